This design comes from an exercise in tuning for small area, a short achievable clock period and few clock cycles on the open sky130 flow, not from production work.
Function was checked by simulation only, so behaviour that the tests miss may differ from the original.
Order is by start time. A run may have started before the one above it ended, and the first run may already hold edits.
Not every run is shown, and edits may drop behaviour that the tests do not exercise.

==> flow/design.v <==
package krt_pkg;
	localparam logic [2:0] CMD_INSERT = 3'd0;
	localparam logic [2:0] CMD_DELETE = 3'd1;
	localparam logic [2:0] CMD_LOOKUP = 3'd2;
	localparam logic [2:0] CMD_SCAN   = 3'd3;
	localparam logic [2:0] CMD_READ   = 3'd4;
	localparam logic [2:0] ST_OK        = 3'd0;
	localparam logic [2:0] ST_FULL      = 3'd1;
	localparam logic [2:0] ST_DUP       = 3'd2;
	localparam logic [2:0] ST_NOT_FOUND = 3'd3;
	localparam logic [2:0] ST_BAD_INDEX = 3'd4;
	localparam logic [2:0] ST_NONE      = 3'd5;
	typedef struct packed {
		logic [2:0]  cmd;
		logic [30:0] item_key;
		logic [15:0] item_quantity;
		logic [31:0] item_price;
		logic [4:0]  entry_index;
	} cmd_t;
	typedef struct packed {
		logic [2:0]  status;
		logic [4:0]  found_index;
		logic [30:0] found_key;
		logic [15:0] found_quantity;
		logic [31:0] found_price;
		logic [5:0]  records_held;
		logic        last_result;
	} result_t;
	typedef enum logic [2:0] {
		BK_IDLE,
		BK_SEARCH,
		BK_SHIFT,
		BK_SCAN,
		BK_READ,
		BK_WRITE
	} bk_state_t;
endpackage
module krt_front (
	input  logic           clk,
	input  logic           arst_n,
	input  logic           start,
	input  krt_pkg::cmd_t  cmd_in,
	output logic           busy,
	output logic           q_valid,
	output krt_pkg::cmd_t  q_head,
	input  logic           q_pop
);
	logic [86:0] slot_q [2];  
	logic [1:0] fill_q;
	logic       rd_q;
	logic       push;
	logic       known;
	assign known = (cmd_in.cmd <= krt_pkg::CMD_READ);
	assign busy = (fill_q == 2'd2);
	assign push = start && !busy && known;
	assign q_valid = (fill_q != 2'd0);
	assign q_head = slot_q[rd_q];
	always_ff @(posedge clk or negedge arst_n) begin
		if (!arst_n) begin
			fill_q <= 2'd0;
			rd_q <= 1'b0;
		end else begin
			if (q_pop) rd_q <= ~rd_q;
			fill_q <= fill_q + {1'b0, push} - {1'b0, q_pop};
		end
	end
	always_ff @(posedge clk) begin
		if (push) slot_q[rd_q ^ fill_q[0]] <= cmd_in;
	end
endmodule
module krt_back #(
	parameter int CAPACITY = 32
) (
	input  logic             clk,
	input  logic             arst_n,
	input  logic             q_valid,
	input  krt_pkg::cmd_t    q_head,
	output logic             q_pop,
	input  logic [15:0]      threshold,
	output logic             strobe,
	output krt_pkg::result_t result
);
	localparam int AW = $clog2(CAPACITY);
	localparam int CW = $clog2(CAPACITY + 1);
	logic [30:0] key_mem [CAPACITY];
	logic [15:0] qty_mem [CAPACITY];
	logic [31:0] price_mem [CAPACITY];
	krt_pkg::bk_state_t state_q, state_d;
	krt_pkg::cmd_t      op_q;
	logic [CW-1:0] count_q, count_d;
	logic [AW-1:0] ptr_q, ptr_d;
	logic [AW-1:0] rd_addr;
	logic          rd_pend_q, rd_pend_d;
	logic [AW-1:0] rd_idx_q;
	logic [30:0]   rk_q;
	logic [15:0]   rq_q;
	logic [31:0]   rp_q;
	logic          rd_done_q, rd_done_d;
	logic          we;
	logic [AW-1:0] wa;
	logic [30:0]   wk;
	logic [15:0]   wq;
	logic [31:0]   wp;
	logic          take;
	logic          held_q, held_d;
	logic [93:0]   held_r_q, held_r_d;  
	logic          o_v;
	logic [93:0]   o_r;  
	logic          rd_last;
	function automatic logic [5:0] to6(input logic [CW-1:0] v);
		to6 = v;
	endfunction
	always_ff @(posedge clk) begin
		rk_q <= key_mem[rd_addr];
		rq_q <= qty_mem[rd_addr];
		rp_q <= price_mem[rd_addr];
		if (we) begin
			key_mem[wa] <= wk;
			qty_mem[wa] <= wq;
			price_mem[wa] <= wp;
		end
	end
	always_ff @(posedge clk or negedge arst_n) begin
		if (!arst_n) begin
			state_q <= krt_pkg::BK_IDLE;
			count_q <= '0;
			ptr_q <= '0;
			rd_pend_q <= 1'b0;
			rd_done_q <= 1'b0;
			held_q <= 1'b0;
			strobe <= 1'b0;
		end else begin
			state_q <= state_d;
			count_q <= count_d;
			ptr_q <= ptr_d;
			rd_pend_q <= rd_pend_d;
			rd_done_q <= rd_done_d;
			held_q <= held_d;
			strobe <= o_v;
		end
	end
	always_ff @(posedge clk) begin
		if (take) op_q <= q_head;
		rd_idx_q <= ptr_q;
		held_r_q <= held_r_d;
		result <= o_r;
	end
	always_comb begin
		state_d = state_q;
		count_d = count_q;
		ptr_d = ptr_q;
		rd_pend_d = 1'b0;
		rd_done_d = rd_done_q;
		held_d = held_q;
		held_r_d = held_r_q;
		rd_addr = ptr_q;
		take = 1'b0;
		q_pop = 1'b0;
		we = 1'b0;
		wa = ptr_q;
		wk = rk_q;
		wq = rq_q;
		wp = rp_q;
		o_v = 1'b0;
		o_r = '0;
		o_r[6:1] = to6(count_q);
		o_r[0] = 1'b1;
		rd_last = (CW'(ptr_q) + CW'(1) == count_q);
		case (state_q)
			krt_pkg::BK_IDLE: begin
				if (q_valid) begin
					take = 1'b1;
					q_pop = 1'b1;
					ptr_d = '0;
					rd_done_d = 1'b0;
					case (q_head.cmd)
						krt_pkg::CMD_READ: begin
							ptr_d = AW'(q_head.entry_index);
							state_d = krt_pkg::BK_READ;
						end
						krt_pkg::CMD_SCAN: state_d = krt_pkg::BK_SCAN;
						default: state_d = krt_pkg::BK_SEARCH;
					endcase
				end
			end
			krt_pkg::BK_READ: begin
				if (!rd_pend_q && CW'(op_q.entry_index) < count_q
				    && 32'(op_q.entry_index) < CAPACITY) begin
					rd_pend_d = 1'b1;
				end else begin
					o_v = 1'b1;
					state_d = krt_pkg::BK_IDLE;
					if (rd_pend_q) begin
						o_r[93:91] = krt_pkg::ST_OK;
						o_r[90:86] = 5'(rd_idx_q);
						o_r[85:55] = rk_q;
						o_r[54:39] = rq_q;
						o_r[38:7] = rp_q;
					end else o_r[93:91] = krt_pkg::ST_BAD_INDEX;
				end
			end
			krt_pkg::BK_SEARCH: begin
				if (op_q.cmd == krt_pkg::CMD_INSERT && count_q == CW'(CAPACITY)) begin
					o_v = 1'b1;
					o_r[93:91] = krt_pkg::ST_FULL;
					state_d = krt_pkg::BK_IDLE;
				end else if (rd_pend_q && rk_q == op_q.item_key) begin
					o_v = 1'b1;
					state_d = krt_pkg::BK_IDLE;
					if (op_q.cmd == krt_pkg::CMD_INSERT) begin
						o_r[93:91] = krt_pkg::ST_DUP;
					end else begin
						o_r[93:91] = krt_pkg::ST_OK;
						o_r[90:86] = 5'(rd_idx_q);
						o_r[85:55] = rk_q;
						o_r[54:39] = rq_q;
						o_r[38:7] = rp_q;
						if (op_q.cmd == krt_pkg::CMD_DELETE) begin
							count_d = count_q - CW'(1);
							o_r[6:1] = to6(count_d);
							ptr_d = rd_idx_q + AW'(1);
							state_d = krt_pkg::BK_SHIFT;
						end
					end
				end else if (CW'(ptr_q) < count_q) begin
					rd_pend_d = 1'b1;
					if (!rd_last) ptr_d = ptr_q + AW'(1);
					else if (rd_pend_q && rd_idx_q == ptr_q) rd_pend_d = 1'b0;
					if (rd_last && rd_pend_q && rd_idx_q == ptr_q)
						state_d = krt_pkg::BK_WRITE;
				end else begin
					state_d = krt_pkg::BK_WRITE;
				end
			end
			krt_pkg::BK_WRITE: begin
				o_v = 1'b1;
				state_d = krt_pkg::BK_IDLE;
				if (op_q.cmd == krt_pkg::CMD_INSERT) begin
					we = 1'b1;
					wa = AW'(count_q);
					wk = op_q.item_key;
					wq = op_q.item_quantity;
					wp = op_q.item_price;
					count_d = count_q + CW'(1);
					o_r[93:91] = krt_pkg::ST_OK;
					o_r[90:86] = 5'(count_q);
					o_r[85:55] = op_q.item_key;
					o_r[54:39] = op_q.item_quantity;
					o_r[38:7] = op_q.item_price;
					o_r[6:1] = to6(count_d);
				end else o_r[93:91] = krt_pkg::ST_NOT_FOUND;
			end
			krt_pkg::BK_SHIFT: begin
				if (rd_pend_q) begin
					we = 1'b1;
					wa = rd_idx_q - AW'(1);
				end
				if (CW'(ptr_q) <= count_q && !(rd_pend_q && CW'(rd_idx_q) == count_q)
				    && CW'(ptr_q) != CW'(0)) begin
					rd_pend_d = 1'b1;
					if (CW'(ptr_q) != count_q) ptr_d = ptr_q + AW'(1);
					else if (rd_pend_q && rd_idx_q == ptr_q) rd_pend_d = 1'b0;
				end
				if (!rd_pend_d) state_d = krt_pkg::BK_IDLE;
			end
			krt_pkg::BK_SCAN: begin
				if (rd_pend_q && rq_q <= threshold) begin
					if (held_q) begin
						o_v = 1'b1;
						o_r = held_r_q;
						o_r[0] = 1'b0;
					end
					held_d = 1'b1;
					held_r_d = '0;
					held_r_d[93:91] = krt_pkg::ST_OK;
					held_r_d[90:86] = 5'(rd_idx_q);
					held_r_d[85:55] = rk_q;
					held_r_d[54:39] = rq_q;
					held_r_d[38:7] = rp_q;
					held_r_d[6:1] = to6(count_q);
					held_r_d[0] = 1'b1;
				end
				if (!rd_done_q && CW'(ptr_q) < count_q) begin
					rd_pend_d = 1'b1;
					if (rd_last) rd_done_d = 1'b1;
					else ptr_d = ptr_q + AW'(1);
				end else if (!rd_pend_q) begin
					state_d = krt_pkg::BK_IDLE;
					held_d = 1'b0;
					o_v = 1'b1;
					if (held_q) o_r = held_r_q;
					else o_r[93:91] = krt_pkg::ST_NONE;
				end
			end
			default: state_d = krt_pkg::BK_IDLE;
		endcase
	end
endmodule
module keyed_record_table_unit #(
	parameter int CAPACITY = 32
) (
	input  logic             clk,
	input  logic             arst_n,
	input  logic             start,
	output logic             busy,
	input  logic [86:0]      command,
	output logic             strobe,
	output logic [93:0]      result,
	input  logic             cfg_valid,
	output logic             cfg_ready,
	input  logic [15:0]      cfg_data
);
	logic          q_valid;
	logic          q_pop;
	krt_pkg::cmd_t q_head;
	logic [15:0]   threshold_q;
	krt_pkg::cmd_t    command_s;
	krt_pkg::result_t result_s;
	assign command_s = command;
	assign result = result_s;
	assign cfg_ready = 1'b1;
	always_ff @(posedge clk or negedge arst_n) begin
		if (!arst_n) threshold_q <= '0;
		else if (cfg_valid && cfg_ready) threshold_q <= cfg_data;
	end
	krt_front u_front (
		.clk(clk), .arst_n(arst_n), .start(start), .cmd_in(command_s), .busy(busy),
		.q_valid(q_valid), .q_head(q_head), .q_pop(q_pop)
	);
	krt_back #(.CAPACITY(CAPACITY)) u_back (
		.clk(clk), .arst_n(arst_n), .q_valid(q_valid), .q_head(q_head),
		.q_pop(q_pop), .threshold(threshold_q), .strobe(strobe), .result(result_s)
	);
endmodule
==> flow/run.sh <==
#!/bin/bash
# synth_recipe.tcl (not shown) runs the flow's synth.tcl, then flattens the netlist and writes it again
# the make line also repeats each setting of config.mk as NAME=value (left out here)
make -C /OpenROAD-flow-scripts/flow DESIGN_CONFIG=/design/flow/config.mk WORK_HOME=/design/flow/orfs CLKGATE_MAP_FILE= SYNTH_SCRIPT=/design/flow/synth_recipe.tcl finish
==> flow/config.mk <==
export PLATFORM = sky130hd
export DESIGN_NAME = keyed_record_table_unit
export DESIGN_NICKNAME = keyed_record_table_unit
export VERILOG_FILES = /design/flow/design.v
export SDC_FILE = /design/flow/constraint.sdc
export NUM_CORES = 4
export LEC_CHECK = 0
export CAP_MARGIN = 20
export CORE_MARGIN = 2
export CORE_UTILIZATION = 40
export SLEW_MARGIN = 20
==> flow/constraint.sdc <==
create_clock -name core_clock -period 7.0 [get_ports {clk}]
set_input_delay 1.4000 -clock core_clock [delete_from_list [all_inputs] [get_ports {clk}]]
set_output_delay 1.4000 -clock core_clock [all_outputs]
set_load 0.01 [all_outputs]
==> run notes, run 1 <==
- The first global-routing pass estimated 417000 µm of wire.
- The number of cells after detailed placement is 9360.
- In this run, CTS created clock tree buffers numbering 320.
- Synthesis produced a netlist with a net count of 5539.
- In this run the core area contains 198 standard-cell rows.
- The mean number of vias per cell is 5.63.
- The synthesized netlist contains 69 unique library cells.
- The floorplan core area is 291000 µm².
- The clock net in this run drives a total of 3094 sinks.
- Dividing the detail-routed wire length by the instance count gives 29.3 µm.
- The arrival time of data at the critical path endpoint is 5.42 ns.
- The run finished with no timing, DRC or antenna violations.
- The launch instance of the worst register-to-register path is u_back.state_q[1].
- TritonCTS built the clock tree.
- Of the cells placed in the final design, the portion with a size suffix greater than 1 is 0.256.
- The critical path starts at u_back.state_q[1].
- The number of hold-slack violations in the final timing report is 0.
- Clock latency on the worst-skew pair, taken at its later pin, is 0.89 ns.
- The actual slew at the worst max-slew pin is 1.11 ns.
- The share of synthesized area in the top cell type comes to 0.740.
- Across the run, the number of max-cap violations was 0.
- The total count of max-transition violations in the final report was 0.
- The endpoint type of the worst setup path is a flip-flop.
- STA classifies the critical path startpoint as a flip-flop.
- The classification of the worst-slack hold path is flip-flop to flip-flop.
- In this run the remaining antenna-violating nets after routing total 0.
- At the end of the flow, the number of nets in the layout was 5929.
- After synthesis, the mean cell area works out to 21.6 µm².
- The type of the worst setup path is flip-flop to flip-flop.
- The via count of the first global-routing pass came to 56900.
- The post-synthesis instance area is 117000 µm².
- The buffer cell driving the clock tree root is sky130_fd_sc_hd__clkbuf_16.
- For the final database, setup skew stands at 0.0546 ns.
- Setup repair after global routing left no endpoint under its margin.
- The congestion estimate from routability-driven global placement came to 0.825.
- The normalized max-slew margin is 0.257.
- For this run, the register share of the synthesized area comes to 0.779.
- The pre-antenna-repair detailed-routing pass consisted of 6 iterations.
- The number of instances resized during post-cts repair is 0.
- The total overflow left after global routing is 0.
- Counting flops with an async set or reset pin after synthesis yields a share of 0.0120.
- The total negative setup slack is 0 ns.
- The largest area contributor in the netlist is sky130_fd_sc_hd__edfxtp_1.
- After clock tree synthesis, the clock-pin slew on the worst setup and hold paths is 0.06 ns.
- Setup violations remaining at the end of the flow were counted as 0.
- The top achievable clock speed is 202 MHz.
- The H-tree depth reported by CTS is 5.
- The commonest register cell after synthesis is sky130_fd_sc_hd__edfxtp_1.
- The critical path data required time is 7.46 ns.
- Excluding fillers, the count of instances in the completed layout stands at 9946.
- In this run the worst path has a maximum fanout of 23.
- The most numerous cell in the Yosys netlist is sky130_fd_sc_hd__edfxtp_1.
- The buffer count from post-CTS setup fixing is 0.
- After synthesis, the cell types taking the most area are sky130_fd_sc_hd__edfxtp_1, sky130_fd_sc_hd__mux4_2, sky130_fd_sc_hd__dfxtp_1.
- The all-layer global routing usage is 0.195.
- The floorplan die width is 544 µm.
- The estimated wirelength of the detail-placed design is 160000 µm.
- The Yosys step of the flow raised 3 warnings.
- In the finished design, the share of the clock period the worst path needs comes to 0.708.
- The starting density of the core is 0.402.
- Counting instances in the post-synthesis netlist gives the leading cell types as sky130_fd_sc_hd__edfxtp_1, sky130_fd_sc_hd__mux4_2, sky130_fd_sc_hd__nand2_1.
- The startpoint of the tightest hold check path is u_back.op_q[43].
- After detailed routing, the total wire length is 292000 µm.
- Entering global routing, the biggest net connects 139 pins.
- The layout overhead on the synthesized area is 15.7%.
- The synthesized design contains 3094 register bits.
- The die covers 296000 µm².
- The gate count of the mapped netlist is 5398.
- The maximum count of clock buffers along a single path is 4.
- During I/O placement, the number of pins put on the boundary was 204.
- The synthesized design contains 2879 enable-type register cells.
- The worst path in the final design needs a cycle of 4.96 ns, including I/O delays and setup.
- The number of violations reported at the end of detailed-routing iteration 0 is 6732.
- The number of I/O port buffers is 202.
- The number of antenna violations at the first check in global routing is 15.
- After detailed routing, the number of remaining DRC violations is 0.
- The routed layout has 56000 vias.
- The height of the die is 544 µm.
- The number of buffers inserted by hold repair at cts is 0.
kinds of logic (layout without fill, tap and decap cells):
| logic type | after synthesis | after routing | share of synthesized area |
|---|---|---|---|
| xor gates and xnor gates | 62 | 62 | 0.00477 |
| DFF | 3094 | 3094 | 0.779 |
| muxes | 882 | 882 | 0.161 |
| and+or+nand+nor | 766 | 766 | 0.0271 |
| AOI/OAI and AO/OA | 239 | 239 | 0.0142 |
| other | 1 | 6 | 0.0000321 |
| buffers and inverters | 320 | 963 | 0.0104 |
| adders and majority gates | 34 | 34 | 0.00364 |
placed cells by master (no fill, tap or decap), types with 47 or more instances in the layout:
cell / instances
sky130_fd_sc_hd__nand2_1: 575
sky130_fd_sc_hd__a22oi_1: 78
sky130_fd_sc_hd__buf_4: 89
sky130_fd_sc_hd__inv_1: 47
sky130_fd_sc_hd__clkinv_1: 47
sky130_fd_sc_hd__mux4_2: 790
sky130_fd_sc_hd__clkbuf_16: 329
sky130_fd_sc_hd__edfxtp_1: 2879
sky130_fd_sc_hd__clkdlybuf4s50_1: 201
sky130_fd_sc_hd__dfxtp_1: 178
sky130_fd_sc_hd__xnor2_1: 52
sky130_fd_sc_hd__clkbuf_1: 77
sky130_fd_sc_hd__mux2_2: 85
worst paths after layout:
kind	endpoint	slack, ns	cells after the start
max	u_back.price_mem[12][13]	2.04	7
min	u_back.result[45]	0.46	2
max reg2reg	u_back.price_mem[12][13]	2.04	7
min reg2reg	u_back.result[45]	0.46	2
max in group asynchronous	u_front.rd_q	5.96	1
min in group asynchronous	u_front.fill_q[1]	0.55	1
per-layer routing:
metal / up-vias / GRT usage / share of wire
met4: 8 / 0.0429 / 0.019
li1: 23100 / - / -
met3: 372 / 0.0342 / 0.072
met5: - / 0.00308 / 0.00055
met1: 30300 / 0.279 / 0.43
met2: 2190 / 0.313 / 0.48
stage by stage:
| stage | instance area, µm² | setup WS, ns | hold slack (ns) | util |
|---|---|---|---|---|
| after detailed placement | 124000 | 2.19 | 0.448 | 0.428 |
| after CTS | 135000 | 2.14 | 0.467 | 0.464 |
| final | 135000 | 2.04 | 0.463 | 0.465 |
| after global placement | 124000 | 2.20 | 0.445 | 0.428 |
| after floorplan | 117000 | 0.931 | 0.368 | - |
| after global routing | 135000 | 1.82 | 0.476 | 0.464 |
worst max-delay path, cell delays in order, from the launching register on:
cell,delay [ns]
sky130_fd_sc_hd__dfrtp_1,0.77
sky130_fd_sc_hd__and3b_1,0.42
sky130_fd_sc_hd__o21ai_0,0.92
sky130_fd_sc_hd__a222oi_1,0.17
sky130_fd_sc_hd__buf_4,0.26
sky130_fd_sc_hd__or3_1,0.53
sky130_fd_sc_hd__nor2_4,0.81
sky130_fd_sc_hd__buf_4,0.60
area by class of cell:
cell class / instances / area [µm²]
Inverter: 51 / 211
Timing Repair Buffer: 337 / 3580
Clock inverter: 150 / 1660
Antenna cell: 5 / 12.5
Tap cell: 3900 / 4880
Fill cell: 24000 / 156000
Sequential cell: 3094 / 91000
Multi-Input combinational cell: 1984 / 25000
Clock buffer: 425 / 8780
state kept, by name (all words and copies together), names as in the netlist, 16 cells and up:
signal,flops
u_back.price_mem,1024
u_back.held_r_q,90
u_back.rq_q,16
u_back.result,94
u_back.qty_mem,512
u_back.rk_q,31
threshold_q,16
u_back.key_mem,992
u_back.rp_q,32
u_front.slot_q,174
u_back.op_q,87
Testbench counts, summed over its fixed seeds: cycles 69,769.
Power of run 1 is not shown: the default activity estimate is doubtful for this run.
==> run 2, diff against run 1 <==
==> flow/design.v (replaced) <==
package krt_pkg;
	localparam logic [2:0] CMD_INSERT = 3'd0;
	localparam logic [2:0] CMD_DELETE = 3'd1;
	localparam logic [2:0] CMD_LOOKUP = 3'd2;
	localparam logic [2:0] CMD_SCAN   = 3'd3;
	localparam logic [2:0] CMD_READ   = 3'd4;
	localparam logic [2:0] ST_OK        = 3'd0;
	localparam logic [2:0] ST_FULL      = 3'd1;
	localparam logic [2:0] ST_DUP       = 3'd2;
	localparam logic [2:0] ST_NOT_FOUND = 3'd3;
	localparam logic [2:0] ST_BAD_INDEX = 3'd4;
	localparam logic [2:0] ST_NONE      = 3'd5;
	typedef struct packed {
		logic [2:0]  cmd;
		logic [30:0] item_key;
		logic [15:0] item_quantity;
		logic [31:0] item_price;
		logic [4:0]  entry_index;
	} cmd_t;
	typedef struct packed {
		logic [2:0]  status;
		logic [4:0]  found_index;
		logic [30:0] found_key;
		logic [15:0] found_quantity;
		logic [31:0] found_price;
		logic [5:0]  records_held;
		logic        last_result;
	} result_t;
	typedef enum logic [2:0] {
		BK_IDLE,
		BK_SEARCH,
		BK_SHIFT,
		BK_SCAN,
		BK_READ,
		BK_WRITE
	} bk_state_t;
endpackage
module keyed_record_table_unit #(
	parameter int CAPACITY = 32
) (
	input  logic             clk,
	input  logic             arst_n,
	input  logic             start,
	output logic             busy,
	input  logic [86:0]      command,
	output logic             strobe,
	output logic [93:0]      result,
	input  logic             cfg_valid,
	output logic             cfg_ready,
	input  logic [15:0]      cfg_data
);
	localparam int N = 32;
	function automatic logic [N-1:0] pre_or(input logic [N-1:0] v);
		logic [N-1:0] a;
		a = {v[N-2:0], 1'b0};
		for (int d = 1; d < N; d = d * 2) a = a | (a << d);
		pre_or = a;
	endfunction
	function automatic logic [4:0] enc32(input logic [N-1:0] oh);
		logic [4:0] e;
		e = '0;
		for (int i = 0; i < N; i++) if (oh[i]) e = e | 5'(i);
		enc32 = e;
	endfunction
	logic [30:0] key_m [N];
	logic [15:0] qty_m [N];
	logic [31:0] pr_m [N];
	logic [4:0]  rank_m [N];
	logic [N-1:0] vld_q;
	logic [5:0]  held_q;
	logic [15:0] thr_q;
	logic [N-1:0] qle_q;
	logic         qchg_q;
	logic [4:0]   fq_q;
	logic [N-1:0] fr_q;
	logic         fnone_q, fz_q;
	logic         a_v;
	logic [2:0]   a_cmd;
	logic [30:0]  a_key;
	logic [15:0]  a_qty;
	logic [31:0]  a_pr;
	logic [4:0]   a_idx;
	logic         b_v;
	logic [2:0]   b_cmd;
	logic [30:0]  b_key;
	logic [15:0]  b_qty;
	logic [31:0]  b_pr;
	logic [4:0]   b_idx;
	logic [N-1:0] h_q;
	logic         b_cont;
	logic [4:0]   jq_q;
	logic [N-1:0] rem_q;
	logic         zq_q;
	logic         c_v;
	logic [2:0]   c_st;
	logic [4:0]   c_idx;
	logic [5:0]   c_held;
	logic         c_last;
	logic [N-1:0] sel_q;
	logic         rc_act;
	logic [5:0]   rc_pos;
	logic         rc_v1, rc_v2;
	logic [4:0]   rc_p1, rc_p2;
	assign cfg_ready = 1'b1;
	logic b_ins, b_del, b_look, b_scan, b_read;
	assign b_ins  = (b_cmd == krt_pkg::CMD_INSERT);
	assign b_del  = (b_cmd == krt_pkg::CMD_DELETE);
	assign b_look = (b_cmd == krt_pkg::CMD_LOOKUP);
	assign b_scan = (b_cmd == krt_pkg::CMD_SCAN);
	assign b_read = (b_cmd == krt_pkg::CMD_READ);
	logic bx, b_done, b_free, adv;
	logic any_h;
	logic [4:0] p;
	logic full;
	logic ins_ok, del_ok;
	logic [N-1:0] free_oh;
	logic rc_go;
	assign full = held_q[5];
	assign bx = b_v && !rc_act && !(b_scan && !b_cont && qchg_q);
	always_comb begin
		any_h = |h_q;
		p = '0;
		for (int s = 0; s < N; s++) if (h_q[s]) p = p | rank_m[s];
	end
	assign ins_ok = bx && b_ins && !full && !any_h;
	assign del_ok = bx && b_del && any_h;
	assign free_oh = ~vld_q & ~pre_or(~vld_q);
	assign rc_go = rc_act && (rc_pos < held_q);
	logic [N-1:0] sx, sx_pre, sx_low;
	logic [4:0] s_idx;
	logic s_last, s_more2;
	always_comb begin
		sx = b_cont ? rem_q : fr_q;
		sx_pre = pre_or(sx);
		sx_low = sx & ~sx_pre;
		s_idx = b_cont ? jq_q : fq_q;
		s_last = b_cont ? zq_q : fz_q;
		s_more2 = |(sx & sx_pre);
	end
	logic [4:0] ridx;
	logic [N-1:0] eqsel, sel_d;
	always_comb begin
		ridx = rc_act ? rc_pos[4:0] : (b_read ? b_idx : s_idx);
		for (int s = 0; s < N; s++) eqsel[s] = vld_q[s] && (rank_m[s] == ridx);
		sel_d = '0;
		if (rc_act) sel_d = eqsel;
		else if (b_read || (b_scan && !(!b_cont && fnone_q))) sel_d = eqsel;
		else if (b_look || b_del) sel_d = h_q;
		else if (b_ins && !full && !any_h) sel_d = free_oh;
	end
	logic [2:0] st;
	logic [4:0] r_idx;
	logic [5:0] r_held;
	logic r_last;
	always_comb begin
		st = krt_pkg::ST_OK;
		r_idx = '0;
		r_held = held_q;
		r_last = 1'b1;
		case (b_cmd)
			krt_pkg::CMD_INSERT: begin
				if (full) st = krt_pkg::ST_FULL;
				else if (any_h) st = krt_pkg::ST_DUP;
				else begin
					r_idx = held_q[4:0];
					r_held = held_q + 6'd1;
				end
			end
			krt_pkg::CMD_DELETE: begin
				if (any_h) begin
					r_idx = p;
					r_held = held_q - 6'd1;
				end else st = krt_pkg::ST_NOT_FOUND;
			end
			krt_pkg::CMD_LOOKUP: begin
				if (any_h) r_idx = p;
				else st = krt_pkg::ST_NOT_FOUND;
			end
			krt_pkg::CMD_SCAN: begin
				if (!b_cont && fnone_q) st = krt_pkg::ST_NONE;
				else begin
					r_idx = s_idx;
					r_last = s_last;
				end
			end
			default: begin
				if ({1'b0, b_idx} < held_q) r_idx = b_idx;
				else st = krt_pkg::ST_BAD_INDEX;
			end
		endcase
	end
	logic s_go;
	assign s_go = bx && b_scan && !(!b_cont && fnone_q) && !s_last;
	assign b_done = bx && !s_go;
	assign b_free = !b_v || b_done;
	assign adv = a_v && b_free;
	logic [N-1:0] hit_a, h_d;
	logic keq;
	always_comb begin
		for (int s = 0; s < N; s++) hit_a[s] = vld_q[s] && (key_m[s] == a_key);
		keq = (a_key == b_key);
		h_d = (hit_a & ~({N{del_ok}} & h_q)) | ({N{ins_ok && keq}} & free_oh);
	end
	logic [N-1:0] below_p;
	logic new_le;
	always_comb begin
		for (int j = 0; j < N; j++) below_p[j] = (5'(j) < p);
	end
	assign new_le = (b_qty <= thr_q);
	for (genvar s = 0; s < N; s++) begin : g_slot
		always_ff @(posedge clk) begin
			if (free_oh[s]) begin
				key_m[s] <= b_key;
				qty_m[s] <= b_qty;
				pr_m[s] <= b_pr;
			end
			if (ins_ok && free_oh[s]) rank_m[s] <= held_q[4:0];
			else if (del_ok && rank_m[s] > p) rank_m[s] <= rank_m[s] - 5'd1;
		end
	end
	logic [N-1:0] fpre;
	always_comb fpre = pre_or(qle_q);
	always_ff @(posedge clk or negedge arst_n) begin
		if (!arst_n) begin
			vld_q <= '0;
			held_q <= '0;
			qle_q <= '0;
			qchg_q <= 1'b0;
			thr_q <= '0;
			rc_act <= 1'b0;
			rc_pos <= '0;
			rc_v1 <= 1'b0;
			rc_v2 <= 1'b0;
		end else begin
			if (ins_ok) begin
				vld_q <= vld_q | free_oh;
				held_q <= held_q + 6'd1;
				qle_q[held_q[4:0]] <= new_le;
			end else if (del_ok) begin
				vld_q <= vld_q & ~h_q;
				held_q <= held_q - 6'd1;
				qle_q <= (qle_q & below_p) | ({1'b0, qle_q[N-1:1]} & ~below_p);
			end else if (rc_v2) begin
				qle_q[rc_p2] <= (result[54:39] <= thr_q);
			end
			qchg_q <= ins_ok || del_ok || rc_v2;
			rc_v1 <= rc_go;
			rc_v2 <= rc_v1;
			if (cfg_valid) begin
				thr_q <= cfg_data;
				rc_act <= 1'b1;
				rc_pos <= '0;
			end else if (rc_act) begin
				if (rc_go) rc_pos <= rc_pos + 6'd1;
				else if (!rc_v1 && !rc_v2) rc_act <= 1'b0;
			end
		end
	end
	always_ff @(posedge clk) begin
		rc_p1 <= rc_pos[4:0];
		rc_p2 <= rc_p1;
		fq_q <= enc32(qle_q & ~fpre);
		fr_q <= qle_q & fpre;
		fnone_q <= ~|qle_q;
		fz_q <= ~|(qle_q & fpre);
	end
	logic take, known_in, a_next_v, b_stall_next, busy_d;
	assign take = start && !busy;
	assign known_in = (command[86:84] <= krt_pkg::CMD_READ);
	assign a_next_v = take ? known_in : (a_v && !adv);
	always_comb begin
		if (adv) b_stall_next = (a_cmd == krt_pkg::CMD_SCAN);
		else if (s_go) b_stall_next = s_more2;
		else b_stall_next = b_v && !b_done;
		busy_d = (a_next_v && b_stall_next) || cfg_valid || (rc_act && (rc_go || rc_v1 || rc_v2));
	end
	always_ff @(posedge clk or negedge arst_n) begin
		if (!arst_n) begin
			a_v <= 1'b0;
			b_v <= 1'b0;
			b_cont <= 1'b0;
			c_v <= 1'b0;
			busy <= 1'b0;
			strobe <= 1'b0;
		end else begin
			busy <= busy_d;
			a_v <= a_next_v;
			if (adv) b_v <= 1'b1;
			else if (b_done) b_v <= 1'b0;
			if (s_go) b_cont <= 1'b1;
			else if (bx) b_cont <= 1'b0;
			c_v <= bx;
			strobe <= c_v;
		end
	end
	always_ff @(posedge clk) begin
		if (!busy) begin
			a_cmd <= command[86:84];
			a_key <= command[83:53];
			a_qty <= command[52:37];
			a_pr <= command[36:5];
			a_idx <= command[4:0];
		end
		if (adv) begin
			b_cmd <= a_cmd;
			b_key <= a_key;
			b_qty <= a_qty;
			b_pr <= a_pr;
			b_idx <= a_idx;
			h_q <= h_d;
		end
		if (s_go) begin
			jq_q <= enc32(sx_low);
			rem_q <= sx & sx_pre;
			zq_q <= ~|(sx & sx_pre);
		end
		c_st <= st;
		c_idx <= r_idx;
		c_held <= r_held;
		c_last <= r_last;
		sel_q <= sel_d;
	end
	logic [30:0] m_key;
	logic [15:0] m_qty;
	logic [31:0] m_pr;
	always_comb begin
		m_key = '0;
		m_qty = '0;
		m_pr = '0;
		for (int s = 0; s < N; s++) begin
			m_key = m_key | (key_m[s] & {31{sel_q[s]}});
			m_qty = m_qty | (qty_m[s] & {16{sel_q[s]}});
			m_pr = m_pr | (pr_m[s] & {32{sel_q[s]}});
		end
	end
	always_ff @(posedge clk) result <= {c_st, c_idx, m_key, m_qty, m_pr, c_held, c_last};
endmodule
==> run 2 against run 1 <==
Now fails the layout checks on max-slew violations. First-iteration DRC count rose to 2.7 times the previous value. Critical endpoint is now rank_m[12][0]. Final area up 18%. Critical path type unchanged. Via count up 81%. Critical path depth up 1. Global-route usage up 19 points. Wire length up 140%. Register-to-register slack better by 0.12 ns. Clock skew up 0.033 ns. Flip-flop and latch count up 127. Final cell count up 50%. Utilization down 0.11 points.
==> run notes, run 2 <==
- Traced cell by cell, the critical path runs through nor4_1, and4_1, nand2_1, inv_1, nor2_4, buf_12, o21ai_0, o21ai_0.
- The number of instances resized during post-cts repair is 0.
- The multi-input combinational cells in the finished layout cover a total of 41800 µm².
- The clock arrives with 0.0873 ns of skew.
- The actual slew at the worst max-slew pin is 1.52 ns.
- The CTS tree is built.
- In this run the tool buffered the top-level ports with 202 buffer cells.
- The type of element launching the critical path is a flip-flop.
- Leaving out fill and tap cells, the most frequent cells in the layout are sky130_fd_sc_hd__edfxtp_1, sky130_fd_sc_hd__a22oi_1, sky130_fd_sc_hd__xnor2_1, sky130_fd_sc_hd__xor2_1, sky130_fd_sc_hd__nand4_1.
- The total negative setup slack is 0 ns.
- In the post-synthesis netlist, the biggest area contributors are sky130_fd_sc_hd__edfxtp_1, sky130_fd_sc_hd__a22oi_1, sky130_fd_sc_hd__xnor2_1.
- Among all flip-flop cells after synthesis, the most frequent one is sky130_fd_sc_hd__edfxtp_1.
- Setup violations remaining at the end of the flow were counted as 0.
- The global placement routability congestion is 1.12.
- The number of violations reported at the end of detailed-routing iteration 0 is 18200.
- The normalized max-slew margin is -0.0100.
- The total routed wirelength is 692000 µm.
- The per-instance average area after synthesis is 14.2 µm².
- The share of synthesized flip-flops with an asynchronous set or reset is 0.0317.
- Counting the buffers created by CTS gives 351.
- The cell family contributing the most delay on the critical path is simple AND/OR/NAND/NOR gates.
- The type of the worst setup path is flip-flop to flip-flop.
- The sequential cells in the finished layout cover a total of 94400 µm².
- From synthesis to final layout, the design area changed by 15.0%.
- Clock-pin slew was measured on the worst setup and hold paths at 0.06 ns.
- Based on the critical path, the design can be clocked at up to 207 MHz.
- Measured on the finished design, the core utilization comes to 0.463.
- The most numerous cell type found on the critical path is sky130_fd_sc_hd__o21ai_0.
- The register bank with the most flops is pr_m.
- The tightest hold path in the finished design has a slack of 0.326 ns.
- For the worst setup path, the data required time is 7.58 ns.
- The classification of the worst-slack hold path is flip-flop to flip-flop.
- CTS built an H-tree with a depth of 5.
- The floorplan step set the die height to 592 µm.
- The later pin in the worst-skew pair is clocked with a latency of 1.01 ns.
- In this run the core area contains 215 standard-cell rows.
- The most numerous cell in the Yosys netlist is sky130_fd_sc_hd__edfxtp_1.
- From left edge to right edge, the die measures 592 µm.
- The number of enable-type register cells in the synthesized netlist is 2930.
- The initial utilization of the core area, before any placement, comes to 0.403.
- The highest fanout seen on the critical path is 67.
- By count the netlist is led by sky130_fd_sc_hd__edfxtp_1, sky130_fd_sc_hd__a22oi_1, sky130_fd_sc_hd__xnor2_1.
- Summed over all instances, the cell type with the most area after synthesis is sky130_fd_sc_hd__edfxtp_1.
- The share of the Yosys chip area taken by registers is 0.682.
- The flow ran to the end, but the layout failed its checks.
- After technology mapping, the gate count stands at 9735.
- The first-pass GRT wire length is 901000 µm.
- The via count of the first global-routing pass is 92900.
- The via count is 101000.
- The TritonCTS sink count is 3221.
- The remaining design rule violation count is 0.
- The number of antenna violations at the first check in global routing is 82.
- After clock tree synthesis, the setup repair step added 0 buffers.
- The largest single stage delay on the critical path is 0.93 ns.
- The largest individual stage delay along the critical path comes from the cell sky130_fd_sc_hd__nor2_4.
- For the finished layout, the period the worst path requires is 4.84 ns.
- The pin count of the biggest net entering global routing is 81.
- The share of cells above drive strength 1 is 0.100.
- The arrival time of data at the critical path endpoint is 5.42 ns.
- The estimated wirelength of the detail-placed design is 438000 µm.
- The number of buffers inserted by hold repair at cts is 0.
- The full die area is 351000 µm².
- The number of nets with antenna violations after routing is 0.
- The total count of max-transition violations in the final report is 8.
- The post-synthesis instance area is 138000 µm².
- The tool flagged a number of max-cap violations equal to 0.
- The largest registers in the layout are pr_m x1024, key_m x992, qty_m x512.
- STA classifies the critical path endpoint as a flip-flop.
- The total overflow reported by the global router is 0.
- The sum of buffers and inverters on the critical path is 2.
- Dividing the detail-routed wire length by the instance count gives 46.5 µm.
- The maximum count of clock buffers along a single path is 4.
- The count of yosys warnings during synthesis is 5.
- The pre-antenna-repair detailed-routing pass consisted of 8 iterations.
- The number of hold-slack violations in the final timing report is 0.
- The all-layer global routing usage is 0.386.
- After filler insertion, the fill cell instance count of the layout stands at 30000.
- The final layout contains 10300 nets.
- The buffer cell driving the clock tree root is sky130_fd_sc_hd__clkbuf_16.
- In the finished design, the share of the clock period the worst path needs comes to 0.692.
- The floorplan core area is 344000 µm².
- The register with the most flip-flops in the layout has 1024 of them.
- Synthesis produced a netlist with a net count of 10100.
- Pin placement for this block handled 204 I/O pins.
- Synthesis inferred 3221 register bits.
- Of the post-synthesis cell area, the dominant cell type holds 0.636.
- In this run the layout check failures are max-slew violations.
- The library cell used most frequently in the layout, excluding fill and tap cells, is sky130_fd_sc_hd__edfxtp_1.
- Yosys mapped the design onto 87 distinct sky130hd cell types.
- Setup repair after global routing left no endpoint under its margin.
- In the routed layout, each cell is associated on average with a via count of 6.80.
==> run 2: worst register-to-register path, stage by stage, from the launching register on <==
cell and delay, ns:
sky130_fd_sc_hd__edfxtp_1 0.68, sky130_fd_sc_hd__nor4_1 0.18, sky130_fd_sc_hd__and4_1 0.24, sky130_fd_sc_hd__nand2_1 0.55, sky130_fd_sc_hd__inv_1 0.47, sky130_fd_sc_hd__nor2_4 0.93
sky130_fd_sc_hd__buf_12 0.45, sky130_fd_sc_hd__o21ai_0 0.26, sky130_fd_sc_hd__o21ai_0 0.70
==> run 2: routing by layer <==
layer / GRT usage / vias to the layer above / share of wire
met5: 0 / - / 0.00025
met1: 0.511 / 52200 / 0.38
met4: 0.228 / 28 / 0.072
met2: 0.570 / 8464 / 0.43
met3: 0.104 / 1739 / 0.12
li1: - / 38700 / -
==> run 2: stage by stage <==
stage | instance area (µm²) | instances | setup slack, ns
floorplan | 138000 | 9735 | -1.14
finish | 159000 | 14900 | 2.16
detailed placement | 147000 | 14200 | 2.36
CTS | 159000 | 14800 | 2.24
global placement | 147000 | 14200 | 2.19
global route | 159000 | 14800 | 2.11
==> run 2: area by class of cell <==
class,count,area share
Antenna cell,36,0.000566
Clock buffer,448,0.0589
Clock inverter,197,0.0130
Inverter,135,0.00325
Multi-Input combinational cell,5748,0.263
Sequential cell,3221,0.593
Tap cell,4557,0.0358
Timing Repair Buffer,537,0.0326
==> run 2: path summary, 6_finish.rpt <==
| kind | startpoint | to | slack [ns] | depth (start not counted) |
|---|---|---|---|---|
| max | h_q[19] | rank_m[12][0] | 2.16 | 8 |
| min | rc_p1[3] | rc_p2[3] | 0.33 | 0 |
| max reg2reg | h_q[19] | rank_m[12][0] | 2.16 | 8 |
| min reg2reg | rc_p1[3] | rc_p2[3] | 0.33 | 0 |
| max in group asynchronous | arst_n | b_cont | 4.93 | 2 |
| min in group asynchronous | arst_n | held_q[2] | 0.54 | 1 |
==> run 2: cells by family (layout without fill, tap and decap cells) <==
family,count (synthesis),count (layout),synth area share
flip-flops,3221,3221,0.682
AO/OA/AOI/OAI,2218,2218,0.114
AND/OR/NAND/NOR,1926,1926,0.0739
XOR/XNOR,1289,1289,0.0816
buffers and inverters,766,1317,0.0214
adder cells (fa/ha/maj),244,244,0.0220
multiplexers,70,70,0.00515
other,1,37,0.0000271
Testbench counts for the RTL of run 2, summed over its fixed seeds: cycles 5,128.
Power of run 2 is not shown: the default activity estimate is doubtful for this run.
==> run 3, diff against run 2 <==
--- a/flow/design.v
+++ b/flow/design.v
@@ -74,19 +74,13 @@
 	logic [4:0]   fq_q;
 	logic [N-1:0] fr_q;
 	logic         fnone_q, fz_q;
-	logic         a_v;
-	logic [2:0]   a_cmd;
-	logic [30:0]  a_key;
-	logic [15:0]  a_qty;
-	logic [31:0]  a_pr;
-	logic [4:0]   a_idx;
 	logic         b_v;
 	logic [2:0]   b_cmd;
-	logic [30:0]  b_key;
-	logic [15:0]  b_qty;
-	logic [31:0]  b_pr;
 	logic [4:0]   b_idx;
+	logic         b_le;
 	logic [N-1:0] h_q;
+	logic         anyh_q;
+	logic [N-1:0] claim_q;
 	logic         b_cont;
 	logic [4:0]   jq_q;
 	logic [N-1:0] rem_q;
@@ -113,18 +107,26 @@
 	logic [4:0] p;
 	logic full;
 	logic ins_ok, del_ok;
-	logic [N-1:0] free_oh;
+	logic ins_will;
+	logic [N-1:0] vld_n, nclaim, wfree;
 	logic rc_go;
 	assign full = held_q[5];
 	assign bx = b_v && !rc_act && !(b_scan && !b_cont && qchg_q);
 	always_comb begin
-		any_h = |h_q;
+		any_h = anyh_q;
 		p = '0;
 		for (int s = 0; s < N; s++) if (h_q[s]) p = p | rank_m[s];
 	end
-	assign ins_ok = bx && b_ins && !full && !any_h;
+	assign ins_will = b_v && b_ins && !full && !any_h;
+	assign ins_ok = bx && ins_will;
 	assign del_ok = bx && b_del && any_h;
-	assign free_oh = ~vld_q & ~pre_or(~vld_q);
+	assign vld_n = ins_ok ? (vld_q | claim_q) : del_ok ? (vld_q & ~h_q) : vld_q;
+	always_comb begin
+		logic [N-1:0] fr;
+		fr = ~vld_q & ~(ins_will ? claim_q : '0);
+		wfree = fr;
+		nclaim = fr & ~pre_or(fr);
+	end
 	assign rc_go = rc_act && (rc_pos < held_q);
 	logic [N-1:0] sx, sx_pre, sx_low;
 	logic [4:0] s_idx;
@@ -146,7 +148,7 @@
 		if (rc_act) sel_d = eqsel;
 		else if (b_read || (b_scan && !(!b_cont && fnone_q))) sel_d = eqsel;
 		else if (b_look || b_del) sel_d = h_q;
-		else if (b_ins && !full && !any_h) sel_d = free_oh;
+		else if (ins_will) sel_d = claim_q;
 	end
 	logic [2:0] st;
 	logic [4:0] r_idx;
@@ -192,29 +194,22 @@
 	logic s_go;
 	assign s_go = bx && b_scan && !(!b_cont && fnone_q) && !s_last;
 	assign b_done = bx && !s_go;
-	assign b_free = !b_v || b_done;
-	assign adv = a_v && b_free;
-	logic [N-1:0] hit_a, h_d;
-	logic keq;
-	always_comb begin
-		for (int s = 0; s < N; s++) hit_a[s] = vld_q[s] && (key_m[s] == a_key);
-		keq = (a_key == b_key);
-		h_d = (hit_a & ~({N{del_ok}} & h_q)) | ({N{ins_ok && keq}} & free_oh);
+	logic [N-1:0] h_d;
+	always_comb begin
+		for (int s = 0; s < N; s++) h_d[s] = vld_n[s] && (key_m[s] == command[83:53]);
 	end
 	logic [N-1:0] below_p;
-	logic new_le;
 	always_comb begin
 		for (int j = 0; j < N; j++) below_p[j] = (5'(j) < p);
 	end
-	assign new_le = (b_qty <= thr_q);
 	for (genvar s = 0; s < N; s++) begin : g_slot
 		always_ff @(posedge clk) begin
-			if (free_oh[s]) begin
-				key_m[s] <= b_key;
-				qty_m[s] <= b_qty;
-				pr_m[s] <= b_pr;
+			if (wfree[s]) begin
+				key_m[s] <= command[83:53];
+				qty_m[s] <= command[52:37];
+				pr_m[s] <= command[36:5];
 			end
-			if (ins_ok && free_oh[s]) rank_m[s] <= held_q[4:0];
+			if (ins_ok && claim_q[s]) rank_m[s] <= held_q[4:0];
 			else if (del_ok && rank_m[s] > p) rank_m[s] <= rank_m[s] - 5'd1;
 		end
 	end
@@ -233,16 +228,15 @@
 			rc_v2 <= 1'b0;
 		end else begin
 			if (ins_ok) begin
-				vld_q <= vld_q | free_oh;
 				held_q <= held_q + 6'd1;
-				qle_q[held_q[4:0]] <= new_le;
+				qle_q[held_q[4:0]] <= b_le;
 			end else if (del_ok) begin
-				vld_q <= vld_q & ~h_q;
 				held_q <= held_q - 6'd1;
 				qle_q <= (qle_q & below_p) | ({1'b0, qle_q[N-1:1]} & ~below_p);
 			end else if (rc_v2) begin
 				qle_q[rc_p2] <= (result[54:39] <= thr_q);
 			end
+			vld_q <= vld_n;
 			qchg_q <= ins_ok || del_ok || rc_v2;
 			rc_v1 <= rc_go;
 			rc_v2 <= rc_v1;
@@ -264,19 +258,17 @@
 		fnone_q <= ~|qle_q;
 		fz_q <= ~|(qle_q & fpre);
 	end
-	logic take, known_in, a_next_v, b_stall_next, busy_d;
-	assign take = start && !busy;
+	logic known_in, busy_d;
 	assign known_in = (command[86:84] <= krt_pkg::CMD_READ);
-	assign a_next_v = take ? known_in : (a_v && !adv);
 	always_comb begin
-		if (adv) b_stall_next = (a_cmd == krt_pkg::CMD_SCAN);
-		else if (s_go) b_stall_next = s_more2;
-		else b_stall_next = b_v && !b_done;
-		busy_d = (a_next_v && b_stall_next) || cfg_valid || (rc_act && (rc_go || rc_v1 || rc_v2));
+		if (!busy) busy_d = start && ((command[86:84] == krt_pkg::CMD_SCAN)
+		                              || (command[86:84] == krt_pkg::CMD_DELETE && &vld_n));
+		else if (s_go) busy_d = s_more2;
+		else busy_d = b_v && !b_done;
+		if (cfg_valid || (rc_act && (rc_go || rc_v1 || rc_v2))) busy_d = 1'b1;
 	end
 	always_ff @(posedge clk or negedge arst_n) begin
 		if (!arst_n) begin
-			a_v <= 1'b0;
 			b_v <= 1'b0;
 			b_cont <= 1'b0;
 			c_v <= 1'b0;
@@ -284,8 +276,7 @@
 			strobe <= 1'b0;
 		end else begin
 			busy <= busy_d;
-			a_v <= a_next_v;
-			if (adv) b_v <= 1'b1;
+			if (!busy) b_v <= start && known_in;
 			else if (b_done) b_v <= 1'b0;
 			if (s_go) b_cont <= 1'b1;
 			else if (bx) b_cont <= 1'b0;
@@ -295,19 +286,12 @@
 	end
 	always_ff @(posedge clk) begin
 		if (!busy) begin
-			a_cmd <= command[86:84];
-			a_key <= command[83:53];
-			a_qty <= command[52:37];
-			a_pr <= command[36:5];
-			a_idx <= command[4:0];
-		end
-		if (adv) begin
-			b_cmd <= a_cmd;
-			b_key <= a_key;
-			b_qty <= a_qty;
-			b_pr <= a_pr;
-			b_idx <= a_idx;
+			b_cmd <= command[86:84];
+			b_idx <= command[4:0];
+			b_le <= (command[52:37] <= thr_q);
 			h_q <= h_d;
+			claim_q <= nclaim;
+			anyh_q <= |h_d;
 		end
 		if (s_go) begin
 			jq_q <= enc32(sx_low);
--- a/flow/config.mk
+++ b/flow/config.mk
@@ -8,4 +8,5 @@
 export CAP_MARGIN = 20
 export CORE_MARGIN = 2
 export CORE_UTILIZATION = 40
-export SLEW_MARGIN = 20
+export SETUP_SLACK_MARGIN = 4
+export SLEW_MARGIN = 30
==> run 3 against run 2 <==
Register-to-register slack gained 1.5 ns. Final area increased by 2.6%. Fmax rose by 45%. Utilization increased by 2.7 points. Wire length increased by 1.7%. Count of clock-buffer cells in the layout up 5. Worst setup slack gained 1.5 ns. The run now finishes clean. Synthesized area fell by 3.4%. Critical path type is now primary input to flip-flop.
==> run notes, run 3 <==
- The run finished with no timing, DRC or antenna violations.
- The startpoint of the tightest hold check path is c_held[5].
- The number of hold-slack violations in the final timing report is 0.
- The worst path in the final design needs a cycle of 3.33 ns, including I/O delays and setup.
- The number of distinct library cells after synthesis is 99.
- The starting density of the core is 0.401.
- The synthesized netlist occupies a cell area of 134000 µm².
- The tool flagged a number of max-cap violations equal to 0.
- The layout overhead on the synthesized area is 22.1%.
- The final worst clock skew is 0.117 ns.
- The CTS tree is built.
- The largest registers in the layout are pr_m x1024, key_m x992, qty_m x512.
- After clock tree synthesis, the clock-pin slew on the worst setup and hold paths is 0.06 ns.
- The H-tree depth reported by CTS is 5.
- The multi-input combinational cell area is 45200 µm².
- The per-instance average area after synthesis is 14.1 µm².
- The via count of the first global-routing pass came to 92800.
- The fraction of the yosys area taken by sequential cells is 0.676.
- Detailed placement ended at an HPWL of 418000 µm.
- The type of the worst setup path is primary input to flip-flop.
- The total overflow reported by the global router is 0.
- The TritonCTS sink count is 3088.
- Entering global routing, the biggest net connects 83 pins.
- The most numerous cell in the Yosys netlist is sky130_fd_sc_hd__edfxtp_1.
- The highest fanout seen on the critical path is 64.
- Setup repair after global routing could not meet its margin everywhere.
- The first TritonRoute pass finished after 7 iterations.
- For this run, global-route usage on met1 was measured as 0.504.
- The cell sitting at the root of the clock tree is a sky130_fd_sc_hd__clkbuf_16.
- In the synthesized netlist, the number of instances is 9462.
- The critical path's slowest cell is sky130_fd_sc_hd__nand4_1.
- The launch instance of the worst register-to-register path is rank_m[18][1].
- The synthesized design contains 2798 enable-type register cells.
- The largest area contributor in the netlist is sky130_fd_sc_hd__edfxtp_1.
- The number of ports placed on the die boundary is 204.
- The fill cell instance count of the final layout is 28300.
- In this run the tightest slew margin relative to its limit is 0.182.
- The layer with the highest usage is met2.
- The arrival time of data at the critical path endpoint is 4.13 ns.
- The register with the most flip-flops in the layout has 1024 of them.
- The count of buffers added on input and output ports is 202.
- The floorplan row count is 212.
- Across every metal layer, demand over resource in global routing totals 0.401.
- The clock network latency to the later pin of the worst-skew pair is 1.03 ns.
- For this run, the leading register cell type out of synthesis is sky130_fd_sc_hd__edfxtp_1.
- The global placement routability congestion is 1.11.
- In this run the remaining antenna-violating nets after routing total 0.
- The top achievable clock speed is 300 MHz.
- The number of buffers and inverters on the critical path is 1.
- In the final layout, flip-flops and latches occupy 90500 µm².
- The share of cells above drive strength 1 is 0.188.
- The number of cells on the worst reg-to-reg path is 14.
- The worst setup slack for register-to-register paths is 3.69 ns.
- The first-pass GRT wire length is 904000 µm.
- The beginning of the critical path is command[80].
- After floorplanning, the core was sized to cover 333000 µm².
- The total count of max-transition violations in the final report is 0.
- The type of element launching the critical path is a primary input.
- The final cycle utilization of the critical path is 0.476.
- The share of synthesized flip-flops with an asynchronous set or reset is 0.0327.
- When the netlist entered floorplanning its net count stood at 9812.
- The mean number of vias per cell is 6.87.
- The number of antenna violations at the first check in global routing is 90.
- The met2 layer usage reported by global route is 0.586.
- By area the synthesized netlist is led by sky130_fd_sc_hd__edfxtp_1, sky130_fd_sc_hd__xnor2_1, sky130_fd_sc_hd__a22oi_1.
- The number of buffers created by CTS is 340.
- After detailed routing, the average wire length per cell comes to 47.7 µm.
- The count of yosys warnings during synthesis is 5.
- In this run the deepest clock path goes through 4 buffers.
- The die covers 339000 µm².
- STA puts the critical path data required time at 7.81 ns.
- The peak per-stage delay on the critical path is 0.66 ns.
- In this run the vertical extent of the chip is 582 µm.
- The number of nets in the layout is 10400.
- Setup violations remaining at the end of the flow were counted as 0.
- The most common cell after layout, fill and taps aside is sky130_fd_sc_hd__edfxtp_1.
- Detailed routing inserted a total of 101000 vias.
- The library cells used most frequently in the layout, excluding fill and tap cells, are sky130_fd_sc_hd__edfxtp_1, sky130_fd_sc_hd__xnor2_1, sky130_fd_sc_hd__a22oi_1, sky130_fd_sc_hd__nand4_1, sky130_fd_sc_hd__buf_4.
- The capture instance of the worst register-to-register path is rank_m[13][0].
- The register bank with the most flops is pr_m.
- STA classifies the critical path endpoint as a flip-flop.
- The commonest cells after synthesis are sky130_fd_sc_hd__edfxtp_1, sky130_fd_sc_hd__xnor2_1, sky130_fd_sc_hd__a22oi_1.
- After synthesis the netlist holds a flip-flop and latch count of 3088.
- After the first detailed-routing iteration, the DRC count stood at 18100.
- Wires add up to 704000 µm.
- The remaining design rule violation count is 0.
- The die is 582 µm wide.
- The actual slew at the worst max-slew pin is 1.23 ns.
- After routing, the total negative slack on setup checks comes to 0 ns.
- The classification of the worst-slack hold path is flip-flop to flip-flop.
- Counting instances, the worst hold path has a depth of 0.
- The capture endpoint of the worst hold path is result[6].
- The share of the synthesized area in the top cell type is 0.628.
- Walking the worst path, the cells encountered are buf_8, xnor2_1, nand4_1, nor4_4, and3_4, nor4_2, and3_1, nand4b_1.
- The met3 usage in global routing is 0.123.
- The cell family contributing the most delay on the critical path is simple AND/OR/NAND/NOR gates.
==> run 3: cell count changes after synthesis, moves of 17 or more <==
cell / before / now
sky130_fd_sc_hd__a21oi_1: 270 / 333
sky130_fd_sc_hd__xor2_1: 512 / 132
sky130_fd_sc_hd__or3_1: 27 / 7
sky130_fd_sc_hd__nand4_1: 414 / 457
sky130_fd_sc_hd__inv_1: 133 / 116
sky130_fd_sc_hd__buf_1: 124 / 165
sky130_fd_sc_hd__nand2_1: 361 / 302
sky130_fd_sc_hd__xnor2_1: 777 / 1131
sky130_fd_sc_hd__nor4_1: 170 / 87
sky130_fd_sc_hd__mux2i_1: 60 / 34
sky130_fd_sc_hd__edfxtp_1: 2930 / 2798
sky130_fd_sc_hd__clkbuf_1: 457 / 385
sky130_fd_sc_hd__and3_1: 19 / 51
==> run 3: how the worst max path moves through the flow <==
stage | end | cells past startpoint
2_1_floorplan | claim_q[30] | 9
4_1_cts | rank_m[19][0] | 15
3_5_place_dp | anyh_q | 8
5_1_grt | rank_m[0][2] | 13
6_report | anyh_q | 8
3_3_place_gp | anyh_q | 9
==> run 3: through the flow <==
stage | area [µm²] | util | worst slack [ns] | instances | hold slack (ns)
6_report | 163000 | 0.490 | 3.67 | 14800 | 0.314
5_1_grt | 163000 | 0.490 | 3.66 | 14800 | 0.330
4_1_cts | 161000 | 0.483 | 3.82 | 14600 | 0.313
3_5_place_dp | 143000 | 0.428 | 1.91 | 13700 | 0.312
3_3_place_gp | 142000 | 0.426 | 1.73 | 13700 | 0.315
2_1_floorplan | 134000 | - | 3.20 | 9462 | 0.310
==> run 3: routing by layer <==
layer,up-vias,routed length [µm]
li1,38500,-
met4,38,65000
met5,-,246
met1,51500,248000
met3,2257,94100
met2,9199,297000
==> run 3: timing repair <==
item | 4_1_cts | 5_1_grt
hold buffers | 0 | 0
pin swaps | 182 | 136
setup endpoints to repair | 2206 | 434
gates cloned | 39 | 15
setup buffers | 232 | 98
resized for setup | 1041 | 242
hold endpoints to repair | 0 | 0
==> run 3: cell type report <==
class,instances,area share
Antenna cell,32,0.000490
Clock buffer,453,0.0575
Clock inverter,175,0.0122
Inverter,122,0.00315
Multi-Input combinational cell,5664,0.277
Sequential cell,3088,0.554
Tap cell,4387,0.0336
Timing Repair Buffer,855,0.0620
==> run 3: cells by family (layout without fill, tap and decap cells) <==
| kind of cell | count (synthesis) | after routing | share of synthesized area |
|---|---|---|---|
| flops | 3088 | 3088 | 0.676 |
| compound gates | 2266 | 2266 | 0.120 |
| simple gates | 1834 | 1837 | 0.0741 |
| xor+xnor | 1263 | 1263 | 0.0827 |
| buf+inv | 713 | 1605 | 0.0207 |
| fa+ha+maj | 246 | 246 | 0.0230 |
| mux | 51 | 51 | 0.00401 |
| other cells | 1 | 33 | 0.0000280 |
Testbench counts for the RTL of run 3, summed over its fixed seeds: cycles 5,229.
Power of run 3 is not shown: the default activity estimate is doubtful for this run.
==> run 4, diff against run 3 <==
--- a/flow/design.v
+++ b/flow/design.v
@@ -56,6 +56,22 @@
 		for (int d = 1; d < N; d = d * 2) a = a | (a << d);
 		pre_or = a;
 	endfunction
+	function automatic logic gt5(input logic [4:0] a, input logic [4:0] b);
+		logic g;
+		g = 1'b0;
+		for (int i = 0; i < 5; i++) g = (a[i] & ~b[i]) | (~(a[i] ^ b[i]) & g);
+		gt5 = g;
+	endfunction
+	function automatic logic [4:0] dec5(input logic [4:0] a);
+		logic [4:0] d;
+		logic z;
+		z = 1'b1;
+		for (int i = 0; i < 5; i++) begin
+			d[i] = a[i] ^ z;
+			z = z & ~a[i];
+		end
+		dec5 = d;
+	endfunction
 	function automatic logic [4:0] enc32(input logic [N-1:0] oh);
 		logic [4:0] e;
 		e = '0;
@@ -78,9 +94,11 @@
 	logic [2:0]   b_cmd;
 	logic [4:0]   b_idx;
 	logic         b_le;
+	logic [30:0]  b_key;
+	logic [15:0]  b_qty;
+	logic [31:0]  b_pr;
 	logic [N-1:0] h_q;
 	logic         anyh_q;
-	logic [N-1:0] claim_q;
 	logic         b_cont;
 	logic [4:0]   jq_q;
 	logic [N-1:0] rem_q;
@@ -108,7 +126,7 @@
 	logic full;
 	logic ins_ok, del_ok;
 	logic ins_will;
-	logic [N-1:0] vld_n, nclaim, wfree;
+	logic [N-1:0] vld_d, free_oh;
 	logic rc_go;
 	assign full = held_q[5];
 	assign bx = b_v && !rc_act && !(b_scan && !b_cont && qchg_q);
@@ -120,13 +138,8 @@
 	assign ins_will = b_v && b_ins && !full && !any_h;
 	assign ins_ok = bx && ins_will;
 	assign del_ok = bx && b_del && any_h;
-	assign vld_n = ins_ok ? (vld_q | claim_q) : del_ok ? (vld_q & ~h_q) : vld_q;
-	always_comb begin
-		logic [N-1:0] fr;
-		fr = ~vld_q & ~(ins_will ? claim_q : '0);
-		wfree = fr;
-		nclaim = fr & ~pre_or(fr);
-	end
+	assign vld_d = del_ok ? (vld_q & ~h_q) : vld_q;
+	assign free_oh = ~vld_q & ~pre_or(~vld_q);
 	assign rc_go = rc_act && (rc_pos < held_q);
 	logic [N-1:0] sx, sx_pre, sx_low;
 	logic [4:0] s_idx;
@@ -148,7 +161,7 @@
 		if (rc_act) sel_d = eqsel;
 		else if (b_read || (b_scan && !(!b_cont && fnone_q))) sel_d = eqsel;
 		else if (b_look || b_del) sel_d = h_q;
-		else if (ins_will) sel_d = claim_q;
+		else if (ins_will) sel_d = free_oh;
 	end
 	logic [2:0] st;
 	logic [4:0] r_idx;
@@ -195,8 +208,11 @@
 	assign s_go = bx && b_scan && !(!b_cont && fnone_q) && !s_last;
 	assign b_done = bx && !s_go;
 	logic [N-1:0] h_d;
+	logic keq;
 	always_comb begin
-		for (int s = 0; s < N; s++) h_d[s] = vld_n[s] && (key_m[s] == command[83:53]);
+		keq = (b_key == command[83:53]);
+		for (int s = 0; s < N; s++) h_d[s] = vld_d[s] && (key_m[s] == command[83:53]);
+		h_d = h_d | ({N{ins_ok && keq}} & free_oh);
 	end
 	logic [N-1:0] below_p;
 	always_comb begin
@@ -204,13 +220,13 @@
 	end
 	for (genvar s = 0; s < N; s++) begin : g_slot
 		always_ff @(posedge clk) begin
-			if (wfree[s]) begin
-				key_m[s] <= command[83:53];
-				qty_m[s] <= command[52:37];
-				pr_m[s] <= command[36:5];
+			if (!vld_q[s]) begin
+				key_m[s] <= b_key;
+				qty_m[s] <= b_qty;
+				pr_m[s] <= b_pr;
 			end
-			if (ins_ok && claim_q[s]) rank_m[s] <= held_q[4:0];
-			else if (del_ok && rank_m[s] > p) rank_m[s] <= rank_m[s] - 5'd1;
+			if (ins_ok && free_oh[s]) rank_m[s] <= held_q[4:0];
+			else if (del_ok && gt5(rank_m[s], p)) rank_m[s] <= dec5(rank_m[s]);
 		end
 	end
 	logic [N-1:0] fpre;
@@ -236,7 +252,7 @@
 			end else if (rc_v2) begin
 				qle_q[rc_p2] <= (result[54:39] <= thr_q);
 			end
-			vld_q <= vld_n;
+			vld_q <= ins_ok ? (vld_q | free_oh) : vld_d;
 			qchg_q <= ins_ok || del_ok || rc_v2;
 			rc_v1 <= rc_go;
 			rc_v2 <= rc_v1;
@@ -261,8 +277,7 @@
 	logic known_in, busy_d;
 	assign known_in = (command[86:84] <= krt_pkg::CMD_READ);
 	always_comb begin
-		if (!busy) busy_d = start && ((command[86:84] == krt_pkg::CMD_SCAN)
-		                              || (command[86:84] == krt_pkg::CMD_DELETE && &vld_n));
+		if (!busy) busy_d = start && (command[86:84] == krt_pkg::CMD_SCAN);
 		else if (s_go) busy_d = s_more2;
 		else busy_d = b_v && !b_done;
 		if (cfg_valid || (rc_act && (rc_go || rc_v1 || rc_v2))) busy_d = 1'b1;
@@ -290,7 +305,9 @@
 			b_idx <= command[4:0];
 			b_le <= (command[52:37] <= thr_q);
 			h_q <= h_d;
-			claim_q <= nclaim;
+			b_key <= command[83:53];
+			b_qty <= command[52:37];
+			b_pr <= command[36:5];
 			anyh_q <= |h_d;
 		end
 		if (s_go) begin
==> run 4 against run 3 <==
Synthesized cell count shrank 0.41%. Via count up 0.11%. Global-route usage increased by 1.4 points. Flip-flop and latch count up 47. Final cell count shrank 0.64%. Sequential share of layout area increased by 1.5 points. Still clean. Hold slack gained 0.0064 ns. Utilization shrank 0.89 points. Register-to-register slack worse by 0.28 ns. Fmax shrank 7.3%. Critical path depth up 3. Largest cell class unchanged.
==> run notes, run 4 <==
- The number of buffers created by CTS is 343.
- The critical path data required time is 7.66 ns.
- The total count of max-transition violations in the final report is 0.
- Synthesis produced 9423 cells.
- The number of I/O port buffers is 202.
- The number of flip-flops under the largest register name is 1024.
- The buffer cell driving the clock tree root is sky130_fd_sc_hd__clkbuf_16.
- The multi-input combinational cell area is 43100 µm².
- Summed over all nets, the half-perimeter wirelength after detailed placement is 456000 µm.
- The endpoint type of the worst setup path is a flip-flop.
- The total overflow reported by the global router is 0.
- For the worst-skew pair, the clock arrives at the later sink with an insertion delay of 0.99 ns.
- The register bank with the most flops is pr_m.
- Pin placement for this block handled 204 I/O pins.
- The total non-filler cell area in the finished layout is 162000 µm².
- The number of antenna violations at the first check in global routing is 67.
- The final layout contains 10300 nets.
- The first-pass GRT wire length is 933000 µm.
- The launch instance of the worst register-to-register path is h_q[12].
- The per-instance average area after synthesis is 14.3 µm².
- Counting I/O delays and the setup requirement, the final critical path takes 3.59 ns.
- The clock drives 3135 sinks.
- In this design, the critical path's most frequently occurring cell is sky130_fd_sc_hd__a21o_1.
- The layout has 28700 filler cells.
- By area the synthesized netlist is led by sky130_fd_sc_hd__edfxtp_1, sky130_fd_sc_hd__xnor2_1, sky130_fd_sc_hd__a22oi_1.
- The global placement routability congestion is 1.12.
- The compound-gate portion of the synthesized area is 0.119.
- The peak per-stage delay on the critical path is 0.62 ns.
- The mean number of vias per cell is 6.92.
- The slowest stage of the critical path is the sky130_fd_sc_hd__or4_4 cell.
- The capture endpoint of the worst hold path is rc_p2[0].
- The worst setup slack for register-to-register paths is 3.41 ns.
- Of the post-synthesis cell area, the part taken by muxes is 0.00439.
- Clock-pin slew was measured on the worst setup and hold paths at 0.06 ns.
- By area, the combinational part of the netlist is dominated by compound AO/OA/AOI/OAI gates.
- The starting density of the core is 0.401.
- The normalized max-slew margin is 0.205.
- The layout overhead on the synthesized area is 20.0%.
- On the critical path the largest part of the delay comes from compound AO/OA/AOI/OAI gates.
- The number of failing setup endpoints in the final timing report is 0.
- The number of buffers and inverters on the critical path is 2.
- The post-synthesis instance area is 135000 µm².
- The share of synthesized cell area in and, or, nand and nor gates is 0.0662.
- Across every metal layer, demand over resource in global routing totals 0.415.
- Counting flops and latches in the post-synthesis netlist gives 3135.
- The flow ran to the end and the layout has no timing, DRC or antenna violations.
- Setup repair after global routing could not meet its margin everywhere.
- The commonest register cell after synthesis is sky130_fd_sc_hd__edfxtp_1.
- For this run, the register share of the synthesized area comes to 0.681.
- The top achievable clock speed is 279 MHz.
- The average wire per cell in the routed design is 49.3 µm.
- The maximum count of clock buffers along a single path is 4.
- The worst register-to-register path has a depth of 11.
- The number of hold-slack violations in the final timing report came to 0.
- The combined flip-flop and latch cell area is 91900 µm².
- Between clock sinks in the finished design, the worst skew comes to 0.0685 ns.
- Summed over all layers, the routed wires come to 725000 µm.
- Across the run, the number of max-cap violations was 0.
- The largest registers in the layout are pr_m x1024, key_m x992, qty_m x512.
- The number of violations reported at the end of detailed-routing iteration 0 is 19100.
- The worst hold path belongs to the class flip-flop to flip-flop.
- The full die area is 341000 µm².
- STA classifies the critical path startpoint as a flip-flop.
- The floorplan row count is 213.
- The actual slew at the worst max-slew pin is 1.19 ns.
- The fraction of synthesized cell area in xor and xnor cells is 0.0800.
- In the layout the commonest cells are sky130_fd_sc_hd__edfxtp_1, sky130_fd_sc_hd__a22oi_1, sky130_fd_sc_hd__xnor2_1, sky130_fd_sc_hd__nand4_1, sky130_fd_sc_hd__buf_4.
- The number of nets with antenna violations after routing is 0.
- Of all flip-flops after synthesis, the portion carrying an async set or reset was 0.0322.
- The H-tree depth reported by CTS is 5.
- The number of nets handed over by synthesis was 9805.
- After routing, the total negative slack on setup checks comes to 0 ns.
- The number of enable-type register cells in the synthesized netlist is 2845.
- The most numerous cell in the Yosys netlist is sky130_fd_sc_hd__edfxtp_1.
- In the final layout, the share of cells above drive strength 1 is 0.173.
- By count the netlist is led by sky130_fd_sc_hd__edfxtp_1, sky130_fd_sc_hd__a22oi_1, sky130_fd_sc_hd__xnor2_1.
- The count of yosys warnings during synthesis is 5.
- The height of the die is 584 µm.
- The worst setup path is of the flip-flop to flip-flop kind.
- The floorplan core area is 336000 µm².
- The highest fanout seen on the critical path is 11.
- The detailed router placed 102000 vias in this run.
- Dividing the final minimum period by the clock period gives 0.513.
- The post-synthesis adder-cell area fraction is 0.0259.
- The number of distinct library cells after synthesis is 92.
- TritonCTS built the clock tree.
- Traced cell by cell, the critical path runs through a22oi_2, nand4_1, or4_4, clkinvlp_4, buf_12, ha_1, a31o_2, a21o_1, a21o_1, a21oi_2, o21ai_2.
- The finished layout holds 14700 standard cells, fillers aside.
- Entering global routing, the biggest net connects 80 pins.
- The worst hold path was traced through 0 stages.
- The count of TritonRoute iterations in the first routing pass is 7.
- The most common cell after layout, fill and taps aside is sky130_fd_sc_hd__edfxtp_1.
- In this run the horizontal extent of the chip is 584 µm.
- After detailed routing, the number of remaining DRC violations is 0.
- The share of the synthesized area in the top cell type is 0.634.
- The largest total area in the synthesized netlist belongs to sky130_fd_sc_hd__edfxtp_1.
- The capture instance of the worst register-to-register path is rank_m[3][0].
- Once layout is complete, the utilization of the core stands at 0.481.
- The arrival time of data at the critical path endpoint is 4.25 ns.
- The via count of the first global-routing pass is 93200.
- Including well taps, the total number of placed cells is 13700.
- In this run the most critical hold path is launched from rc_p1[0].
- The post-placement cell area is 144000 µm².
[run 4: what timing repair did]
action | in CTS | in global routing
setup buffers | 205 | 37
endpoints found under the setup margin | 829 | 350
pin swaps | 114 | 57
hold buffers | 0 | 0
resized for setup | 822 | 150
gates cloned | 22 | 3
[run 4: worst max path at each step]
| stage | startpoint | endpoint | depth (start not counted) |
|---|---|---|---|
| floorplan | vld_q[23] | rank_m[29][0] | 7 |
| global placement | command[71] | anyh_q | 11 |
| detailed placement | command[81] | anyh_q | 11 |
| CTS | h_q[5] | rank_m[5][3] | 11 |
| global route | h_q[12] | rank_m[5][2] | 11 |
| finish | h_q[12] | rank_m[3][0] | 11 |
[run 4: area by class of cell]
class,count,share of cell area
clock inverter,190,0.0138
multi-input combinational,5464,0.267
clock buffer,442,0.0582
tap,4407,0.0341
timing repair inverter,3,0.000163
antenna,44,0.000681
inverter,211,0.00617
timing repair buffer,786,0.0513
sequential,3135,0.569
[run 4: layer usage]
metal	part of all wire	GRT usage
met5	0.00065	0.00140
met4	0.085	0.280
met3	0.12	0.116
met2	0.42	0.605
met1	0.37	0.537
[run 4: cells by family after synthesis]
family,Yosys count
buffers and inverters,826
DFF,3135
adders and majority gates,280
AOI/OAI and AO/OA,2229
muxes,57
and+or+nand+nor,1664
other,1
xor gates and xnor gates,1231
[run 4: metrics by stage]
step	setup slack [ns]	hold slack (ns)
4_1_cts	3.55	0.321
3_5_place_dp	1.50	0.313
2_1_floorplan	3.56	0.310
3_3_place_gp	1.18	0.315
5_1_grt	3.42	0.334
6_report	3.41	0.320
Testbench counts for the RTL of run 4, summed over its fixed seeds: cycles 5,120.
Power of run 4 is not shown: the default activity estimate is doubtful for this run.
==> run 5, diff against run 4 <==
--- a/flow/config.mk
+++ b/flow/config.mk
@@ -8,5 +8,7 @@
 export CAP_MARGIN = 20
 export CORE_MARGIN = 2
 export CORE_UTILIZATION = 40
+export CTS_CLUSTER_DIAMETER = 60
+export CTS_CLUSTER_SIZE = 20
 export SETUP_SLACK_MARGIN = 4
 export SLEW_MARGIN = 30
==> run 5 against run 4 <==
Non-clock buffer count decreased by 24. Register-to-register slack improved by 0.03 ns. Hold slack improved by 0.0080 ns. Via count decreased by 0.79%.
==> run notes, run 5 <==
- The largest registers in the layout are pr_m x1024, key_m x992, qty_m x512.
- Of the available clock period, the critical path in the final layout requires 0.508.
- The first-pass GRT wire length is 927000 µm.
- After synthesis, the cell types taking the most area are sky130_fd_sc_hd__edfxtp_1, sky130_fd_sc_hd__xnor2_1, sky130_fd_sc_hd__a22oi_1.
- Buffers inserted during clock tree synthesis total 284.
- Based on the critical path, the design can be clocked at up to 281 MHz.
- Of all flip-flops after synthesis, the portion carrying an async set or reset was 0.0322.
- STA classifies the critical path endpoint as a flip-flop.
- The number of failing setup endpoints in the final timing report is 0.
- The shortest clock period the worst path allows after layout is 3.56 ns.
- Leaving out fill and tap cells, the most frequent cell in the layout is sky130_fd_sc_hd__edfxtp_1.
- The number of max-cap violations is 0.
- The most used flip-flop cell after synthesis is sky130_fd_sc_hd__edfxtp_1.
- The arrival time of data at the critical path endpoint is 4.25 ns.
- The buffer cell driving the clock tree root is sky130_fd_sc_hd__clkbuf_16.
- The type of the worst setup path is flip-flop to flip-flop.
- Setup repair after global routing could not meet its margin everywhere.
- Entering global routing, the biggest net connects 80 pins.
- The maximum count of clock buffers along a single path is 4.
- The height of the die is 584 µm.
- The area growth from synthesis to layout is 18.6%.
- The beginning of the critical path is rank_m[12][1].
- The count of yosys warnings during synthesis is 5.
- In this run the cell area of the synthesized design comes to 135000 µm².
- The total negative setup slack is 0 ns.
- The global placement routability congestion is 1.12.
- The first detailed-routing pass took 9 iterations.
- The remaining design rule violation count is 0.
- For this design the top-level I/O count stands at 204.
- Counting flops and latches in the post-synthesis netlist gives 3135.
- The number of antenna violations at the first check in global routing is 77.
- In the routed layout, each cell is associated on average with a via count of 6.93.
- Counting flops with a built-in enable in the synthesized netlist gives 2845.
- The critical path data required time is 7.69 ns.
- The fraction of the yosys area taken by sequential cells is 0.681.
- For this configuration, the core starts out at a cell density of 0.401.
- The floorplan row count is 213.
- Along the worst path, the maximum fanout reaches 16.
- The most numerous cell in the Yosys netlist is sky130_fd_sc_hd__edfxtp_1.
- The register bank with the most flops is pr_m.
- Counting the fill cells in the layout gives 29000.
- When the netlist entered floorplanning its net count stood at 9805.
- The average wire per cell in the routed design is 49.6 µm.
- The final worst clock skew is 0.0560 ns.
- The register with the most flip-flops in the layout has 1024 of them.
- The type of element launching the critical path is a flip-flop.
- The number of hold-slack violations in the final timing report is 0.
- The floorplan core area is 336000 µm².
- The TritonCTS sink count is 3135.
- In the layout the commonest cells are sky130_fd_sc_hd__edfxtp_1, sky130_fd_sc_hd__a22oi_1, sky130_fd_sc_hd__xnor2_1, sky130_fd_sc_hd__nand4_1, sky130_fd_sc_hd__buf_4.
- The first routing iteration left 18800 violations.
- The flow ran to the end and the layout has no timing, DRC or antenna violations.
- The total count of max-transition violations in the final report is 0.
- Summed over all layers, the routed wires come to 721000 µm.
- The clock slew seen by the registers of the worst setup and hold paths is 0.07 ns.
- In the synthesized netlist, the number of instances is 9423.
- The full die area is 341000 µm².
- Across every metal layer, demand over resource in global routing totals 0.413.
- The largest area contributor in the netlist is sky130_fd_sc_hd__edfxtp_1.
- The net count of the finished layout is 10200.
- The number of nets with antenna violations after routing is 0.
- The startpoint identified for the worst register-to-register timing path is rank_m[12][1].
- Of the post-synthesis cell area, the dominant cell type holds 0.634.
- The number of distinct library cells after synthesis is 92.
- Summed over all layers, the global routing overflow is 0.
- The CTS tree is built.
- The via count of the first global-routing pass is 92100.
- For the worst flop-to-flop path, the logic depth is 11.
- The commonest cells after synthesis are sky130_fd_sc_hd__edfxtp_1, sky130_fd_sc_hd__a22oi_1, sky130_fd_sc_hd__xnor2_1.
- The worst hold path begins at rc_p1[1].
- The estimated wirelength of the detail-placed design is 456000 µm.
- The normalized max-slew margin is 0.147.
- The min-delay analysis places its worst path in the category flip-flop to flip-flop.
- The per-instance average area after synthesis is 14.3 µm².
- The detailed router placed 101000 vias in this run.
- At the pin with the least slew margin, the transition time is 1.28 ns.
- The number of cells traversed by the worst hold path is 0.
- Buffers placed on the I/O ports in this run total 202.
- The clock network latency to the later pin of the worst-skew pair is 1.01 ns.
- The share of cells above drive strength 1 is 0.172.
- The H-tree depth reported by CTS is 5.
- The floorplan die width is 584 µm.
==> run 5: cell counts after synthesis <==
No cell type changed its count.
==> run 5: path summary, 6_finish.rpt <==
check / end / slack [ns]
worst min-delay path: rc_p2[1] / 0.33
worst min register to register: rc_p2[1] / 0.33
max in group asynchronous: b_v / 5.04
min in group asynchronous: vld_q[10] / 0.56
worst max register to register: rank_m[5][0] / 3.44
worst max-delay path: rank_m[5][0] / 3.44
==> run 5: cell families after synthesis <==
| logic type | share of synthesized area |
|---|---|
| other | 0.0000278 |
| buffers and inverters | 0.0235 |
| AOI/OAI and AO/OA | 0.119 |
| and+or+nand+nor | 0.0662 |
| DFF | 0.681 |
| adders and majority gates | 0.0259 |
| muxes | 0.00439 |
| xor gates and xnor gates | 0.0800 |
==> run 5: layout make-up <==
cell class,count,area (µm²),area share
repair inverters,3,26.3,0.000164
inverters,211,988,0.00619
multi-input cells,5464,43300,0.271
diodes,55,138,0.000861
repair buffers,762,8070,0.0505
flip-flops and latches,3135,92000,0.575
clock buffers,335,7540,0.0472
clock inverters,184,2310,0.0144
well taps,4407,5510,0.0345
==> run 5: per-layer routing <==
metal	routed length, µm	vias to the layer above	track usage
met3	90900	2128	0.120
met4	60200	32	0.274
met2	306000	8740	0.602
li1	-	38000	-
met1	264000	51900	0.533
met5	237	-	0
==> run 5: worst max-delay path, cell delays in order (launching register included) <==
cell                         delay [ns]
sky130_fd_sc_hd__edfxtp_1          0.48
sky130_fd_sc_hd__a22oi_2           0.36
sky130_fd_sc_hd__nand4_1           0.16
sky130_fd_sc_hd__or4_4             0.66
sky130_fd_sc_hd__clkinvlp_4        0.22
sky130_fd_sc_hd__buf_12            0.19
sky130_fd_sc_hd__ha_1              0.25
sky130_fd_sc_hd__a31o_2            0.23
sky130_fd_sc_hd__a21o_1            0.19
sky130_fd_sc_hd__a21o_1            0.17
sky130_fd_sc_hd__a21oi_1           0.18
sky130_fd_sc_hd__o21ai_2           0.13
==> run 5: what timing repair did <==
action                                  CTS  global route
cloned                                   20             4
setup buffers                           163            55
hold buffers                              0             0
endpoints found under the setup margin  834           368
resized for setup                       760           239
pin swaps                                92           110
==> run 5: through the flow <==
stage | hold WS (ns) | setup slack [ns] | utilization | std cells | cell area [µm²]
4_1_cts | 0.329 | 3.50 | 0.470 | 14400 | 158000
3_3_place_gp | 0.315 | 1.18 | 0.426 | 13700 | 143000
2_1_floorplan | 0.310 | 3.56 | - | 9423 | 136000
5_1_grt | 0.330 | 3.43 | 0.476 | 14500 | 160000
3_5_place_dp | 0.313 | 1.50 | 0.427 | 13700 | 144000
6_report | 0.328 | 3.44 | 0.476 | 14600 | 160000
Power of run 5 is not shown: the default activity estimate is doubtful for this run.
==> run 6, diff against run 5 <==
--- a/flow/design.v
+++ b/flow/design.v
@@ -100,13 +100,9 @@
 	logic [N-1:0] h_q;
 	logic         anyh_q;
 	logic         b_cont;
-	logic [4:0]   jq_q;
-	logic [N-1:0] rem_q;
-	logic         zq_q;
 	logic         c_v;
 	logic [2:0]   c_st;
 	logic [4:0]   c_idx;
-	logic [5:0]   c_held;
 	logic         c_last;
 	logic [N-1:0] sel_q;
 	logic         rc_act;
@@ -145,11 +141,11 @@
 	logic [4:0] s_idx;
 	logic s_last, s_more2;
 	always_comb begin
-		sx = b_cont ? rem_q : fr_q;
+		sx = fr_q;
 		sx_pre = pre_or(sx);
 		sx_low = sx & ~sx_pre;
-		s_idx = b_cont ? jq_q : fq_q;
-		s_last = b_cont ? zq_q : fz_q;
+		s_idx = fq_q;
+		s_last = fz_q;
 		s_more2 = |(sx & sx_pre);
 	end
 	logic [4:0] ridx;
@@ -165,12 +161,10 @@
 	end
 	logic [2:0] st;
 	logic [4:0] r_idx;
-	logic [5:0] r_held;
 	logic r_last;
 	always_comb begin
 		st = krt_pkg::ST_OK;
 		r_idx = '0;
-		r_held = held_q;
 		r_last = 1'b1;
 		case (b_cmd)
 			krt_pkg::CMD_INSERT: begin
@@ -178,13 +172,11 @@
 				else if (any_h) st = krt_pkg::ST_DUP;
 				else begin
 					r_idx = held_q[4:0];
-					r_held = held_q + 6'd1;
 				end
 			end
 			krt_pkg::CMD_DELETE: begin
 				if (any_h) begin
 					r_idx = p;
-					r_held = held_q - 6'd1;
 				end else st = krt_pkg::ST_NOT_FOUND;
 			end
 			krt_pkg::CMD_LOOKUP: begin
@@ -269,10 +261,16 @@
 	always_ff @(posedge clk) begin
 		rc_p1 <= rc_pos[4:0];
 		rc_p2 <= rc_p1;
-		fq_q <= enc32(qle_q & ~fpre);
-		fr_q <= qle_q & fpre;
-		fnone_q <= ~|qle_q;
-		fz_q <= ~|(qle_q & fpre);
+		if (s_go) begin
+			fq_q <= enc32(sx_low);
+			fr_q <= sx & sx_pre;
+			fz_q <= ~|(sx & sx_pre);
+		end else if (!(b_cont && !bx)) begin
+			fq_q <= enc32(qle_q & ~fpre);
+			fr_q <= qle_q & fpre;
+			fnone_q <= ~|qle_q;
+			fz_q <= ~|(qle_q & fpre);
+		end
 	end
 	logic known_in, busy_d;
 	assign known_in = (command[86:84] <= krt_pkg::CMD_READ);
@@ -310,14 +308,8 @@
 			b_pr <= command[36:5];
 			anyh_q <= |h_d;
 		end
-		if (s_go) begin
-			jq_q <= enc32(sx_low);
-			rem_q <= sx & sx_pre;
-			zq_q <= ~|(sx & sx_pre);
-		end
 		c_st <= st;
 		c_idx <= r_idx;
-		c_held <= r_held;
 		c_last <= r_last;
 		sel_q <= sel_d;
 	end
@@ -334,5 +326,5 @@
 			m_pr = m_pr | (pr_m[s] & {32{sel_q[s]}});
 		end
 	end
-	always_ff @(posedge clk) result <= {c_st, c_idx, m_key, m_qty, m_pr, c_held, c_last};
+	always_ff @(posedge clk) result <= {c_st, c_idx, m_key, m_qty, m_pr, held_q, c_last};
 endmodule
--- a/flow/config.mk
+++ b/flow/config.mk
@@ -7,8 +7,6 @@
 export LEC_CHECK = 0
 export CAP_MARGIN = 20
 export CORE_MARGIN = 2
-export CORE_UTILIZATION = 40
-export CTS_CLUSTER_DIAMETER = 60
-export CTS_CLUSTER_SIZE = 20
+export CORE_UTILIZATION = 55
 export SETUP_SLACK_MARGIN = 4
 export SLEW_MARGIN = 30
==> run 6 against run 5 <==
Critical path depth grew 1. Highest routed layer unchanged. Clock skew grew 0.065 ns. Flip-flop and latch count shrank 42. Die area shrank 28%. First-iteration DRC count grew 24%. Count of clock-buffer cells in the layout grew 92. Final area shrank 1.7%. Critical path type unchanged. Synthesized area shrank 0.73%. Fmax shrank 0.32%.
==> run notes, run 6 <==
- The fraction of the yosys area taken by sequential cells is 0.680.
- The final cycle utilization of the critical path is 0.510.
- The number of ports placed on the die boundary is 204.
- For the worst setup path, the data required time is 7.62 ns.
- At the placement stage, the worst setup path has a slack of 1.82 ns.
- The register with the most flip-flops in the layout has 1024 of them.
- In the synthesized netlist, the cells that appear most often are sky130_fd_sc_hd__edfxtp_1, sky130_fd_sc_hd__xnor2_1, sky130_fd_sc_hd__a22oi_1.
- The number of distinct library cells after synthesis is 89.
- The classification of the worst-slack hold path is flip-flop to flip-flop.
- In this run the remaining antenna-violating nets after routing total 0.
- Counting instances, the worst hold path has a depth of 0.
- The number of nets in the layout is 10200.
- By area the synthesized netlist is led by sky130_fd_sc_hd__edfxtp_1, sky130_fd_sc_hd__xnor2_1, sky130_fd_sc_hd__a22oi_1.
- The first global-routing pass estimated 900000 µm of wire.
- Based on the critical path, the design can be clocked at up to 280 MHz.
- The via count is 106000.
- The highest fanout seen on the critical path is 10.
- The largest registers in the layout are pr_m x1024, key_m x992, qty_m x512.
- The share of synthesized area in the top cell type comes to 0.639.
- The H-tree depth reported by CTS is 5.
- Setup violations remaining at the end of the flow were counted as 0.
- The global placement routability congestion is 1.17.
- The number of clock buffers added by TritonCTS is 332.
- For this configuration, the core starts out at a cell density of 0.551.
- Counting flops and latches in the post-synthesis netlist gives 3093.
- The layout overhead on the synthesized area is 17.5%.
- In the synthesized netlist, the number of instances is 9369.
- The most common cell after layout, fill and taps aside is sky130_fd_sc_hd__edfxtp_1.
- The floorplan row count is 181.
- The type of the worst setup path is flip-flop to flip-flop.
- The height of the die is 497 µm.
- At the worst endpoint, the arrival time is 4.19 ns.
- Once detailed placement completed, the half-perimeter wirelength came to 432000 µm.
- The number of I/O port buffers is 202.
- Of the cells placed in the final design, the portion with a size suffix greater than 1 is 0.162.
- The smallest hold slack is 0.325 ns.
- The full die area is 247000 µm².
- Adding up every negative setup slack in the final design gives 0 ns.
- The logic depth of the worst path, buffers included is 12.
- Broken down by cell family, the worst path's largest delay share belongs to compound AO/OA/AOI/OAI gates.
- The floorplan die width is 497 µm.
- The largest area contributor in the netlist is sky130_fd_sc_hd__edfxtp_1.
- Counting flops with a built-in enable in the synthesized netlist gives 2847.
- The cell area that synthesis handed to floorplanning was 134000 µm².
- The type of element launching the critical path is a flip-flop.
- TritonCTS built the clock tree.
- For this run, the number of Yosys warnings is 5.
- The number of antenna violations at the first check in global routing is 59.
- The number of nets handed over by synthesis was 9754.
- Counting tap cells, the placed design contains a total of 12400 instances.
- The tool flagged a number of max-cap violations equal to 0.
- The number of buffers inserted by hold repair at cts is 0.
- The clock network latency to the later pin of the worst-skew pair is 1.04 ns.
- The number of hold-slack violations in the final timing report was 0.
- The pin count of the biggest net entering global routing is 81.
- The clock slew seen by the registers of the worst setup and hold paths is 0.07 ns.
- At the pin with the least slew margin, the transition time is 1.38 ns.
- The longest clock path from root to sink contains 4 buffers.
- Counting cells, the worst reg-to-reg path comes to 12.
- STA classifies the critical path endpoint as a flip-flop.
- The total overflow reported by the global router is 0.
- Among all flip-flop cells after synthesis, the most frequent one is sky130_fd_sc_hd__edfxtp_1.
- The finished layout holds 13400 standard cells, fillers aside.
- The first routing iteration left 23300 violations.
- The total count of max-transition violations in the final report was 0.
- The fill cell instance count of the final layout is 16700.
- The final worst clock skew is 0.121 ns.
- After detailed routing, the number of vias per cell comes to 7.95.
- In the synthesized netlist the async set-or-reset flop fraction comes to 0.0327.
- The clock period could shrink to 3.57 ns.
- The post-route worst setup slack is 3.43 ns.
- The first TritonRoute pass finished after 22 iterations.
- The remaining design rule violation count is 0.
- The total routed wirelength is 701000 µm.
- The via count of the first global-routing pass is 96200.
- Measured against its own limit, the worst slew margin works out to 0.0739.
- In the layout the commonest cells are sky130_fd_sc_hd__edfxtp_1, sky130_fd_sc_hd__a22oi_1, sky130_fd_sc_hd__xnor2_1, sky130_fd_sc_hd__nand4_1, sky130_fd_sc_hd__buf_4.
- Setup repair after global routing could not meet its margin everywhere.
- Walking the worst path, the cells encountered are buf_12, a22oi_2, nand4_1, nor4_4, buf_6, buf_12, ha_1, a31o_2, a21o_1, a21o_1, a21oi_2, o22ai_2.
- The buffer cell driving the clock tree root is sky130_fd_sc_hd__clkbuf_16.
- The run finished with no timing, DRC or antenna violations.
- The critical path's slowest cell is sky130_fd_sc_hd__a22oi_2.
- Clock tree synthesis found a total of 3093 sinks.
- In the global route stage, overall resource usage came out at 0.548.
- The sum of buffers and inverters on the critical path is 3.
- A synthesized cell averages 14.3 µm².
- Dividing the detail-routed wire length by the instance count gives 52.4 µm.
- The floorplan core area is 243000 µm².
- The peak per-stage delay on the critical path is 0.42 ns.
- The register bank with the most flops is pr_m.
- The most numerous cell in the Yosys netlist is sky130_fd_sc_hd__edfxtp_1.
[run 6: cell types whose count changed in the layout (fill, tap and decap cells not counted), sizes merged, moves of 16 or more]
| cell | previous run | this run |
|---|---|---|
| clkbuf | 342 | 443 |
| xor2 | 259 | 167 |
| dfxtp | 189 | 145 |
| clkinv | 78 | 101 |
| nand4 | 460 | 486 |
| inv | 270 | 206 |
| nand2 | 256 | 240 |
| o21ai | 177 | 196 |
| xnor2 | 972 | 1064 |
| mux2i | 40 | 10 |
| bufinv | 18 | 38 |
| nand3 | 270 | 306 |
[run 6: final cells by class]
class | count | area, µm² | share of cell area
multi-input cells | 5450 | 42300 | 0.269
inverters | 216 | 987 | 0.00628
repair inverters | 4 | 37.5 | 0.000239
flip-flops and latches | 3093 | 91100 | 0.580
clock inverters | 160 | 1870 | 0.0119
repair buffers | 764 | 7660 | 0.0487
diodes | 57 | 143 | 0.000908
clock buffers | 427 | 8980 | 0.0572
well taps | 3202 | 4010 | 0.0255
[run 6: worst reg2reg max path: stages (launching register included)]
cell and delay, ns:
sky130_fd_sc_hd__edfxtp_1 0.41, sky130_fd_sc_hd__buf_12 0.17, sky130_fd_sc_hd__a22oi_2 0.43, sky130_fd_sc_hd__nand4_1 0.35, sky130_fd_sc_hd__nor4_4 0.38, sky130_fd_sc_hd__buf_6 0.19, sky130_fd_sc_hd__buf_12 0.17, sky130_fd_sc_hd__ha_1 0.25
sky130_fd_sc_hd__a31o_2 0.23, sky130_fd_sc_hd__a21o_1 0.18, sky130_fd_sc_hd__a21o_1 0.19, sky130_fd_sc_hd__a21oi_2 0.15, sky130_fd_sc_hd__o22ai_2 0.15
[run 6: worst paths after layout]
path	start	to	slack (ns)
worst max-delay path	h_q[18]	rank_m[24][1]	3.43
worst min-delay path	c_st[1]	result[92]	0.33
worst max register to register	h_q[18]	rank_m[24][1]	3.43
worst min register to register	c_st[1]	result[92]	0.33
max in group asynchronous	arst_n	rc_act	5.24
min in group asynchronous	arst_n	vld_q[30]	0.55
[run 6: kinds of logic after synthesis]
logic type | after synthesis | share of synthesized area
DFF | 3093 | 0.680
AOI/OAI and AO/OA | 2258 | 0.121
and+or+nand+nor | 1654 | 0.0661
xor gates and xnor gates | 1231 | 0.0806
buffers and inverters | 830 | 0.0243
adders and majority gates | 285 | 0.0266
muxes | 17 | 0.00134
other | 1 | 0.0000280
[run 6: timing repair]
item / CTS / global route
gates resized for setup: 610 / 277
cloned: 11 / 10
setup endpoints to repair: 699 / 356
pin swaps: 119 / 154
setup buffers: 108 / 135
[run 6: metrics by stage]
stage,util,area (µm²)
2_1_floorplan,-,134000
3_3_place_gp,0.577,140000
3_5_place_dp,0.578,140000
4_1_cts,0.635,154000
5_1_grt,0.647,157000
6_report,0.648,157000
[run 6: routing by layer]
| metal | vias up | global-route usage | wire length (µm) |
|---|---|---|---|
| met2 | 12800 | 0.758 | 280000 |
| li1 | 38000 | - | - |
| met4 | 42 | 0.432 | 76200 |
| met3 | 3584 | 0.240 | 121000 |
| met1 | 51900 | 0.667 | 223000 |
| met5 | - | 0.00714 | 568 |
Testbench counts for the RTL of run 6, summed over its fixed seeds: cycles 5,120.
Power of run 6 is not shown: the default activity estimate is doubtful for this run.
==> run 7, diff against run 6 <==
--- a/flow/design.v
+++ b/flow/design.v
@@ -98,7 +98,6 @@
 	logic [15:0]  b_qty;
 	logic [31:0]  b_pr;
 	logic [N-1:0] h_q;
-	logic         anyh_q;
 	logic         b_cont;
 	logic         c_v;
 	logic [2:0]   c_st;
@@ -127,7 +126,7 @@
 	assign full = held_q[5];
 	assign bx = b_v && !rc_act && !(b_scan && !b_cont && qchg_q);
 	always_comb begin
-		any_h = anyh_q;
+		any_h = |h_q;
 		p = '0;
 		for (int s = 0; s < N; s++) if (h_q[s]) p = p | rank_m[s];
 	end
@@ -306,7 +305,6 @@
 			b_key <= command[83:53];
 			b_qty <= command[52:37];
 			b_pr <= command[36:5];
-			anyh_q <= |h_d;
 		end
 		c_st <= st;
 		c_idx <= r_idx;
--- a/flow/config.mk
+++ b/flow/config.mk
@@ -7,6 +7,8 @@
 export LEC_CHECK = 0
 export CAP_MARGIN = 20
 export CORE_MARGIN = 2
-export CORE_UTILIZATION = 55
+export CORE_UTILIZATION = 50
+export CTS_CLUSTER_DIAMETER = 60
+export CTS_CLUSTER_SIZE = 20
 export SETUP_SLACK_MARGIN = 4
 export SLEW_MARGIN = 30
==> run 7 against run 6 <==
Still clean. Clock skew shrank 0.020 ns. Fmax grew 8.7%. Via count shrank 3.5%. Wire length shrank 1.5%. Final cell count grew 3.0%. Critical path depth shrank 4. Critical endpoint is now h_q[16]. Largest cell class unchanged. Highest routed layer unchanged.
==> run notes, run 7 <==
- The flow ran to the end and the layout has no timing, DRC or antenna violations.
- The routed design has 690000 µm of wire.
- In the post-synthesis netlist, the cell with the most instances is sky130_fd_sc_hd__edfxtp_1.
- The top cell types in the final layout, fill and taps aside, are sky130_fd_sc_hd__edfxtp_1, sky130_fd_sc_hd__a22oi_1, sky130_fd_sc_hd__xnor2_1, sky130_fd_sc_hd__buf_4, sky130_fd_sc_hd__nand4_1.
- In this run the number of H-tree levels came out at 4.
- Entering global routing, the biggest net connects 80 pins.
- The number of max-cap violations is 0.
- Summing all flip-flop and latch instances after layout gives 91100 µm².
- For this run, the number of Yosys warnings is 5.
- The number of hold-slack violations in the final timing report is 0.
- The peak per-stage delay on the critical path is 0.75 ns.
- In the finished design, the share of the clock period the worst path needs comes to 0.469.
- The mean number of vias per cell is 7.44.
- The shortest clock period the worst path allows after layout is 3.28 ns.
- Counting instances in the post-synthesis netlist gives the leading cell types as sky130_fd_sc_hd__edfxtp_1, sky130_fd_sc_hd__a22oi_1, sky130_fd_sc_hd__xnor2_1.
- The clock network latency to the later pin of the worst-skew pair is 1.01 ns.
- Ranked by total cell area, the synthesized netlist is headed by sky130_fd_sc_hd__edfxtp_1, sky130_fd_sc_hd__a22oi_1, sky130_fd_sc_hd__xnor2_1.
- The first-pass GRT wire length is 888000 µm.
- The most common cell after layout, fill and taps aside is sky130_fd_sc_hd__edfxtp_1.
- Along the worst path, the maximum fanout reaches 20.
- The all-layer global routing usage is 0.493.
- The worst setup path is launched from a primary input.
- For this run, design rule violations remaining after detail routing come to 0.
- The critical path data required time is 7.72 ns.
- The launch instance of the worst register-to-register path is h_q[6].
- The critical path starts at command[77].
- The floorplan die width is 522 µm.
- The met1 wire length is 233000 µm.
- The number of buffers inserted by hold repair at cts is 0.
- The via count of the first global-routing pass was 92800.
- Walking the worst path, the cells encountered are buf_12, buf_16, xor2_2, nor4_4, nand4_1, buf_6, or2_4, o41ai_1.
- The wire-length estimate of the detail-placed layout is 431000 µm.
- The number of ports placed on the die boundary is 204.
- The largest registers in the layout are pr_m x1024, key_m x992, qty_m x512.
- The post-synthesis instance area is 134000 µm².
- For this run the aggregate overflow at the end of global routing stands at 0.
- The multi-input combinational cell area is 44700 µm².
- The number of failing setup endpoints in the final timing report is 0.
- The total count of max-transition violations in the final report came to 0.
- The startpoint of the tightest hold check path is rc_p1[0].
- The final worst clock skew is 0.101 ns.
- The full die area is 272000 µm².
- The number of antenna violations at the first check in global routing is 72.
- Setup repair after global routing could not meet its margin everywhere.
- The number of violations reported at the end of detailed-routing iteration 0 is 20600.
- Data arrives at the worst endpoint at 4.00 ns.
- The global placement routability congestion is 1.14.
- Fill cells in the final layout number 20500.
- The count of nets left with antenna violations once routing finished came out at 0.
- The net count after synthesis is 9821.
- The starting density of the core is 0.501.
- In the final layout, the share of cells above drive strength 1 is 0.195.
- For this run, the top clock speed supported by timing is 305 MHz.
- The area growth from synthesis to layout is 18.9%.
- The highest routed metal layer is met5.
- The fraction of the yosys area taken by sequential cells is 0.678.
- The tree is rooted in a sky130_fd_sc_hd__clkbuf_16.
- Yosys mapped a number of flops with a built-in enable equal to 2846.
- The largest area contributor in the netlist is sky130_fd_sc_hd__edfxtp_1.
- The total negative setup slack is 0 ns.
- The via count is 103000.
- The sum of met3 wire segment lengths after detailed routing is 97700 µm.
- The gate count of the mapped netlist is 9435.
- The floorplan row count is 190.
- The worst setup path is of the primary input to flip-flop kind.
- After clock tree synthesis, the clock-pin slew on the worst setup and hold paths is 0.08 ns.
- The number of buffers created by CTS is 236.
- The number of nets in the layout is 10400.
- The count of TritonRoute iterations in the first routing pass is 14.
- At the pin with the least slew margin, the transition time is 1.31 ns.
- The share of synthesized flip-flops with an asynchronous set or reset is 0.0327.
- The die is 522 µm tall.
- The normalized max-slew margin is 0.123.
- The sum of buffers and inverters on the critical path is 3.
- The number of flip-flops and latches in the synthesized netlist is 3092.
- On the critical path, the stage with the largest delay is an instance of sky130_fd_sc_hd__nor4_4.
- STA classifies the critical path endpoint as a flip-flop.
- The maximum count of clock buffers along a single path is 4.
- The floorplan core area is 267000 µm².
- Averaged over all synthesized cells, the footprint is 14.2 µm².
- After detailed routing, the average wire length per cell comes to 50.1 µm.
- The min-delay analysis places its worst path in the category flip-flop to flip-flop.
- After routing the design area is 159000 µm².
- The wire length on met2 is 292000 µm.
- The share of synthesized area in the top cell type comes to 0.638.
- Counting flops per register, the top entry is pr_m.
- The number of different library cells used by synthesis comes to 89.
- The commonest register cell after synthesis is sky130_fd_sc_hd__edfxtp_1.
- The clock drives 3092 sinks.
- The cell family contributing the most delay on the critical path is simple AND/OR/NAND/NOR gates.
- TritonCTS built the clock tree.
- The register with the most flip-flops in the layout has 1024 of them.
- In this run the cell area measured after placement is 142000 µm².
- During placement, the flow inserted port buffers numbering 202.
[run 7: changes by cell type after synthesis, moves of 30 or more]
cell | previous run | this run
sky130_fd_sc_hd__o21a_1 | 15 | 45
sky130_fd_sc_hd__nand3_1 | 306 | 267
sky130_fd_sc_hd__a21o_1 | 86 | 33
sky130_fd_sc_hd__a31o_2 | 37 | 5
sky130_fd_sc_hd__buf_1 | 100 | 131
sky130_fd_sc_hd__xor2_1 | 167 | 395
sky130_fd_sc_hd__a21oi_1 | 301 | 264
sky130_fd_sc_hd__buf_2 | 99 | 6
sky130_fd_sc_hd__clkbuf_1 | 412 | 505
sky130_fd_sc_hd__nor2_1 | 272 | 335
sky130_fd_sc_hd__nand4_1 | 486 | 436
sky130_fd_sc_hd__xnor2_1 | 1064 | 833
sky130_fd_sc_hd__nor4_1 | 119 | 173
[run 7: cells by family after synthesis]
kind of cell	Yosys count	share of synthesized area
other	1	0.0000280
multiplexers	21	0.00165
AND/OR/NAND/NOR	1719	0.0683
AO/OA/AOI/OAI	2213	0.120
adder cells (fa/ha/maj)	283	0.0264
flip-flops	3092	0.678
XOR/XNOR	1228	0.0803
buffers and inverters	878	0.0248
[run 7: metrics by stage]
stage               hold slack, ns   util  std cells  setup slack [ns]
floorplan                    0.310      -       9435              2.86
global placement             0.311  0.529      12800              1.71
detailed placement           0.312  0.530      12900              1.99
CTS                          0.331  0.581      13600              3.84
global route                 0.335  0.596      13800              3.71
finish                       0.330  0.596      13800              3.72
[run 7: worst reg2reg max path: cells and delay by family (launching register included)]
family | cells | cell delay (ns)
and+or+nand+nor | 3 | 0.71
AOI/OAI and AO/OA | 3 | 0.91
DFF | 1 | 0.44
buffers and inverters | 7 | 1.06
[run 7: worst paths after layout]
check	endpoint	slack, ns	depth (start not counted)
max in group asynchronous	vld_q[17]	5.17	2
hold / removal	rc_p2[0]	0.33	0
setup / recovery	h_q[16]	3.72	8
min in group asynchronous	async pin	0.52	1
hold reg to reg	rc_p2[0]	0.33	0
setup reg to reg	flip-flop	3.76	13
[run 7: per-layer routing]
layer	GRT usage	vias up
met5	0.00263	-
met2	0.719	10100
li1	-	38200
met3	0.159	2546
met4	0.365	38
met1	0.615	51600
[run 7: what timing repair did]
item,CTS,global route
resized for setup,820,458
setup buffers,272,130
hold endpoints to repair,0,0
endpoints found under the setup margin,643,359
pin swaps,131,181
gates cloned,21,13
[run 7: final cells by class]
cell class	count	area share
Timing Repair inverter	2	0.000110
Multi-Input combinational cell	5471	0.281
Clock buffer	311	0.0398
Tap cell	3552	0.0279
Sequential cell	3092	0.572
Inverter	226	0.00666
Timing Repair Buffer	957	0.0621
Clock inverter	129	0.00983
Antenna cell	39	0.000613
Testbench counts for the RTL of run 7, summed over its fixed seeds: cycles 5,120.
Power of run 7 is not shown: the default activity estimate is doubtful for this run.
==> run 8, diff against run 7 <==
--- a/flow/config.mk
+++ b/flow/config.mk
@@ -7,7 +7,7 @@
 export LEC_CHECK = 0
 export CAP_MARGIN = 20
 export CORE_MARGIN = 2
-export CORE_UTILIZATION = 50
+export CORE_UTILIZATION = 45
 export CTS_CLUSTER_DIAMETER = 60
 export CTS_CLUSTER_SIZE = 20
 export SETUP_SLACK_MARGIN = 4
==> run 8 against run 7 <==
Utilization down 5.6 points. Die area increased by 11%. Via count barely moved. Worst setup slack got worse by 0.046 ns. Final cell count up 2.7%. Critical path type unchanged. Count of clock-buffer cells in the layout up 9.
==> run notes, run 8 <==
- The clock slew seen by the registers of the worst setup and hold paths is 0.07 ns.
- The share of cells above drive strength 1 is 0.189.
- The arrival time of data at the critical path endpoint is 4.06 ns.
- The share of synthesized cell area in and, or, nand and nor gates is 0.0683.
- Sorting the synthesized cells by area gives the leading types as sky130_fd_sc_hd__edfxtp_1, sky130_fd_sc_hd__a22oi_1, sky130_fd_sc_hd__xnor2_1.
- The number of max-cap violations is 0.
- The number of violations reported at the end of detailed-routing iteration 0 is 21600.
- Once layout is complete, the utilization of the core stands at 0.540.
- The largest registers in the layout are pr_m x1024, key_m x992, qty_m x512.
- The first-pass GRT wire length is 906000 µm.
- Clock latency on the worst-skew pair, taken at its later pin, is 0.96 ns.
- After legalization and detailed placement, the total HPWL measured 444000 µm.
- Summed over all layers, the global routing overflow is 0.
- The remaining design rule violation count is 0.
- The post-synthesis instance area is 134000 µm².
- The worst setup path is captured at a flip-flop.
- The share of synthesized flip-flops with an asynchronous set or reset is 0.0327.
- The flow ran to the end and the layout has no timing, DRC or antenna violations.
- Each instance of the synthesized netlist takes up on average 14.2 µm².
- The floorplan step defined a die boundary enclosing 302000 µm².
- The number of flip-flops under the largest register name is 1024.
- The share of the synthesized area in the top cell type is 0.638.
- The synthesized design contains 2846 enable-type register cells.
- For this run, the post-layout net count is 10300.
- The average wire per cell in the routed design is 50.4 µm.
- The total routed wirelength is 713000 µm.
- By count the netlist is led by sky130_fd_sc_hd__edfxtp_1, sky130_fd_sc_hd__a22oi_1, sky130_fd_sc_hd__xnor2_1.
- The number of cells traversed by the worst hold path is 0.
- The starting density of the core is 0.452.
- The number of I/O port buffers is 202.
- The highest fanout seen on the critical path is 20.
- The shortest clock period the worst path allows after layout is 3.33 ns.
- The mean number of vias per cell is 7.24.
- Entering global routing, the biggest net connects 84 pins.
- The global placement routability congestion is 1.14.
- The number of clock buffers added by TritonCTS is 274.
- The CTS tree is built.
- The all-layer global routing usage is 0.456.
- The floorplan die width is 550 µm.
- The synthesized netlist contains 89 unique library cells.
- For the worst flop-to-flop path, the logic depth is 12.
- The classification of the worst-slack hold path is flip-flop to flip-flop.
- Clock tree synthesis found a total of 3092 sinks.
- Ranked by flip-flop count, first place goes to pr_m.
- The actual slew at the worst max-slew pin is 1.28 ns.
- The type of element launching the critical path is a primary input.
- For this design the top-level I/O count stands at 204.
- The total negative setup slack is 0 ns.
- Setup repair after global routing could not meet its margin everywhere.
- The type of the worst setup path is primary input to flip-flop.
- The height of the die is 550 µm.
- The count of nets left with antenna violations once routing finished came out at 0.
- The critical path data required time is 7.73 ns.
- The share of the Yosys chip area taken by registers is 0.678.
- The final cycle utilization of the critical path is 0.476.
- The number of antenna violations at the first check in global routing is 89.
- By area, the combinational part of the netlist is dominated by compound AO/OA/AOI/OAI gates.
- Leaving out fill and tap cells, the most frequent cell in the layout is sky130_fd_sc_hd__edfxtp_1.
- The proportion of synthesized area in mux cells is 0.00165.
- The total count of max-transition violations in the final report is 0.
- Between clock sinks in the finished design, the worst skew comes to 0.0578 ns.
- For this run, the leading register cell type out of synthesis is sky130_fd_sc_hd__edfxtp_1.
- The library cells used most frequently in the layout, excluding fill and tap cells, are sky130_fd_sc_hd__edfxtp_1, sky130_fd_sc_hd__a22oi_1, sky130_fd_sc_hd__xnor2_1, sky130_fd_sc_hd__buf_4, sky130_fd_sc_hd__nand4_1.
- Static timing analysis puts the maximum clock frequency at 300 MHz.
- The count of yosys warnings during synthesis is 5.
- The floorplan core area is 297000 µm².
- In this run the tightest slew margin relative to its limit is 0.145.
- Setup violations remaining at the end of the flow were counted as 0.
- The compound-gate portion of the synthesized area is 0.120.
- The H-tree depth reported by CTS is 5.
- The largest area contributor in the netlist is sky130_fd_sc_hd__edfxtp_1.
- The via count of the first global-routing pass is 91200.
- In this run, post-CTS hold repair placed 0 buffers.
- The gate count of the mapped netlist is 9435.
- The floorplan has 200 rows.
- The number of hold-slack violations in the final timing report is 0.
- The post-synthesis adder-cell area fraction is 0.0264.
- The number of flip-flops and latches in the synthesized netlist is 3092.
- The root buffer cell chosen for the clock tree is sky130_fd_sc_hd__clkbuf_16.
- The most numerous cell in the Yosys netlist is sky130_fd_sc_hd__edfxtp_1.
- The number of nets handed over by synthesis was 9821.
- The clock passes through at most 4 buffers.
- The fraction of synthesized cell area in xor and xnor cells is 0.0803.
- The layout overhead on the synthesized area is 19.5%.
- For this run, the detailed router's first-pass iteration total came to 6.
- Detailed routing inserted a total of 102000 vias.
-- run 8: changes by cell type in the layout (fill, tap and decap cells not counted), sizes merged, moves of 12 or more --
cell,change
buf,-70
clkbuf,+19
clkdlybuf4s15,-16
clkinv,+16
diode,-12
dlygate4sd2,+13
inv,+29
-- run 8: path summary, 6_finish.rpt --
kind / from / end / slack, ns
min in group asynchronous: arst_n / thr_q[15] / 0.50
worst max register to register: h_q[15] / rank_m[20][0] / 3.76
max in group asynchronous: arst_n / vld_q[10] / 5.10
worst min-delay path: c_st[2] / result[93] / 0.32
worst max-delay path: command[80] / h_q[16] / 3.67
worst min register to register: c_st[2] / result[93] / 0.32
-- run 8: cell families (layout without fill, tap and decap cells) --
| logic type | count (synthesis) | after routing |
|---|---|---|
| AO/OA/AOI/OAI | 2213 | 2214 |
| XOR/XNOR | 1228 | 1228 |
| adder cells (fa/ha/maj) | 283 | 283 |
| buffers and inverters | 878 | 1622 |
| flip-flops | 3092 | 3092 |
| multiplexers | 21 | 21 |
| other | 1 | 28 |
| AND/OR/NAND/NOR | 1719 | 1721 |
-- run 8: repair_timing --
action,4_1_cts,5_1_grt
gates resized for setup,682,411
setup endpoints to repair,701,313
setup buffers,230,121
pin swaps,106,154
gates cloned,21,22
-- run 8: per-stage QoR --
| step | std cells | hold WS, ns | setup WS (ns) | area, µm² |
|---|---|---|---|---|
| CTS | 14000 | 0.323 | 3.87 | 156000 |
| global placement | 13200 | 0.316 | 1.35 | 142000 |
| finish | 14100 | 0.320 | 3.67 | 160000 |
| detailed placement | 13200 | 0.314 | 2.10 | 142000 |
| global route | 14100 | 0.336 | 3.58 | 160000 |
| floorplan | 9435 | 0.310 | 2.86 | 135000 |
-- run 8: layout make-up --
class / instances / area, µm²
timing repair buffer: 893 / 9470
clock inverter: 181 / 2130
fill: 24300 / 136000
clock buffer: 320 / 7270
multi-input combinational: 5468 / 44100
tap: 3939 / 4930
inverter: 226 / 1050
timing repair inverter: 2 / 17.5
antenna: 27 / 67.6
sequential: 3092 / 91100
-- run 8: layer usage --
layer | part of all wire | global-route usage | wire length, µm
met1 | 0.38 | 0.625 | 268000
met3 | 0.15 | 0.167 | 108000
met5 | 0.00073 | 0 | 520
met4 | 0.065 | 0.226 | 46600
met2 | 0.41 | 0.636 | 290000
-- run 8: critical path, cell delays in order --
cell and delay [ns]:
sky130_fd_sc_hd__buf_6 0.30, sky130_fd_sc_hd__xor2_1 0.22, sky130_fd_sc_hd__nor4_2 0.32, sky130_fd_sc_hd__nand4_1 0.75, sky130_fd_sc_hd__nor4_2 0.53, sky130_fd_sc_hd__buf_4 0.27, sky130_fd_sc_hd__nand3_1 0.10, sky130_fd_sc_hd__o41ai_1 0.08
Power of run 8 is not shown: the default activity estimate is doubtful for this run.
==> run 9, diff against run 8 <==
--- a/flow/config.mk
+++ b/flow/config.mk
@@ -7,8 +7,8 @@
 export LEC_CHECK = 0
 export CAP_MARGIN = 20
 export CORE_MARGIN = 2
-export CORE_UTILIZATION = 45
+export CORE_UTILIZATION = 50
 export CTS_CLUSTER_DIAMETER = 60
 export CTS_CLUSTER_SIZE = 20
-export SETUP_SLACK_MARGIN = 4
+export SETUP_SLACK_MARGIN = 4.5
 export SLEW_MARGIN = 30
==> run 9 against run 8 <==
Via count grew 3.0%. Final area up 3.7%. Wire length decreased by 1.3%. Non-clock buffer count is 321 higher. Utilization increased by 8.2 points. Register-to-register slack worse by 0.11 ns. Global-route usage up 4.3 points. Largest cell class unchanged.
==> run notes, run 9 <==
- The flow ran to the end and the layout has no timing, DRC or antenna violations.
- For this run, asynchronously set or reset flops after synthesis account for 0.0327.
- In this run, distinct cell masters in the synthesized netlist total 89.
- The number of cells after detailed placement is 12800.
- The number of nets in the layout is 10600.
- The total count of max-transition violations in the final report came to 0.
- Pin placement for this block handled 204 I/O pins.
- Summing all multi-input logic gate instances after layout gives 47100 µm².
- Setup repair after global routing could not meet its margin everywhere.
- Walking the worst path, the cells encountered are buf_6, nand3_2, nor2_2, nand2_1, or4_4, buf_12, buf_6, or3_4, o2bb2a_4, o22ai_2.
- Of the post-synthesis cell area, the dominant cell type holds 0.638.
- The total overflow reported by the global router is 0.
- The register bank with the most flops is pr_m.
- The CTS tree is built.
- The number of antenna violations at the first check in global routing was 68.
- For this configuration, the core starts out at a cell density of 0.501.
- The share of the Yosys chip area taken by registers is 0.678.
- The worst setup path is captured at a flip-flop.
- Yosys instantiated no cell more often than sky130_fd_sc_hd__edfxtp_1.
- At the pin with the least slew margin, the transition time is 1.30 ns.
- Measured against its own limit, the worst slew margin works out to 0.130.
- The register with the most flip-flops in the layout has 1024 of them.
- The number of hold-slack violations in the final timing report came to 0.
- Leaving out fill and tap cells, the most frequent cells in the layout are sky130_fd_sc_hd__edfxtp_1, sky130_fd_sc_hd__a22oi_1, sky130_fd_sc_hd__xnor2_1, sky130_fd_sc_hd__buf_4, sky130_fd_sc_hd__nand4_1.
- The number of buffers inserted by hold repair at cts is 0.
- From synthesis to final layout, the design area changed by 24.0%.
- The clock tree synthesis step divided the H-tree into 4 levels.
- Leaving out fill and tap cells, the most frequent cell in the layout is sky130_fd_sc_hd__edfxtp_1.
- The mean number of vias per cell is 7.53.
- In the final layout, the registers with the most flip-flops are pr_m x1024, key_m x992, qty_m x512.
- The number of violations reported at the end of detailed-routing iteration 0 is 19700.
- Across all hold checks on the routed design, the worst slack comes to 0.328 ns.
- The total negative setup slack is 0 ns.
- In this run the cell area of the synthesized design comes to 134000 µm².
- The estimated wirelength of the detail-placed design is 421000 µm.
- The number of max-cap violations is 0.
- The critical path data required time is 7.88 ns.
- Yosys mapped a number of flops with a built-in enable equal to 2846.
- The average wire per cell in the routed design is 50.2 µm.
- Dividing the final minimum period by the clock period gives 0.479.
- The fill cell instance count of the final layout is 19800.
- The TritonCTS sink count is 3092.
- The buffer cell driving the clock tree root is sky130_fd_sc_hd__clkbuf_16.
- The largest single stage delay on the critical path is 0.66 ns.
- The first global-routing pass estimated 898000 µm of wire.
- The clock arrives with 0.0835 ns of skew.
- From bottom edge to top edge, the die measures 522 µm.
- The longest clock path from root to sink contains 4 buffers.
- The critical path's slowest cell is sky130_fd_sc_hd__or4_4.
- The all-layer global routing usage is 0.499.
- Summing over every cut layer, the via total after detailed routing is 106000.
- The synthesized design contains 3092 register bits.
- With fillers left out, the area of the finished cells amounts to 166000 µm².
- The cell that appears most often on the critical path is sky130_fd_sc_hd__buf_6.
- For this run, design rule violations remaining after detail routing come to 0.
- The floorplan row count is 190.
- In the synthesized netlist the dominant register cell turns out to be sky130_fd_sc_hd__edfxtp_1.
- The later pin in the worst-skew pair is clocked with a latency of 1.01 ns.
- The floorplan die width is 522 µm.
- By area the synthesized netlist is led by sky130_fd_sc_hd__edfxtp_1, sky130_fd_sc_hd__a22oi_1, sky130_fd_sc_hd__xnor2_1.
- The Yosys step of the flow raised 5 warnings.
- The largest area contributor in the netlist is sky130_fd_sc_hd__edfxtp_1.
- The min-delay analysis places its worst path in the category flip-flop to flip-flop.
- In the synthesized netlist, the cells that appear most often are sky130_fd_sc_hd__edfxtp_1, sky130_fd_sc_hd__a22oi_1, sky130_fd_sc_hd__xnor2_1.
- The total routed wirelength is 704000 µm.
- The worst setup path is launched from a flip-flop.
- The via count of the first global-routing pass is 95100.
- The global placement routability congestion is 1.21.
- The finished layout holds 14000 standard cells, fillers aside.
- At the worst endpoint, the arrival time is 4.23 ns.
- The post-placement cell area is 142000 µm².
- The full die area is 272000 µm².
- In this run the tool buffered the top-level ports with 202 buffer cells.
- By startpoint and endpoint, the worst setup path is classified as flip-flop to flip-flop.
- The net count after synthesis is 9821.
- The combined flip-flop and latch cell area is 91200 µm².
- The region available for standard cell placement spans 267000 µm².
- The number of clock buffers added by TritonCTS is 232.
- The pin count of the biggest net entering global routing is 81.
- Of all nets on the critical path, the largest fanout is 9.
- The count of TritonRoute iterations in the first routing pass is 9.
- Setup violations remaining at the end of the flow were counted as 0.
- The top achievable clock speed is 298 MHz.
- Clock-pin slew was measured on the worst setup and hold paths at 0.08 ns.
- The share of cells above drive strength 1 is 0.256.
- Counting I/O delays and the setup requirement, the final critical path takes 3.35 ns.
- The number of nets with antenna violations after routing is 0.
- Dividing the synthesized area by the synthesized cell count gives 14.2 µm².
- Synthesis produced 9435 cells.
==> run 9: final timing paths <==
check	depth (start not counted)	start	to	slack (ns)
min reg2reg	0	c_st[0]	result[91]	0.33
max reg2reg	10	vld_q[20]	sel_q[28]	3.65
min in group asynchronous	1	arst_n	thr_q[11]	0.52
max in group asynchronous	2	arst_n	vld_q[11]	5.15
max	10	vld_q[20]	sel_q[28]	3.65
min	0	c_st[0]	result[91]	0.33
==> run 9: kinds of logic after synthesis <==
logic type	after synthesis	synth area share
XOR/XNOR	1228	0.0803
adder cells (fa/ha/maj)	283	0.0264
buffers and inverters	878	0.0248
other	1	0.0000280
AO/OA/AOI/OAI	2213	0.120
flip-flops	3092	0.678
AND/OR/NAND/NOR	1719	0.0683
multiplexers	21	0.00165
==> run 9: area by class of cell <==
class / instances / area share
Antenna cell: 46 / 0.000693
Clock buffer: 307 / 0.0379
Clock inverter: 115 / 0.00899
Inverter: 226 / 0.00651
Multi-Input combinational cell: 5468 / 0.284
Sequential cell: 3092 / 0.549
Tap cell: 3552 / 0.0268
Timing Repair Buffer: 1214 / 0.0861
Timing Repair inverter: 2 / 0.000151
==> run 9: timing repair <==
action,4_1_cts,5_1_grt
gates resized for setup,1920,553
setup buffers,493,145
endpoints found under the setup margin,1121,686
gates cloned,64,14
pin swaps,310,221
==> run 9: per-stage QoR <==
step | worst slack, ns | util
2_1_floorplan | 2.86 | -
3_3_place_gp | 1.50 | 0.529
3_5_place_dp | 2.20 | 0.530
4_1_cts | 3.81 | 0.606
5_1_grt | 3.71 | 0.621
6_report | 3.65 | 0.622
==> run 9: per-layer routing <==
| layer | GRT usage | vias to the layer above | share of wire |
|---|---|---|---|
| li1 | - | 38800 | - |
| met1 | 0.606 | 53000 | 0.33 |
| met2 | 0.714 | 10600 | 0.41 |
| met3 | 0.200 | 3091 | 0.15 |
| met4 | 0.366 | 53 | 0.099 |
| met5 | 0.0381 | - | 0.0034 |
==> run 9: critical path, delay by kind of cell, from the launching register on <==
family	cells	cell delay, ns
and+or+nand+nor	5	1.90
buffers and inverters	3	0.63
AOI/OAI and AO/OA	2	0.35
DFF	1	0.34
Power of run 9 is not shown: the default activity estimate is doubtful for this run.

## re-timing with driven ports
No port has a modelled driver above. Below, the same layouts with a new extraction and two added sets of constraints. Step 1, drivers: a clkbuf_16 drives clk and a buf_2 each remaining input, both assumed. Step 2 adds t to the input delays and takes it off the output delays; t is the mean of the earliest and latest rising clock arrival at the registers after step 1. Input paths then give back, and output paths get back, about the clock's delay inside the block. a / b / c = ideal ports / drivers / drivers and shift; a / b = the first two.
run | t (ns) | setup slack, ns | worst hold slack (ns) | worst setup path at the end | worst data-port slew with drivers (ns)
run 1 | 0.953 | 2.041 / 2.041 / 2.041 | 0.463 / 0.463 / 0.463 | register to register | 0.12
run 2 | 1.085 | 2.158 / 2.158 / 2.158 | 0.326 / 0.326 / 0.326 | register to register | 0.13
run 3 | 1.086 | 3.671 / 3.691 / 2.605 | 0.314 / 0.314 / 0.314 | input to register | 0.21
run 4 | 1.062 | 3.409 / 3.409 / 2.412 | 0.320 / 0.320 / 0.320 | input to register | 0.28
run 5 | 1.086 | 3.442 / 3.442 / 2.482 | 0.328 / 0.328 / 0.328 | input to register | 0.28
run 6 | 1.093 | 3.430 / 3.430 / 2.465 | 0.325 / 0.325 / 0.325 | input to register | 0.16
run 7 | 1.064 | 3.717 / 3.764 / 2.713 | 0.330 / 0.330 / 0.330 | input to register | 0.17
run 8 | 1.033 | 3.671 / 3.724 / 2.691 | 0.320 / 0.320 / 0.320 | input to register | 0.32
run 9 | 1.072 | 3.647 / 3.647 / 2.698 | 0.328 / 0.328 / 0.328 | input to register | 0.16
For run 3, which loses most, drivers alone change the setup slack by +0.020 ns; drivers and shift together by -1.066 ns.
